This design comes from an exercise in tuning for small area and a short achievable clock period on the open sky130 flow, not from production work. Only simulation tests tie the RTL to the original design; equivalence was not proved. Order is by start time. A run may have started before the one above it ended, and the first run may already hold edits. Not every run is shown, and edits may drop behaviour that the tests do not exercise.

**flow/config.mk**
```make
export PLATFORM = sky130hd
export DESIGN_NAME = datapathCore
export DESIGN_NICKNAME = datapathCore
export VERILOG_FILES = /design/flow/design.v
export SDC_FILE = /design/flow/constraint.sdc
export NUM_CORES = 4
export LEC_CHECK = 0
export CAP_MARGIN = 20
export CORE_MARGIN = 2
export CORE_UTILIZATION = 40
export SLEW_MARGIN = 20
```
**flow/constraint.sdc**
```tcl
create_clock -name core_clock -period 7.0 [get_ports {clock}]
set_input_delay 1.4000 -clock core_clock [delete_from_list [all_inputs] [get_ports {clock}]]
set_output_delay 1.4000 -clock core_clock [all_outputs]
set_load 0.01 [all_outputs]
```
**flow/design.v**
```verilog
`timescale 1ns/1ps
package cpuPkg;
	typedef enum logic [3:0] {
		opAdd,
		opSub,
		opAnd,
		opOr,
		opXor,
		opSlt,
		opSll,
		opSrl,
		opLui
	} aluOpT;
	typedef struct packed {
		aluOpT aluOp;
		logic [5-1:0] srcA;
		logic [5-1:0] srcB;
		logic [32-1:0] opA;  
		logic [32-1:0] opB;  
		logic useImm;
		logic [32-1:0] imm;  
		logic [4:0] shamt;
		logic [5-1:0] dest;
		logic regWrite;
		logic illegal;
	} decodedT;
	typedef struct packed {
		logic [5-1:0] dest;
		logic [32-1:0] data;
		logic regWrite;
		logic illegal;
	} wbT;
endpackage
`timescale 1ns/1ps
module registerFile (
	input logic clock,
	input logic rst,
	input logic [5-1:0] readSelA,
	input logic [5-1:0] readSelB,
	input logic [5-1:0] writeSel,
	input logic [32-1:0] writeData,
	input logic we,
	output logic [32-1:0] readOutA,
	output logic [32-1:0] readOutB
);
	logic [32-1:0] mem [1:32-1];  
	always_ff @(negedge clock)
	begin
		if (rst)
		begin
			for (int i = 1; i < 32; i++)
			begin
				mem[i] <= '0;
			end
		end
		else if (we && (writeSel != '0))
		begin
			mem[writeSel] <= writeData;
		end
	end
	always_comb
	begin
		if (readSelA == '0)
			readOutA = '0;
		else
			readOutA = mem[readSelA];
	end
	always_comb
	begin
		if (readSelB == '0)
			readOutB = '0;
		else
			readOutB = mem[readSelB];
	end
endmodule
`timescale 1ns/1ps
module pipeStage #(
	parameter int WIDTH = 1
) (
	input logic clock,
	input logic rst,
	input logic inValid,
	input logic [WIDTH-1:0] inData,
	output logic outValid,
	output logic [WIDTH-1:0] outData
);
	always_ff @(posedge clock)
	begin
		if (rst)
			outValid <= 1'b0;
		else
			outValid <= inValid;
	end
	always_ff @(posedge clock)
	begin
		if (inValid)
			outData <= inData;
	end
endmodule
`timescale 1ns/1ps
module instrDecoder (
	input logic clock,
	input logic rst,
	input logic [32-1:0] instr,
	input logic instrValid,
	input logic [32-1:0] readOutA,
	input logic [32-1:0] readOutB,
	output logic [5-1:0] readSelA,
	output logic [5-1:0] readSelB,
	output cpuPkg::decodedT decoded,
	output logic decodedValid
);
	logic [5:0] opcode;
	logic [5:0] funct;
	logic [5-1:0] rs;
	logic [5-1:0] rt;
	logic [5-1:0] rd;
	logic [15:0] imm16;
	cpuPkg::decodedT decodeNext;
	assign opcode = instr[31:26];
	assign rs = instr[25:21];
	assign rt = instr[20:16];
	assign rd = instr[15:11];
	assign imm16 = instr[15:0];
	assign funct = instr[5:0];
	assign readSelA = rs;
	assign readSelB = rt;
	always_comb
	begin
		decodeNext = '0;
		decodeNext.aluOp = cpuPkg::opAdd;
		decodeNext.srcA = rs;
		decodeNext.srcB = rt;
		decodeNext.opA = readOutA;
		decodeNext.opB = readOutB;
		decodeNext.useImm = 1'b1;
		decodeNext.imm = {{(32-16){1'b0}}, imm16};  
		decodeNext.shamt = instr[10:6];
		decodeNext.dest = rt;
		case (opcode)
			6'd0:
			begin
				decodeNext.useImm = 1'b0;
				decodeNext.dest = rd;
				case (funct)
					6'd32: decodeNext.aluOp = cpuPkg::opAdd;
					6'd34: decodeNext.aluOp = cpuPkg::opSub;
					6'd36: decodeNext.aluOp = cpuPkg::opAnd;
					6'd37: decodeNext.aluOp = cpuPkg::opOr;
					6'd38: decodeNext.aluOp = cpuPkg::opXor;
					6'd42: decodeNext.aluOp = cpuPkg::opSlt;
					6'd0: decodeNext.aluOp = cpuPkg::opSll;
					6'd2: decodeNext.aluOp = cpuPkg::opSrl;
					default: decodeNext.illegal = 1'b1;
				endcase
			end
			6'd8: decodeNext.imm = {{(32-16){imm16[15]}}, imm16};
			6'd12: decodeNext.aluOp = cpuPkg::opAnd;
			6'd13: decodeNext.aluOp = cpuPkg::opOr;
			6'd15: decodeNext.aluOp = cpuPkg::opLui;
			default: decodeNext.illegal = 1'b1;
		endcase
		decodeNext.regWrite = !decodeNext.illegal && (decodeNext.dest != '0);  
	end
	pipeStage #(
		.WIDTH(123)  
	) decodeReg_i (
		.clock(clock),
		.rst(rst),
		.inValid(instrValid),
		.inData(decodeNext),
		.outValid(decodedValid),
		.outData(decoded)
	);
endmodule
`timescale 1ns/1ps
module aluExecute (
	input cpuPkg::decodedT decoded,
	input logic decodedValid,
	input cpuPkg::wbT wb,
	input logic wbValid,
	output cpuPkg::wbT exec,
	output logic execValid
);
	logic fwdA;
	logic fwdB;
	logic [32-1:0] opA;
	logic [32-1:0] opB;
	logic [32-1:0] aluIn2;
	logic [32-1:0] aluOut;
	assign fwdA = wbValid && wb.regWrite && (wb.dest == decoded.srcA);
	assign fwdB = wbValid && wb.regWrite && (wb.dest == decoded.srcB);
	assign opA = fwdA ? wb.data : decoded.opA;
	assign opB = fwdB ? wb.data : decoded.opB;
	assign aluIn2 = decoded.useImm ? decoded.imm : opB;
	always_comb
	begin
		case (decoded.aluOp)
			cpuPkg::opAdd: aluOut = opA + aluIn2;  
			cpuPkg::opSub: aluOut = opA - aluIn2;
			cpuPkg::opAnd: aluOut = opA & aluIn2;
			cpuPkg::opOr: aluOut = opA | aluIn2;
			cpuPkg::opXor: aluOut = opA ^ aluIn2;
			cpuPkg::opSlt: aluOut = {{(32-1){1'b0}}, $signed(opA) < $signed(aluIn2)};
			cpuPkg::opSll: aluOut = aluIn2 << decoded.shamt;
			cpuPkg::opSrl: aluOut = aluIn2 >> decoded.shamt;
			cpuPkg::opLui: aluOut = {decoded.imm[15:0], {(32-16){1'b0}}};
			default: aluOut = '0;
		endcase
	end
	always_comb
	begin
		exec.dest = decoded.dest;
		exec.data = decoded.illegal ? '0 : aluOut;  
		exec.regWrite = decoded.regWrite;
		exec.illegal = decoded.illegal;
	end
	assign execValid = decodedValid;
endmodule
`timescale 1ns/1ps
module resultStage (
	input logic clock,
	input logic rst,
	input cpuPkg::wbT exec,
	input logic execValid,
	output cpuPkg::wbT wb,
	output logic wbValid,
	output logic [31:0] retiredCount,
	output logic [31:0] illegalCount
);
	pipeStage #(
		.WIDTH(39)  
	) resultReg_i (
		.clock(clock),
		.rst(rst),
		.inValid(execValid),
		.inData(exec),
		.outValid(wbValid),
		.outData(wb)
	);
	always_ff @(posedge clock)
	begin
		if (rst)
		begin
			retiredCount <= '0;
			illegalCount <= '0;
		end
		else if (execValid)
		begin
			retiredCount <= retiredCount + 32'd1;
			if (exec.illegal)
				illegalCount <= illegalCount + 32'd1;
		end
	end
endmodule
`timescale 1ns/1ps
module datapathCore (
	input logic clock,
	input logic rst,
	input logic [32-1:0] instr,
	input logic instrValid,
	output cpuPkg::wbT result,
	output logic resultValid,
	output logic [31:0] retiredCount,
	output logic [31:0] illegalCount
);
	logic [5-1:0] readSelA;
	logic [5-1:0] readSelB;
	logic [32-1:0] readOutA;
	logic [32-1:0] readOutB;
	cpuPkg::decodedT decoded;
	logic decodedValid;
	cpuPkg::wbT exec;
	logic execValid;
	instrDecoder decoder_i (
		.clock(clock),
		.rst(rst),
		.instr(instr),
		.instrValid(instrValid),
		.readOutA(readOutA),
		.readOutB(readOutB),
		.readSelA(readSelA),
		.readSelB(readSelB),
		.decoded(decoded),
		.decodedValid(decodedValid)
	);
	aluExecute execute_i (
		.decoded(decoded),
		.decodedValid(decodedValid),
		.wb(result),  
		.wbValid(resultValid),
		.exec(exec),
		.execValid(execValid)
	);
	resultStage result_i (
		.clock(clock),
		.rst(rst),
		.exec(exec),
		.execValid(execValid),
		.wb(result),
		.wbValid(resultValid),
		.retiredCount(retiredCount),
		.illegalCount(illegalCount)
	);
	registerFile regFile_i (
		.clock(clock),
		.rst(rst),
		.readSelA(readSelA),
		.readSelB(readSelB),
		.writeSel(result.dest),
		.writeData(result.data),
		.we(result.regWrite && resultValid),
		.readOutA(readOutA),
		.readOutB(readOutB)
	);
endmodule
```
**flow/run.sh**
```bash
#!/bin/bash
# synth_recipe.tcl (not shown) runs the flow's synth.tcl, then flattens the netlist and writes it again
# the make line also repeats each setting of config.mk as NAME=value (left out here)
make -C /OpenROAD-flow-scripts/flow DESIGN_CONFIG=/design/flow/config.mk WORK_HOME=/design/flow/orfs CLKGATE_MAP_FILE= SYNTH_SCRIPT=/design/flow/synth_recipe.tcl finish
```
==> results of run 1 <==
==> kinds of logic (layout without fill, tap and decap cells) <==
logic type      Yosys count  count (layout)  share of synthesized area
compound gates          629             629                     0.0590
mux                     846             846                      0.236
simple gates           1777            1777                      0.136
other cells               1              35                  0.0000525
fa+ha+maj               100             100                     0.0177
xor+xnor                 75              75                    0.00961
flops                  1232            1232                      0.508
buf+inv                 618            1785                     0.0328
==> per-layer routing <==
layer  up-vias  GRT usage  share of wire
met5         -          0       0.000038
li1      22400          -              -
met4         2      0.134          0.042
met3       580     0.0688          0.088
met1     26900      0.365           0.39
met2      2905      0.462           0.48
==> metrics by stage <==
step / instance area (µm²) / util / worst slack (ps)
floorplan: 71600 / - / 252
global placement: 76700 / 0.431 / 305
detailed placement: 76700 / 0.431 / 290
CTS: 85500 / 0.480 / 576
global route: 85500 / 0.480 / 422
finish: 85500 / 0.480 / 453
==> layout make-up <==
cell class,count,area (µm²),area share
multi-input cells,3459,33200,0.388
flip-flops and latches,1232,36300,0.425
repair buffers,388,3860,0.0451
well taps,2355,2950,0.0345
clock inverters,1132,4920,0.0575
inverters,109,409,0.00478
diodes,3,7.51,0.0000878
clock buffers,156,3850,0.0450
==> layout by cell type (no fill, tap or decap), types with 34 or more instances in the layout <==
master / instances
a211oi_1: 36
a21oi_1: 143
a31oi_1: 34
and2_1: 978
buf_12: 46
buf_4: 205
clkbuf_16: 151
clkdlybuf4s50_1: 126
dfxtp_1: 65
edfxtp_1: 1166
ha_1: 98
inv_1: 1159
mux2_2: 54
mux2i_1: 127
mux4_2: 661
nand2_1: 159
nand3_1: 44
nor2_1: 302
nor3_1: 88
o21ai_0: 132
or2_2: 44
xor2_1: 44
==> worst max-delay path, stage by stage (launching register included) <==
cell and delay (ps):
edfxtp_1 600, xnor2_1 240, nand4_1 120, or3_2 480, buf_4 290, mux2_2 390
inv_1 110, fa_1 460, o21ba_2 240, nor4_1 300, o31ai_1 190, a31oi_1 600
a211oi_1 310, o31a_1 430, o41a_1 490, or4_1 440, o2111ai_1 310, a21oi_1 240
==> registers in the layout (all words and copies together) (netlist names) <==
signal,count
decoder_i.decodeReg_i.outData,103
decoder_i.decodeReg_i.outValid,1
regFile_i.mem,1024
result_i.illegalCount,32
result_i.resultReg_i.outData,39
result_i.resultReg_i.outValid,1
result_i.retiredCount,32
==> path summary, 6_finish.rpt <==
path | from | end | slack, ps | depth (start not counted)
max | result_i.resultReg_i.outData[35] | result_i.resultReg_i.outData[2] | 450 | 17
min | decoder_i.decodeReg_i.outData[6] | result_i.resultReg_i.outData[38] | 420 | 0
max reg2reg | result_i.resultReg_i.outData[35] | result_i.resultReg_i.outData[2] | 450 | 17
min reg2reg | decoder_i.decodeReg_i.outData[6] | result_i.resultReg_i.outData[38] | 420 | 0
==> results.toml, run 1 <==
[run_status]
status = "no timing/DRC/antenna violations"

[sta]
finalHoldViolations = 0
worst_pin_slew_ps = 1120
setup_viol = 0
max-slew-margin-rel = 0.242
fin_crit_ps = 6550
holdWs_ps = 420
drv_slew = 0
max_freq_ghz = 0.153
rsz0062_at_grt = "no"
timing.setup.tns_ps = 0
fin_crit_sh = 0.935
fin_worst_skew_ps = 49.2

[drt]
routed_wl_mm = 263
drt_iter0_drc = 6838
wl_per_cell_um = 29.7
viasPerCell = 5.97
first_pass_iters = 6
via_count = 52800
post-route-drc-count = 0
ant_nets = 0

[place]
placedCellCount = 7543
port_buffers = 138
gp_congestion = 1.00
dp_hpwl_mm = 172

[critical_path]
path_class = "reg2reg"
endpoint_kind = "register"
cp.required_ps = 7470
cp.arrival_ps = 7020
crit_fanout = 32
cp-start-kind = "register"

[clock_network]
cts_hold_buf = 0
clockRootBuffer = "clkbuf_16"
clkSlewWorstSetupHoldPaths_ps = 60
cts_made_buffers = 146
cts_resized = 0
cts.path.max_buffers = 3
post_cts_buffers = 0
tritoncts = "done"
cts.htree.levels = 4
clkLatencyLatePin_ps = 780
cts.sink_count = 1232

[global_route]
grt_pass1_vias = 53800
antenna_found_initial = 17
grt_max_degree = 88
grt-ovfl-total = 0
groute.usage.overall = 0.286
grt_pass1_wl_mm = 372

[floorplanning]
rows = 155
die_h_um = 427
design.core.area_um2 = 178000
die_x_um = 427
dieArea_um2 = 182000
initial_utilization = 0.401
ios = 139

[synthesis]
synthCells = 5278
ys_async_sr_fraction = 0
yosysUniqueCellTypes = 80
synthTopCellsByCount = "edfxtp_1 (1166), and2_1 (978), mux4_2 (661), clkbuf_1 (425), nor2_1 (336)"
yosysSeqAreaShare = 0.508
syn_area_um2 = 71500
synth_top_area_frac = 0.490
syn_area_per_cell_um2 = 13.5
synth_edf_count = 1166
yosys_register_bits = 1232
synth.area.top_cells = "edfxtp_1 (49%), mux4_2 (21%), and2_1 (8.6%)"
synthFlopType = "edfxtp_1"
yosys_warnings = 6
synth_top_area_cell = "edfxtp_1"
synth.most_common_cell = "edfxtp_1"

[flow_run]
max_cap_violations = 0

[hold_path]
hold_path_class = "reg2reg"

[final_layout]
drive_gt1_frac = 0.203
syn2layout_area_growth_pct = 19.7
layoutNonFillerInstCount = 8834
fill_cells = 15800
final_nets = 6495
Power of run 1 is not shown: the default activity estimate is doubtful for this run.
==> run 2: changes to the inputs <==
==> flow/design.v (replaced) <==
`timescale 1ns/1ps
package cpuPkg;
	typedef struct packed {
		logic add;  
		logic sub;
		logic slt;
		logic andOp;
		logic orOp;
		logic xorOp;
		logic passB;  
		logic sll;
		logic srl;
	} aluSelT;
	typedef struct packed {
		aluSelT sel;
		logic fwdA;  
		logic fwdB;
		logic [32-1:0] opA;  
		logic [32-1:0] opB;  
		logic [4:0] shamt;
		logic [5-1:0] dest;
		logic regWrite;
		logic illegal;
	} decodedT;
	typedef struct packed {
		logic [5-1:0] dest;
		logic [32-1:0] data;
		logic regWrite;
		logic illegal;
	} wbT;
endpackage
`timescale 1ns/1ps
module registerFile (
	input logic clock,
	input logic rst,
	input logic [5-1:0] readSelA,
	input logic [5-1:0] readSelB,
	input logic [5-1:0] writeSel,
	input logic [32-1:0] writeData,
	input logic we,
	input logic bypass,
	output logic [32-1:0] readOutA,
	output logic [32-1:0] readOutB
);
	logic [32-1:0] mem [1:32-1];  
	logic [32-1:0] loadData;
	assign loadData = rst ? '0 : writeData;
	for (genvar i = 1; i < 32; i++)
	begin : g_reg
		always_ff @(posedge clock)
		begin
			if (rst || (we && (writeSel == i)))
				mem[i] <= loadData;
		end
	end
	logic [32-1:1] hotA;
	logic [32-1:1] hotB;
	logic bypassA;
	logic bypassB;
	assign bypassA = bypass && (readSelA == writeSel);
	assign bypassB = bypass && (readSelB == writeSel);
	always_comb
	begin
		readOutA = {32{bypassA}} & writeData;
		readOutB = {32{bypassB}} & writeData;
		for (int i = 1; i < 32; i++)
		begin
			hotA[i] = (readSelA == i) && !bypassA;
			hotB[i] = (readSelB == i) && !bypassB;
			readOutA = readOutA | ({32{hotA[i]}} & mem[i]);
			readOutB = readOutB | ({32{hotB[i]}} & mem[i]);
		end
	end
endmodule
`timescale 1ns/1ps
module pipeStage #(
	parameter int WIDTH = 1
) (
	input logic clock,
	input logic rst,
	input logic inValid,
	input logic [WIDTH-1:0] inData,
	output logic outValid,
	output logic [WIDTH-1:0] outData
);
	always_ff @(posedge clock)
	begin
		if (rst)
			outValid <= 1'b0;
		else
			outValid <= inValid;
	end
	always_ff @(posedge clock)
	begin
		outData <= inData;
	end
endmodule
`timescale 1ns/1ps
module instrDecoder (
	input logic clock,
	input logic rst,
	input logic [32-1:0] instr,
	input logic instrValid,
	input logic [32-1:0] readOutA,
	input logic [32-1:0] readOutB,
	input logic [5-1:0] execDest,
	input logic execWrite,
	output logic [5-1:0] readSelA,
	output logic [5-1:0] readSelB,
	output cpuPkg::decodedT decoded,
	output logic decodedValid
);
	logic [5:0] opcode;
	logic [5:0] funct;
	logic [5-1:0] rs;
	logic [5-1:0] rt;
	logic [5-1:0] rd;
	logic [15:0] imm16;
	logic rType;
	logic immSext;
	logic immLui;
	cpuPkg::decodedT decodeNext;
	assign opcode = instr[31:26];
	assign rs = instr[25:21];
	assign rt = instr[20:16];
	assign rd = instr[15:11];
	assign imm16 = instr[15:0];
	assign funct = instr[5:0];
	assign readSelA = rs;
	assign readSelB = rt;
	assign rType = (opcode == 6'd0);
	assign immSext = (opcode == 6'd8);
	assign immLui = (opcode == 6'd15);
	always_comb
	begin
		decodeNext = '0;
		decodeNext.opA = readOutA;
		if (rType)
			decodeNext.opB = readOutB;
		else if (immLui)
			decodeNext.opB = {imm16, 16'b0};
		else
			decodeNext.opB = {{16{immSext && imm16[15]}}, imm16};
		decodeNext.shamt = instr[10:6];
		decodeNext.dest = rType ? rd : rt;
		case (opcode)
			6'd0:
			begin
				case (funct)
					6'd32: decodeNext.sel.add = 1'b1;
					6'd34:
					begin
						decodeNext.sel.add = 1'b1;
						decodeNext.sel.sub = 1'b1;
					end
					6'd36: decodeNext.sel.andOp = 1'b1;
					6'd37: decodeNext.sel.orOp = 1'b1;
					6'd38: decodeNext.sel.xorOp = 1'b1;
					6'd42:
					begin
						decodeNext.sel.slt = 1'b1;
						decodeNext.sel.sub = 1'b1;
					end
					6'd0: decodeNext.sel.sll = 1'b1;
					6'd2: decodeNext.sel.srl = 1'b1;
					default: decodeNext.illegal = 1'b1;
				endcase
			end
			6'd8: decodeNext.sel.add = 1'b1;
			6'd12: decodeNext.sel.andOp = 1'b1;
			6'd13: decodeNext.sel.orOp = 1'b1;
			6'd15: decodeNext.sel.passB = 1'b1;
			default: decodeNext.illegal = 1'b1;
		endcase
		decodeNext.regWrite = !decodeNext.illegal && (decodeNext.dest != '0);  
		decodeNext.fwdA = execWrite && (execDest == rs);
		decodeNext.fwdB = execWrite && (execDest == rt) && rType;
	end
	pipeStage #(
		.WIDTH(87)  
	) decodeReg_i (
		.clock(clock),
		.rst(rst),
		.inValid(instrValid),
		.inData(decodeNext),
		.outValid(decodedValid),
		.outData(decoded)
	);
endmodule
`timescale 1ns/1ps
module aluExecute (
	input cpuPkg::decodedT decoded,
	input logic decodedValid,
	input logic [32-1:0] wbData,
	output cpuPkg::wbT exec,
	output logic execValid
);
	logic [32-1:0] opA;
	logic [32-1:0] opB;
	logic [32-1:0] sum;
	logic lt;
	cpuPkg::aluSelT sel;
	assign opA = decoded.fwdA ? wbData : decoded.opA;
	assign opB = decoded.fwdB ? wbData : decoded.opB;
	assign sum = opA + (opB ^ {32{decoded.sel.sub}}) + {{(32-1){1'b0}}, decoded.sel.sub};
	assign lt = (opA[32-1] ^ opB[32-1]) ? opA[32-1] : sum[32-1];
	assign sel = decoded.sel;
	always_comb
	begin
		exec.data = ({32{sel.add}} & sum)
			| ({32{sel.andOp}} & (opA & opB))
			| ({32{sel.orOp}} & (opA | opB))
			| ({32{sel.xorOp}} & (opA ^ opB))
			| ({32{sel.passB}} & opB)
			| ({32{sel.sll}} & (opB << decoded.shamt))
			| ({32{sel.srl}} & (opB >> decoded.shamt))
			| {{(32-1){1'b0}}, sel.slt & lt};
		exec.dest = decoded.dest;
		exec.regWrite = decoded.regWrite;
		exec.illegal = decoded.illegal;
	end
	assign execValid = decodedValid;
endmodule
`timescale 1ns/1ps
module resultStage (
	input logic clock,
	input logic rst,
	input cpuPkg::wbT exec,
	input logic execValid,
	output cpuPkg::wbT wb,
	output logic wbValid,
	output logic [31:0] retiredCount,
	output logic [31:0] illegalCount
);
	pipeStage #(
		.WIDTH(39)  
	) resultReg_i (
		.clock(clock),
		.rst(rst),
		.inValid(execValid),
		.inData(exec),
		.outValid(wbValid),
		.outData(wb)
	);
	always_ff @(posedge clock)
	begin
		if (rst)
		begin
			retiredCount <= '0;
			illegalCount <= '0;
		end
		else
		begin
			retiredCount <= retiredCount + {31'd0, execValid};
			illegalCount <= illegalCount + {31'd0, execValid && exec.illegal};
		end
	end
endmodule
`timescale 1ns/1ps
module datapathCore (
	input logic clock,
	input logic rst,
	input logic [32-1:0] instr,
	input logic instrValid,
	output cpuPkg::wbT result,
	output logic resultValid,
	output logic [31:0] retiredCount,
	output logic [31:0] illegalCount
);
	logic [5-1:0] readSelA;
	logic [5-1:0] readSelB;
	logic [32-1:0] readOutA;
	logic [32-1:0] readOutB;
	cpuPkg::decodedT decoded;
	logic decodedValid;
	cpuPkg::wbT exec;
	logic execValid;
	instrDecoder decoder_i (
		.clock(clock),
		.rst(rst),
		.instr(instr),
		.instrValid(instrValid),
		.readOutA(readOutA),
		.readOutB(readOutB),
		.execDest(decoded.dest),
		.execWrite(decodedValid && decoded.regWrite),
		.readSelA(readSelA),
		.readSelB(readSelB),
		.decoded(decoded),
		.decodedValid(decodedValid)
	);
	aluExecute execute_i (
		.decoded(decoded),
		.decodedValid(decodedValid),
		.wbData(result.data),  
		.exec(exec),
		.execValid(execValid)
	);
	resultStage result_i (
		.clock(clock),
		.rst(rst),
		.exec(exec),
		.execValid(execValid),
		.wb(result),
		.wbValid(resultValid),
		.retiredCount(retiredCount),
		.illegalCount(illegalCount)
	);
	registerFile regFile_i (
		.clock(clock),
		.rst(rst),
		.readSelA(readSelA),
		.readSelB(readSelB),
		.writeSel(result.dest),
		.writeData(result.data),
		.we(resultValid && result.regWrite),
		.bypass(resultValid && result.regWrite),
		.readOutA(readOutA),
		.readOutB(readOutB)
	);
endmodule
--- a/flow/config.mk
+++ b/flow/config.mk
@@ -9,3 +9,4 @@
 export CORE_MARGIN = 2
 export CORE_UTILIZATION = 40
+export SETUP_SLACK_MARGIN = 3.5
 export SLEW_MARGIN = 20
==> run 2 against run 1 <==
  * Via count down 4.3%
  * Largest cell class unchanged
  * Routed wire length up 12%
  * Count of clock-buffer cells in the layout is 12 higher
  * Synthesized area down 21%
  * Setup slack improved by 2900 ps
  * Final cell count is 23% lower
  * Still clean on timing, DRC and antenna
==> results.toml, run 2 <==
[run_status]
status = "no timing/DRC/antenna violations"

[synthesis]
yosysSeqAreaShare = 0.598
syn_area_um2 = 56200
yosys_warnings = 7
synth.area.top_cells = "edfxtp_1 (53%), a22oi_1 (8.8%), dfxtp_1 (6.8%)"
yosysUniqueCellTypes = 79
synth_top_area_frac = 0.530
ys_async_sr_fraction = 0
synth.most_common_cell = "edfxtp_1"
yosys_register_bits = 1184
synthTopCellsByCount = "edfxtp_1 (992), a22oi_1 (656), nand2_1 (241), dfxtp_1 (192), mux2i_1 (191)"
syn_area_per_cell_um2 = 12.6
synthCells = 4474
synth_top_area_cell = "edfxtp_1"
synth_edf_count = 992
synthFlopType = "edfxtp_1"

[critical_path]
cpLargestDelayFamily = "compound AO/OA/AOI/OAI gates"
crit_slowest_cell = "o211ai_1"
max_stage_delay_ps = 450
path_class = "reg2reg"
crit_buf_inv = 3
cp-start-kind = "register"
cp.arrival_ps = 4300
cp.required_ps = 7670
crit_top_cell = "buf_12"
crit_fanout = 13
cp_cell_sequence = "buf_12 -> mux2_4 -> xor2_2 -> ha_4 -> a21oi_1 -> o21ai_0 -> a221o_1 -> a41o_4 -> a211oi_4 -> buf_12 -> buf_6 -> a31oi_1 -> o211ai_1"
endpoint_kind = "register"

[clock_network]
clkLatencyLatePin_ps = 830
cts_made_buffers = 130
clkSlewWorstSetupHoldPaths_ps = 60
cts.path.max_buffers = 3
tritoncts = "done"
cts.sink_count = 1184
clockRootBuffer = "clkbuf_16"
cts.htree.levels = 4

[drt]
routed_wl_mm = 294
drt_iter0_drc = 11100
ant_nets = 0
post-route-drc-count = 0
first_pass_iters = 10
via_count = 50500
wl_per_cell_um = 43.3
viasPerCell = 7.45

[floorplanning]
dieArea_um2 = 144000
design.core.area_um2 = 140000
die_x_um = 379
rows = 137
initial_utilization = 0.403
ios = 139
die_h_um = 379

[place]
port_buffers = 138
placedCellCount = 6366
gp_congestion = 1.04
dp_hpwl_mm = 172
dpl_cell_area_um2 = 61300

[sta]
fin_crit_ps = 3630
fin_crit_sh = 0.519
finalHoldViolations = 0
max_freq_ghz = 0.275
setup_viol = 0
fin_worst_skew_ps = 45.9
timing.setup.tns_ps = 0
max-slew-margin-rel = 0.203
rsz0062_at_grt = "yes"
drv_slew = 0
worst_pin_slew_ps = 1190

[global_route]
grt-ovfl-total = 0
groute.usage.overall = 0.395
grt_pass1_vias = 46700
grt_pass1_wl_mm = 387
antenna_found_initial = 16
grt_max_degree = 47

[final_layout]
reg.largest.list = "regFile_i.mem (992), decoder_i.decodeReg_i.outData (87), result_i.resultReg_i.outData (39)"
layoutNonFillerInstCount = 6780
postLayoutCoreUtil = 0.491
final_nets = 4919
multiInputGateArea_um2 = 22600
syn2layout_area_growth_pct = 21.9
largest_reg_flops = 992
fin_area_um2 = 68600
fill_cells = 12100
layout_commonest_cell = "edfxtp_1"
regArea_um2 = 33700
layout_common_cells = "edfxtp_1 (992), a22oi_1 (653), buf_4 (254)"
top_register = "regFile_i.mem"
drive_gt1_frac = 0.186

[hold_path]
hold_path_class = "reg2reg"

[flow_run]
max_cap_violations = 0
-- run 2: cell type report --
type / count / area share
Antenna cell: 12 / 0.000438
Clock buffer: 168 / 0.0506
Clock inverter: 71 / 0.0134
Inverter: 89 / 0.00494
Multi-Input combinational cell: 2879 / 0.330
Sequential cell: 1184 / 0.491
Tap cell: 1876 / 0.0342
Timing Repair Buffer: 501 / 0.0749
-- run 2: worst reg2reg max path, delay by kind of cell, from the launching register on --
kind / cells / cell delay [ps]
AO/OA/AOI/OAI: 7 / 1740
adder cells (fa/ha/maj): 1 / 260
XOR/XNOR: 1 / 200
buffers and inverters: 3 / 470
flip-flops: 1 / 440
multiplexers: 1 / 370
-- run 2: kinds of logic after synthesis --
family,share of synthesized area
muxes,0.0525
and+or+nand+nor,0.0882
DFF,0.598
AOI/OAI and AO/OA,0.189
buffers and inverters,0.0309
adders and majority gates,0.0222
xor gates and xnor gates,0.0188
-- run 2: path summary, 6_finish.rpt --
path	startpoint	cells after the start	endpoint	slack (ps)
worst max-delay path	decoder_i.decodeReg_i.outData[76]	13	result_i.resultReg_i.outData[26]	3370
worst min-delay path	decoder_i.decodeReg_i.outData[0]	0	result_i.resultReg_i.outData[0]	370
worst max register to register	decoder_i.decodeReg_i.outData[76]	13	result_i.resultReg_i.outData[26]	3370
worst min register to register	decoder_i.decodeReg_i.outData[0]	0	result_i.resultReg_i.outData[0]	370
-- run 2: layer usage --
metal  vias up  part of all wire  global-route usage  wire (µm)
met1     24300              0.33               0.470      97700
li1      18800                 -                   -          -
met4        12             0.096               0.285      28000
met5         -            0.0011             0.00926        309
met3      1734              0.17               0.181      48600
met2      5635              0.41               0.560     119000
-- run 2: stage by stage --
stage,hold slack [ps],setup WS [ps]
2_1_floorplan,323,3000
3_3_place_gp,330,484
3_5_place_dp,347,1380
4_1_cts,374,3470
5_1_grt,382,3300
6_report,372,3370
-- run 2: timing repair --
item,CTS,global route
hold buffers,0,0
setup endpoints to repair,125,151
resized for setup,230,145
setup buffers,94,60
pin swaps,56,36
gates cloned,5,4
Power of run 2 is not shown: the default activity estimate is doubtful for this run.
==> run 3: changes to the inputs <==
--- a/flow/design.v
+++ b/flow/design.v
@@ -14,6 +14,4 @@
 	typedef struct packed {
 		aluSelT sel;
-		logic fwdA;  
-		logic fwdB;
 		logic [32-1:0] opA;  
 		logic [32-1:0] opB;  
@@ -44,32 +42,42 @@
 );
 	logic [32-1:0] mem [1:32-1];  
-	logic [32-1:0] loadData;
-	assign loadData = rst ? '0 : writeData;
+	logic [32-1:1] written;  
 	for (genvar i = 1; i < 32; i++)
 	begin : g_reg
 		always_ff @(posedge clock)
 		begin
-			if (rst || (we && (writeSel == i)))
-				mem[i] <= loadData;
+			if (we && (writeSel == i))
+				mem[i] <= writeData;
+		end
+		always_ff @(posedge clock)
+		begin
+			if (rst)
+				written[i] <= 1'b0;
+			else if (we && (writeSel == i))
+				written[i] <= 1'b1;
 		end
 	end
 	logic [32-1:1] hotA;
 	logic [32-1:1] hotB;
+	logic [32-1:0] storedA;
+	logic [32-1:0] storedB;
 	logic bypassA;
 	logic bypassB;
-	assign bypassA = bypass && (readSelA == writeSel);
-	assign bypassB = bypass && (readSelB == writeSel);
 	always_comb
 	begin
-		readOutA = {32{bypassA}} & writeData;
-		readOutB = {32{bypassB}} & writeData;
+		storedA = '0;
+		storedB = '0;
 		for (int i = 1; i < 32; i++)
 		begin
-			hotA[i] = (readSelA == i) && !bypassA;
-			hotB[i] = (readSelB == i) && !bypassB;
-			readOutA = readOutA | ({32{hotA[i]}} & mem[i]);
-			readOutB = readOutB | ({32{hotB[i]}} & mem[i]);
+			hotA[i] = (readSelA == i) && written[i];
+			hotB[i] = (readSelB == i) && written[i];
+			storedA = storedA | ({32{hotA[i]}} & mem[i]);
+			storedB = storedB | ({32{hotB[i]}} & mem[i]);
 		end
 	end
+	assign bypassA = bypass && (readSelA == writeSel);
+	assign bypassB = bypass && (readSelB == writeSel);
+	assign readOutA = bypassA ? writeData : storedA;
+	assign readOutB = bypassB ? writeData : storedB;
 endmodule
 `timescale 1ns/1ps
@@ -106,4 +114,5 @@
 	input logic [5-1:0] execDest,
 	input logic execWrite,
+	input logic [32-1:0] execData,
 	output logic [5-1:0] readSelA,
 	output logic [5-1:0] readSelB,
@@ -120,4 +129,6 @@
 	logic immSext;
 	logic immLui;
+	logic fwdA;
+	logic fwdB;
 	cpuPkg::decodedT decodeNext;
 	assign opcode = instr[31:26];
@@ -135,6 +146,11 @@
 	begin
 		decodeNext = '0;
-		decodeNext.opA = readOutA;
-		if (rType)
+		if (fwdA)
+			decodeNext.opA = execData;
+		else
+			decodeNext.opA = readOutA;
+		if (fwdB)
+			decodeNext.opB = execData;
+		else if (rType)
 			decodeNext.opB = readOutB;
 		else if (immLui)
@@ -174,9 +190,9 @@
 		endcase
 		decodeNext.regWrite = !decodeNext.illegal && (decodeNext.dest != '0);  
-		decodeNext.fwdA = execWrite && (execDest == rs);
-		decodeNext.fwdB = execWrite && (execDest == rt) && rType;
 	end
+	assign fwdA = execWrite && (execDest == rs);
+	assign fwdB = execWrite && (execDest == rt) && rType;
 	pipeStage #(
-		.WIDTH(87)  
+		.WIDTH(85)  
 	) decodeReg_i (
 		.clock(clock),
@@ -192,5 +208,4 @@
 	input cpuPkg::decodedT decoded,
 	input logic decodedValid,
-	input logic [32-1:0] wbData,
 	output cpuPkg::wbT exec,
 	output logic execValid
@@ -201,6 +216,6 @@
 	logic lt;
 	cpuPkg::aluSelT sel;
-	assign opA = decoded.fwdA ? wbData : decoded.opA;
-	assign opB = decoded.fwdB ? wbData : decoded.opB;
+	assign opA = decoded.opA;
+	assign opB = decoded.opB;
 	assign sum = opA + (opB ^ {32{decoded.sel.sub}}) + {{(32-1){1'b0}}, decoded.sel.sub};
 	assign lt = (opA[32-1] ^ opB[32-1]) ? opA[32-1] : sum[32-1];
@@ -285,4 +300,5 @@
 		.execDest(decoded.dest),
 		.execWrite(decodedValid && decoded.regWrite),
+		.execData(exec.data),
 		.readSelA(readSelA),
 		.readSelB(readSelB),
@@ -293,5 +309,4 @@
 		.decoded(decoded),
 		.decodedValid(decodedValid),
-		.wbData(result.data),  
 		.exec(exec),
 		.execValid(execValid)
==> run 3 against run 2 <==
  * Still clean on timing, DRC and antenna
  * Synthesized cell count increased by 3.0%
  * Cell area decreased by 2.1%
  * Sequential cell count increased by 29
  * Largest cell class unchanged
==> results.toml, run 3 <==
[sta]
max_freq_ghz = 0.265
finalHoldViolations = 0
timing.setup.tns_ps = 0
drv_slew = 0
rsz0062_at_grt = "yes"
holdWs_ps = 354
fin_crit_sh = 0.539
worst_pin_slew_ps = 1230
max-slew-margin-rel = 0.179
fin_worst_skew_ps = 33.6
fin_crit_ps = 3770
setup_viol = 0

[clock_network]
cts.path.max_buffers = 3
cts_made_buffers = 130
clkLatencyLatePin_ps = 800
tritoncts = "done"
cts.sink_count = 1213
clkSlewWorstSetupHoldPaths_ps = 70
cts.htree.levels = 4
cts_hold_buf = 0
clockRootBuffer = "clkbuf_16"

[global_route]
grt_max_degree = 98
grt_pass1_vias = 47000
grt-ovfl-total = 0
antenna_found_initial = 18
groute.usage.overall = 0.390
grt_pass1_wl_mm = 392

[floorplanning]
dieArea_um2 = 145000
die_h_um = 381
rows = 138
design.core.area_um2 = 141000
initial_utilization = 0.402
ios = 139
die_x_um = 381

[drt]
ant_nets = 0
post-route-drc-count = 0
drt_iter0_drc = 13800
wl_per_cell_um = 43.7
first_pass_iters = 14
via_count = 51500
viasPerCell = 7.59
routed_wl_mm = 297

[synthesis]
synthTopCellsByCount = "edfxtp_1 (992), a22oi_1 (502), clkbuf_1 (295), nor2_1 (283), a221oi_1 (229)"
yosysUniqueCellTypes = 81
yosysSeqAreaShare = 0.603
synth_top_area_cell = "edfxtp_1"
ys_async_sr_fraction = 0
synth_edf_count = 992
synth.area.top_cells = "edfxtp_1 (52%), dfxtp_1 (7.8%), a22oi_1 (6.6%)"
yosys_register_bits = 1213
syn_area_per_cell_um2 = 12.3
syn_area_um2 = 56700
synth.most_common_cell = "edfxtp_1"
synthFlopType = "edfxtp_1"
synthCells = 4607
synth_top_area_frac = 0.525
yosys_warnings = 7

[final_layout]
fill_cells = 12600
layout_common_cells = "edfxtp_1 (992), a22oi_1 (501), nor2_1 (249)"
multiInputGateArea_um2 = 21700
top_register = "regFile_i.mem"
layout_commonest_cell = "edfxtp_1"
largest_reg_flops = 992
final_nets = 4907
drive_gt1_frac = 0.167
layoutNonFillerInstCount = 6788
reg.largest.list = "regFile_i.mem (992), decoder_i.decodeReg_i.outData (85), result_i.resultReg_i.outData (39)"
regArea_um2 = 34300
syn2layout_area_growth_pct = 18.3

[place]
gp_congestion = 1.01
dp_hpwl_mm = 172
placedCellCount = 6441
port_buffers = 138

[hold_path]
hold_depth = 0
min_to = "result_i.resultReg_i.outData[1]"
min_from = "decoder_i.decodeReg_i.outData[1]"
hold_path_class = "reg2reg"

[critical_path]
crit_buf_inv = 2
reg2reg_to = "decoder_i.decodeReg_i.outData[72]"
cp.required_ps = 7590
cpLargestDelayFamily = "compound AO/OA/AOI/OAI gates"
crit_slowest_cell = "o211ai_1"
crit_start = "instr[17]"
cp_cell_sequence = "buf_2 -> xnor2_1 -> nand4_1 -> or3_4 -> buf_6 -> o211ai_1 -> a32oi_1"
endpoint_kind = "register"
reg2reg_from = "decoder_i.decodeReg_i.outData[9]"
path_class = "in2reg"
max_stage_delay_ps = 890
cp-start-kind = "input pin"
crit_fanout = 24
r2r_cells = 7
rrSetupSlack_ps = 3470
cp.arrival_ps = 4360

[run_status]
status = "no timing/DRC/antenna violations"

[flow_run]
max_cap_violations = 0
run 3: changes by cell type after synthesis, sizes merged, moves of 53 or more:
cell    before  now
a221oi     177  230
nor2       180  283
mux2i      193   62
and3        23   83
a22oi      656  502
a22o       134  212
clkbuf     159  299
run 3: routing by layer:
metal,track usage,up-vias,part of all wire
met5,0.0248,-,0.0017
met3,0.203,2055,0.18
met4,0.275,22,0.10
met1,0.458,24500,0.32
met2,0.543,6023,0.39
li1,-,19000,-
run 3: cell type report:
| class | count | area share |
|---|---|---|
| clock inverters | 70 | 0.0117 |
| clock buffers | 165 | 0.0524 |
| well taps | 1890 | 0.0352 |
| inverters | 117 | 0.00660 |
| repair buffers | 441 | 0.0593 |
| diodes | 22 | 0.000820 |
| flip-flops and latches | 1213 | 0.510 |
| multi-input cells | 2870 | 0.323 |
run 3: kinds of logic (layout without fill, tap and decap cells):
| kind of cell | count (synthesis) | in the layout | synth area share |
|---|---|---|---|
| DFF | 1213 | 1213 | 0.603 |
| AOI/OAI and AO/OA | 1519 | 1519 | 0.204 |
| adders and majority gates | 99 | 99 | 0.0220 |
| xor gates and xnor gates | 119 | 119 | 0.0186 |
| other | 0 | 22 | 0 |
| buffers and inverters | 531 | 793 | 0.0379 |
| and+or+nand+nor | 1014 | 1021 | 0.0876 |
| muxes | 112 | 112 | 0.0274 |
run 3: stage by stage:
| step | utilization | setup WS (ps) | instance area [µm²] |
|---|---|---|---|
| floorplan | - | 3510 | 56700 |
| global placement | 0.431 | 1800 | 60800 |
| detailed placement | 0.431 | 1820 | 60900 |
| CTS | 0.468 | 3460 | 66100 |
| global route | 0.475 | 3230 | 67100 |
| finish | 0.475 | 3230 | 67100 |
run 3: worst max-delay path by stage:
stage	slack, ps	depth (start not counted)	endpoint
final	3230	7	decoder_i.decodeReg_i.outData[36]
after global routing	3230	11	decoder_i.decodeReg_i.outData[35]
after CTS	3460	11	decoder_i.decodeReg_i.outData[36]
after detailed placement	1820	11	decoder_i.decodeReg_i.outData[35]
after global placement	1800	11	decoder_i.decodeReg_i.outData[35]
after floorplan	3510	13	decoder_i.decodeReg_i.outData[75]
run 3: timing repair:
action,in CTS,in global routing
resized for setup,175,149
pin swaps,26,43
endpoints found under the setup margin,106,92
cloned,3,5
setup buffers,31,51
Power of run 3 is not shown: the default activity estimate is doubtful for this run.
==> run 4: changes to the inputs <==
--- a/flow/design.v
+++ b/flow/design.v
@@ -37,5 +37,5 @@
 	input logic [32-1:0] writeData,
 	input logic we,
-	input logic bypass,
+	input logic bypass,  
 	output logic [32-1:0] readOutA,
 	output logic [32-1:0] readOutB
@@ -43,9 +43,13 @@
 	logic [32-1:0] mem [1:32-1];  
 	logic [32-1:1] written;  
+	logic [32-1:1] load;
+	logic [32-1:1] readable;
 	for (genvar i = 1; i < 32; i++)
 	begin : g_reg
+		assign load[i] = we && (writeSel == i);
+		assign readable[i] = written[i] && !load[i];
 		always_ff @(posedge clock)
 		begin
-			if (we && (writeSel == i))
+			if (load[i])
 				mem[i] <= writeData;
 		end
@@ -54,5 +58,5 @@
 			if (rst)
 				written[i] <= 1'b0;
-			else if (we && (writeSel == i))
+			else if (load[i])
 				written[i] <= 1'b1;
 		end
@@ -60,24 +64,20 @@
 	logic [32-1:1] hotA;
 	logic [32-1:1] hotB;
-	logic [32-1:0] storedA;
-	logic [32-1:0] storedB;
 	logic bypassA;
 	logic bypassB;
+	assign bypassA = bypass && (readSelA == writeSel);
+	assign bypassB = bypass && (readSelB == writeSel);
 	always_comb
 	begin
-		storedA = '0;
-		storedB = '0;
+		readOutA = {32{bypassA}} & writeData;
+		readOutB = {32{bypassB}} & writeData;
 		for (int i = 1; i < 32; i++)
 		begin
-			hotA[i] = (readSelA == i) && written[i];
-			hotB[i] = (readSelB == i) && written[i];
-			storedA = storedA | ({32{hotA[i]}} & mem[i]);
-			storedB = storedB | ({32{hotB[i]}} & mem[i]);
+			hotA[i] = (readSelA == i) && readable[i];
+			hotB[i] = (readSelB == i) && readable[i];
+			readOutA = readOutA | ({32{hotA[i]}} & mem[i]);
+			readOutB = readOutB | ({32{hotB[i]}} & mem[i]);
 		end
 	end
-	assign bypassA = bypass && (readSelA == writeSel);
-	assign bypassB = bypass && (readSelB == writeSel);
-	assign readOutA = bypassA ? writeData : storedA;
-	assign readOutB = bypassB ? writeData : storedB;
 endmodule
 `timescale 1ns/1ps
@@ -218,5 +218,29 @@
 	assign opA = decoded.opA;
 	assign opB = decoded.opB;
-	assign sum = opA + (opB ^ {32{decoded.sel.sub}}) + {{(32-1){1'b0}}, decoded.sel.sub};
+	localparam int W = 32 + 1;
+	localparam int LEVELS = 6;  
+	logic [32-1:0] bx;
+	logic [W-1:0] gen [0:LEVELS];
+	logic [W-1:0] prop [0:LEVELS];
+	assign bx = opB ^ {32{decoded.sel.sub}};
+	assign gen[0] = {opA & bx, decoded.sel.sub};
+	assign prop[0] = {opA ^ bx, 1'b0};
+	for (genvar l = 0; l < LEVELS; l++)
+	begin : g_level
+		for (genvar i = 0; i < W; i++)
+		begin : g_bit
+			if (i >= (1 << l))
+			begin : g_merge
+				assign gen[l + 1][i] = gen[l][i] | (prop[l][i] & gen[l][i - (1 << l)]);
+				assign prop[l + 1][i] = prop[l][i] & prop[l][i - (1 << l)];
+			end
+			else
+			begin : g_pass
+				assign gen[l + 1][i] = gen[l][i];
+				assign prop[l + 1][i] = prop[l][i];
+			end
+		end
+	end
+	assign sum = prop[0][W-1:1] ^ gen[LEVELS][W-2:0];
 	assign lt = (opA[32-1] ^ opB[32-1]) ? opA[32-1] : sum[32-1];
 	assign sel = decoded.sel;
==> flow/flow/run.sh (new file) <==
#!/bin/bash
# The standard layout (the standard flow's own synthesis and ORFS steps), with two resizer settings
# changed: ports get plain buffers instead of delay cells, and repair may swap a cell for
# one of another footprint. Each tool's output is in orfs/logs/; make's own in standard.log.
set -euo pipefail
bash standard.sh MATCH_CELL_FOOTPRINT=0 "BUFFER_PORTS_ARGS=-buffer_cell sky130_fd_sc_hd__buf_4" finish > standard.log 2>&1
==> flow/standard.sh (new file) <==
#!/bin/bash
# synth_recipe.tcl (not shown) runs the flow's synth.tcl, then flattens the netlist and writes it again
# the make line also repeats each setting of config.mk as NAME=value (left out here)
make -C /OpenROAD-flow-scripts/flow DESIGN_CONFIG=/design/flow/config.mk WORK_HOME=/design/flow/orfs CLKGATE_MAP_FILE= SYNTH_SCRIPT=/design/flow/synth_recipe.tcl "${@:-finish}"
--- a/flow/config.mk
+++ b/flow/config.mk
@@ -9,4 +9,6 @@
 export CORE_MARGIN = 2
 export CORE_UTILIZATION = 40
-export SETUP_SLACK_MARGIN = 3.5
+export CTS_CLUSTER_DIAMETER = 120
+export CTS_CLUSTER_SIZE = 25
+export SETUP_SLACK_MARGIN = 4.0
 export SLEW_MARGIN = 20
removed: flow/run.sh
==> run 4 against run 3 <==
  * Sequential cell count did not move
  * Count of clock-buffer cells in the layout fell by 67
  * Critical path depth rose by 4
  * Maximum frequency rose by 16%
  * Die area rose by 0.39%
  * Global-route usage rose by 0.82 points
  * Utilization rose by 1.2 points
  * Cell area rose by 2.7%
  * Routed wire length rose by 3.6%
  * Worst hold slack barely moved
  * Synthesized area rose by 0.39%
==> results.toml, run 4 <==
[synthesis]
ys_async_sr_fraction = 0
synth.most_common_cell = "edfxtp_1"
yosys_register_bits = 1213
yosys_warnings = 9
synth_top_area_frac = 0.523
syn_area_um2 = 57000
synthFlopType = "edfxtp_1"
synthCells = 4506
synth.area.top_cells = "edfxtp_1 (52%), a22oi_1 (11%), dfxtp_1 (7.8%)"
synthTopCellsByCount = "edfxtp_1 (992), a22oi_1 (818), nor2_1 (260), nand4_1 (242), dfxtp_1 (221)"
yosysUniqueCellTypes = 87
synth_edf_count = 992
synth_top_area_cell = "edfxtp_1"
yosysSeqAreaShare = 0.601
syn_area_per_cell_um2 = 12.6

[final_layout]
fill_cells = 12200
drive_gt1_frac = 0.253
largest_reg_flops = 992
layout_commonest_cell = "edfxtp_1"
top_register = "regFile_i.mem"
layout_common_cells = "edfxtp_1 (992), a22oi_1 (766), buf_4 (427)"
final_nets = 4971
reg.largest.list = "regFile_i.mem (992), decoder_i.decodeReg_i.outData (85), result_i.resultReg_i.outData (39)"
syn2layout_area_growth_pct = 21.0

[sta]
max_freq_ghz = 0.307
drv_slew = 0
fin_crit_ps = 3250
worst_pin_slew_ps = 1230
max-slew-margin-rel = 0.178
fin_crit_sh = 0.465
setup_ws_ps = 3750
setup_viol = 0
finalHoldViolations = 0
fin_worst_skew_ps = 39.5
timing.setup.tns_ps = 0
rsz0062_at_grt = "yes"

[critical_path]
max_stage_delay_ps = 770
cp.arrival_ps = 3920
crit_fanout = 5
path_class = "reg2reg"
cp.required_ps = 7670
r2r_cells = 11
crit_buf_inv = 2
crit_slowest_cell = "dfxtp_1"
crit_cells = 11
cp_cell_sequence = "ha_2 -> and4_1 -> o21a_1 -> o22ai_2 -> buf_6 -> o211ai_1 -> buf_4 -> a31o_4 -> or4_4 -> and3_4 -> a22oi_2"
endpoint_kind = "register"
rrSetupSlack_ps = 3750
cpLargestDelayFamily = "simple AND/OR/NAND/NOR gates"
cp-start-kind = "register"

[drt]
viasPerCell = 7.73
drt_iter0_drc = 12700
met2_length_mm = 122
via_count = 52500
top_layer = "met5"
routed_wl_mm = 307
ant_nets = 0
post-route-drc-count = 0
wl_per_cell_um = 45.3
drt-met1-wl_mm = 98.1
first_pass_iters = 11
wl_met3_mm = 54.2

[floorplanning]
ios = 139
dieArea_um2 = 145000
initial_utilization = 0.403
rows = 138
die_h_um = 381
die_x_um = 381
design.core.area_um2 = 141000

[clock_network]
cts.path.max_buffers = 3
cts_made_buffers = 55
tritoncts = "done"
cts.htree.levels = 2
clockRootBuffer = "clkbuf_16"
cts.sink_count = 1213
cts_hold_buf = 0
clkLatencyLatePin_ps = 760
clkSlewWorstSetupHoldPaths_ps = 110

[global_route]
grt_max_degree = 98
grt_pass1_vias = 46900
groute.usage.overall = 0.398
grt_pass1_wl_mm = 400
antenna_found_initial = 19
grt-ovfl-total = 0

[hold_path]
hold_depth = 0
hold_path_class = "reg2reg"

[place]
port_buffers = 138
dp_hpwl_mm = 170
gp_congestion = 0.997
dp_slack_ps = 2460

[run_status]
status = "no timing/DRC/antenna violations"

[flow_run]
max_cap_violations = 0
run 4: routing by layer:
metal  global-route usage  vias up
met5              0.00397        -
met4                0.306       14
met3                0.193     2024
met2                0.553     6197
met1                0.469    25300
li1                     -    19000
run 4: kinds of logic after synthesis:
logic type               count (synthesis)  synth area share
XOR/XNOR                               120            0.0184
buffers and inverters                  469            0.0356
AO/OA/AOI/OAI                         1473             0.194
AND/OR/NAND/NOR                       1010            0.0942
adder cells (fa/ha/maj)                 99            0.0217
multiplexers                           122            0.0354
flip-flops                            1213             0.601
run 4: final timing paths:
| kind | from | to |
|---|---|---|
| setup / recovery | decoder_i.decodeReg_i.outData[53] | decoder_i.decodeReg_i.outData[42] |
| hold / removal | decoder_i.decodeReg_i.outData[0] | result_i.resultReg_i.outData[0] |
| setup reg to reg | decoder_i.decodeReg_i.outData[53] | decoder_i.decodeReg_i.outData[42] |
| hold reg to reg | decoder_i.decodeReg_i.outData[0] | result_i.resultReg_i.outData[0] |
run 4: metrics by stage:
step	std cells	hold slack (ps)	util	cell area (µm²)
floorplan	4506	323	-	58000
global placement	6375	326	0.435	61500
detailed placement	6378	332	0.435	61500
CTS	6636	353	0.470	66500
global route	6776	369	0.487	68900
finish	6792	354	0.487	68900
run 4: cell type report:
type	count	area (µm²)	share of cell area
Sequential cell	1213	34300	0.497
Multi-Input combinational cell	2829	23600	0.342
Clock buffer	98	1580	0.0229
Clock inverter	5	46.3	0.000672
Timing Repair Buffer	633	6600	0.0957
Inverter	105	417	0.00604
Tap cell	1890	2360	0.0343
Antenna cell	19	47.5	0.000690
run 4: worst register-to-register path, stage by stage (launching register included):
cell and delay [ps]:
dfxtp_1 770, ha_2 450, and4_1 230, o21a_1 120
o22ai_2 130, buf_6 150, o211ai_1 100, buf_4 180
a31o_4 230, or4_4 410, and3_4 260, a22oi_2 150
run 4: repair_timing:
action | in CTS | in global routing
gates resized for setup | 431 | 228
pin swaps | 89 | 94
setup buffers | 139 | 125
cloned | 16 | 12
setup endpoints to repair | 239 | 131
Power of run 4 is not shown: the default activity estimate is doubtful for this run.
==> run 5: changes to the inputs <==
--- a/flow/design.v
+++ b/flow/design.v
@@ -37,4 +37,6 @@
 	input logic [32-1:0] writeData,
 	input logic we,
+	input logic [5-1:0] writeSelNext,
+	input logic weNext,
 	input logic bypass,  
 	output logic [32-1:0] readOutA,
@@ -42,11 +44,11 @@
 );
 	logic [32-1:0] mem [1:32-1];  
-	logic [32-1:1] written;  
 	logic [32-1:1] load;
+	logic [32-1:1] loadNext;
 	logic [32-1:1] readable;
 	for (genvar i = 1; i < 32; i++)
 	begin : g_reg
 		assign load[i] = we && (writeSel == i);
-		assign readable[i] = written[i] && !load[i];
+		assign loadNext[i] = weNext && (writeSelNext == i);
 		always_ff @(posedge clock)
 		begin
@@ -57,7 +59,7 @@
 		begin
 			if (rst)
-				written[i] <= 1'b0;
-			else if (load[i])
-				written[i] <= 1'b1;
+				readable[i] <= 1'b0;
+			else
+				readable[i] <= (readable[i] || load[i]) && !loadNext[i];
 		end
 	end
@@ -190,4 +192,5 @@
 		endcase
 		decodeNext.regWrite = !decodeNext.illegal && (decodeNext.dest != '0);  
+		decodeNext.opB = decodeNext.opB ^ {32{decodeNext.sel.sub}};
 	end
 	assign fwdA = execWrite && (execDest == rs);
@@ -223,5 +226,5 @@
 	logic [W-1:0] gen [0:LEVELS];
 	logic [W-1:0] prop [0:LEVELS];
-	assign bx = opB ^ {32{decoded.sel.sub}};
+	assign bx = opB;  
 	assign gen[0] = {opA & bx, decoded.sel.sub};
 	assign prop[0] = {opA ^ bx, 1'b0};
@@ -243,5 +246,5 @@
 	end
 	assign sum = prop[0][W-1:1] ^ gen[LEVELS][W-2:0];
-	assign lt = (opA[32-1] ^ opB[32-1]) ? opA[32-1] : sum[32-1];
+	assign lt = (opA[32-1] == opB[32-1]) ? opA[32-1] : sum[32-1];
 	assign sel = decoded.sel;
 	always_comb
@@ -354,4 +357,6 @@
 		.writeData(result.data),
 		.we(resultValid && result.regWrite),
+		.writeSelNext(exec.dest),
+		.weNext(execValid && exec.regWrite),
 		.bypass(resultValid && result.regWrite),
 		.readOutA(readOutA),
==> run 5 against run 4 <==
  * Still clean on timing, DRC and antenna
  * Clock skew increased by 26 ps
  * Synthesized area fell by 0.39%
  * Non-clock buffer count up 23
  * Utilization grew 1.0 points
  * Worst hold slack gained 0.62 ps
  * Sequential cell count unchanged
  * Routed wire length grew 2.0%
  * Highest routed layer unchanged
==> results.toml, run 5 <==
[global_route]
groute.usage.overall = 0.412
grt_pass1_wl_mm = 411
grt_max_degree = 98
antenna_found_initial = 21
grt_pass1_vias = 47400
grt-ovfl-total = 0

[synthesis]
synthTopCellsByCount = "edfxtp_1 (992), a22oi_1 (475), clkbuf_1 (276), a221oi_1 (250), nor2_1 (239)"
yosysSeqAreaShare = 0.603
synth_top_area_cell = "edfxtp_1"
yosysUniqueCellTypes = 97
syn_area_um2 = 56700
syn_area_per_cell_um2 = 12.5
synth.area.top_cells = "edfxtp_1 (52%), dfxtp_1 (7.8%), a22oi_1 (6.3%)"
synthFlopType = "edfxtp_1"
synthCells = 4534
yosys_warnings = 9
synth_top_area_frac = 0.525
yosys_register_bits = 1213
synth_edf_count = 992
synth.most_common_cell = "edfxtp_1"
ys_async_sr_fraction = 0

[critical_path]
cp.arrival_ps = 3890
crit_fanout = 21
path_class = "in2reg"
cp-start-kind = "input pin"
endpoint_kind = "register"
cp.required_ps = 7640

[place]
gp_congestion = 1.00
dpl_cell_area_um2 = 61600
dp_hpwl_mm = 173
port_buffers = 138

[floorplanning]
design.core.area_um2 = 141000
initial_utilization = 0.402
rows = 138
ios = 139
die_h_um = 381
dieArea_um2 = 145000
die_x_um = 381

[sta]
worst_pin_slew_ps = 1200
fin_crit_ps = 3250
drv_slew = 0
setup_viol = 0
fin_worst_skew_ps = 65.5
holdWs_ps = 355
max_freq_ghz = 0.308
fin_crit_sh = 0.464
timing.setup.tns_ps = 0
rsz0062_at_grt = "yes"
max-slew-margin-rel = 0.201
finalHoldViolations = 0

[clock_network]
tritoncts = "done"
clkLatencyLatePin_ps = 810
clockRootBuffer = "clkbuf_16"
cts.path.max_buffers = 3
cts_made_buffers = 54
cts.sink_count = 1213
cts.htree.levels = 2
cts_hold_buf = 0
clkSlewWorstSetupHoldPaths_ps = 100

[drt]
viasPerCell = 7.71
via_count = 52600
post-route-drc-count = 0
wl_per_cell_um = 46.0
routed_wl_mm = 314
drt_iter0_drc = 12200
first_pass_iters = 19
ant_nets = 0

[final_layout]
top_register = "regFile_i.mem"
layout_common_cells = "edfxtp_1 (992), a22oi_1 (436), buf_4 (425)"
drive_gt1_frac = 0.286
final_nets = 4976
largest_reg_flops = 992
syn2layout_area_growth_pct = 23.9
layout_commonest_cell = "edfxtp_1"
reg.largest.list = "regFile_i.mem (992), decoder_i.decodeReg_i.outData (85), result_i.resultReg_i.outData (39)"
postLayoutCoreUtil = 0.498
fin_area_um2 = 70300

[hold_path]
hold_path_class = "reg2reg"

[run_status]
status = "no timing/DRC/antenna violations"

[flow_run]
max_cap_violations = 0
[run 5: cell count changes after synthesis, moves of 36 or more]
| cell | change |
|---|---|
| a22oi_1 | -343 |
| a22o_1 | +138 |
| a221oi_1 | +101 |
| nand4_1 | -69 |
| a21oi_1 | +63 |
| clkbuf_1 | +63 |
| and3_1 | +56 |
| xnor2_1 | +47 |
| xor2_1 | -47 |
| a222oi_1 | +37 |
| nand2_1 | +36 |
[run 5: cell families (layout without fill, tap and decap cells)]
kind of cell,Yosys count,in the layout,share of synthesized area
buffers and inverters,491,854,0.0364
xor gates and xnor gates,120,120,0.0185
AOI/OAI and AO/OA,1559,1559,0.210
adders and majority gates,69,69,0.0153
muxes,117,117,0.0304
DFF,1213,1213,0.603
other,0,16,0
and+or+nand+nor,965,980,0.0867
[run 5: critical path: stages]
cell,delay [ps]
buf_12,130
and2_4,170
and3_2,230
buf_6,250
a22oi_1,220
nand4_1,160
nor4_4,820
a211o_1,250
o21ai_1,80
xnor2_1,130
[run 5: repair_timing]
item,4_1_cts,5_1_grt
gates resized for setup,468,319
pin swaps,130,175
endpoints found under the hold margin,0,0
setup buffers,203,108
gates cloned,23,9
endpoints found under the setup margin,147,96
[run 5: worst paths after layout]
check / slack, ps / endpoint / depth (start not counted) / startpoint
setup / recovery: 3750 / decoder_i.decodeReg_i.outData[20] / 10 / instr[18]
hold / removal: 360 / result_i.resultReg_i.outData[0] / 0 / decoder_i.decodeReg_i.outData[0]
setup reg to reg: 3900 / decoder_i.decodeReg_i.outData[24] / 9 / decoder_i.decodeReg_i.outData[8]
hold reg to reg: 360 / result_i.resultReg_i.outData[0] / 0 / decoder_i.decodeReg_i.outData[0]
[run 5: stage by stage]
step	setup slack [ps]	instances
after floorplan	3720	4534
after global placement	2240	6362
after detailed placement	2310	6363
after CTS	3920	6685
after global routing	3830	6807
final	3750	6818
[run 5: area by class of cell]
cell class | count | area (µm²)
Antenna cell | 16 | 40.0
Clock buffer | 93 | 1530
Clock inverter | 3 | 71.3
Fill cell | 12200 | 71000
Inverter | 102 | 392
Multi-Input combinational cell | 2845 | 24300
Sequential cell | 1213 | 34300
Tap cell | 1890 | 2360
Timing Repair Buffer | 656 | 7200
[run 5: layer usage]
layer | track usage | vias up | routed length, µm
met1 | 0.477 | 25300 | 102000
met5 | 0.0202 | - | 858
met3 | 0.218 | 2057 | 54000
li1 | - | 19200 | -
met4 | 0.312 | 37 | 33500
met2 | 0.571 | 5969 | 123000
Power of run 5 is not shown: the default activity estimate is doubtful for this run.
==> run 6: changes to the inputs <==
--- a/flow/design.v
+++ b/flow/design.v
@@ -37,6 +37,4 @@
 	input logic [32-1:0] writeData,
 	input logic we,
-	input logic [5-1:0] writeSelNext,
-	input logic weNext,
 	input logic bypass,  
 	output logic [32-1:0] readOutA,
@@ -44,11 +42,11 @@
 );
 	logic [32-1:0] mem [1:32-1];  
+	logic [32-1:1] written;  
 	logic [32-1:1] load;
-	logic [32-1:1] loadNext;
 	logic [32-1:1] readable;
 	for (genvar i = 1; i < 32; i++)
 	begin : g_reg
 		assign load[i] = we && (writeSel == i);
-		assign loadNext[i] = weNext && (writeSelNext == i);
+		assign readable[i] = written[i] && !load[i];
 		always_ff @(posedge clock)
 		begin
@@ -59,7 +57,7 @@
 		begin
 			if (rst)
-				readable[i] <= 1'b0;
-			else
-				readable[i] <= (readable[i] || load[i]) && !loadNext[i];
+				written[i] <= 1'b0;
+			else if (load[i])
+				written[i] <= 1'b1;
 		end
 	end
@@ -192,5 +190,4 @@
 		endcase
 		decodeNext.regWrite = !decodeNext.illegal && (decodeNext.dest != '0);  
-		decodeNext.opB = decodeNext.opB ^ {32{decodeNext.sel.sub}};
 	end
 	assign fwdA = execWrite && (execDest == rs);
@@ -226,5 +223,5 @@
 	logic [W-1:0] gen [0:LEVELS];
 	logic [W-1:0] prop [0:LEVELS];
-	assign bx = opB;  
+	assign bx = opB ^ {32{decoded.sel.sub}};
 	assign gen[0] = {opA & bx, decoded.sel.sub};
 	assign prop[0] = {opA ^ bx, 1'b0};
@@ -246,5 +243,5 @@
 	end
 	assign sum = prop[0][W-1:1] ^ gen[LEVELS][W-2:0];
-	assign lt = (opA[32-1] == opB[32-1]) ? opA[32-1] : sum[32-1];
+	assign lt = (opA[32-1] ^ opB[32-1]) ? opA[32-1] : sum[32-1];
 	assign sel = decoded.sel;
 	always_comb
@@ -357,6 +354,4 @@
 		.writeData(result.data),
 		.we(resultValid && result.regWrite),
-		.writeSelNext(exec.dest),
-		.weNext(execValid && exec.regWrite),
 		.bypass(resultValid && result.regWrite),
 		.readOutA(readOutA),
--- a/flow/config.mk
+++ b/flow/config.mk
@@ -11,4 +11,4 @@
 export CTS_CLUSTER_DIAMETER = 120
 export CTS_CLUSTER_SIZE = 25
-export SETUP_SLACK_MARGIN = 4.0
+export SETUP_SLACK_MARGIN = 3.8
 export SLEW_MARGIN = 20
==> run 6 against run 5 <==
  * Worst hold slack worse by 8.4 ps
  * Register-to-register slack worse by 470 ps
  * Clock skew shrank 17 ps
  * Maximum frequency fell by 8.9%
  * Sequential share of layout area is 3.0 points higher
  * Sequential cell count did not move
  * Critical path depth unchanged
  * Die area grew 0.39%
  * Utilization down 3.0 points
  * Critical endpoint is now decoder_i.decodeReg_i.outData[32]
  * Highest routed layer unchanged
==> results.toml, run 6 <==
[global_route]
grt_pass1_vias = 46500
grt_max_degree = 98
grt_pass1_wl_mm = 396
antenna_found_initial = 20
grt-ovfl-total = 0
groute.usage.overall = 0.393

[synthesis]
synthTopCellsByCount = "edfxtp_1 (992), a22oi_1 (818), nor2_1 (260), nand4_1 (242), dfxtp_1 (221)"
synthFlopType = "edfxtp_1"
synth_top_area_cell = "edfxtp_1"
synthCells = 4506
ys_async_sr_fraction = 0
synth_top_area_frac = 0.523
yosys_warnings = 9
syn_area_um2 = 57000
synth.area.top_cells = "edfxtp_1 (52%), a22oi_1 (11%), dfxtp_1 (7.8%)"
yosysSeqAreaShare = 0.601
synth_edf_count = 992
syn_area_per_cell_um2 = 12.6
synth.most_common_cell = "edfxtp_1"
yosysUniqueCellTypes = 87
yosys_register_bits = 1213

[sta]
finalHoldViolations = 0
timing.setup.tns_ps = 0
fin_worst_skew_ps = 48.4
max-slew-margin-rel = 0.178
rsz0062_at_grt = "yes"
fin_crit_ps = 3570
fin_crit_sh = 0.510
worst_pin_slew_ps = 1230
setup_viol = 0
max_freq_ghz = 0.280
drv_slew = 0

[floorplanning]
rows = 138
design.core.area_um2 = 141000
die_h_um = 381
dieArea_um2 = 145000
die_x_um = 381
initial_utilization = 0.403
ios = 139

[critical_path]
rrSetupSlack_ps = 3430
cp.required_ps = 7580
cp.arrival_ps = 4150
endpoint_kind = "register"
crit_fanout = 19
path_class = "reg2reg"
cp-start-kind = "register"

[place]
gp_congestion = 1.01
port_buffers = 138
dp_hpwl_mm = 169

[clock_network]
clockRootBuffer = "clkbuf_16"
cts_made_buffers = 55
cts.htree.levels = 2
cts.sink_count = 1213
cts.path.max_buffers = 3
clkLatencyLatePin_ps = 760
clkSlewWorstSetupHoldPaths_ps = 110
tritoncts = "done"

[hold_path]
hold_path_class = "reg2reg"

[flow_run]
max_cap_violations = 0

[drt]
first_pass_iters = 13
viasPerCell = 7.71
wl_per_cell_um = 45.0
routed_wl_mm = 299
ant_nets = 0
via_count = 51300
post-route-drc-count = 0
drt_iter0_drc = 11900

[final_layout]
drive_gt1_frac = 0.211
top_register = "regFile_i.mem"
layout_commonest_cell = "edfxtp_1"
largest_reg_flops = 992
layout_common_cells = "edfxtp_1 (992), a22oi_1 (807), buf_4 (402)"
reg.largest.list = "regFile_i.mem (992), decoder_i.decodeReg_i.outData (85), result_i.resultReg_i.outData (39)"
syn2layout_area_growth_pct = 16.1
final_nets = 4840

[run_status]
status = "no timing/DRC/antenna violations"
## run 6: cell count changes in the layout (fill, tap and decap cells not counted), moves of 49 or more
cell and delta:
a221oi_1 +55, buf_12 -76, a221oi_2 -156, a21oi_1 -49
nand4_1 +69, and3_4 -61, a22oi_1 +371, a22o_1 -137
## run 6: logic make-up after synthesis
group	after synthesis	synth area share
adders and majority gates	99	0.0217
AOI/OAI and AO/OA	1473	0.194
xor gates and xnor gates	120	0.0184
and+or+nand+nor	1010	0.0942
muxes	122	0.0354
buffers and inverters	469	0.0356
DFF	1213	0.601
## run 6: layout make-up
class | instances | area (µm²)
Antenna cell | 19 | 47.5
Clock buffer | 99 | 1580
Clock inverter | 3 | 42.5
Fill cell | 12500 | 75300
Inverter | 105 | 404
Multi-Input combinational cell | 2830 | 22900
Sequential cell | 1213 | 34300
Tap cell | 1890 | 2360
Timing Repair Buffer | 501 | 4560
## run 6: repair_timing
item | in CTS | in global routing
gates resized for setup | 244 | 173
hold buffers | 0 | 0
endpoints found under the hold margin | 0 | 0
pin swaps | 46 | 64
endpoints found under the setup margin | 97 | 78
cloned | 9 | 2
setup buffers | 79 | 64
## run 6: worst max-delay path, stage by stage, from the launching register on
cell and delay [ps]:
dfxtp_4 410, nand3b_4 260, buf_12 190, o31a_1 420, nor3b_4 250, buf_6 240
a22o_1 280, a221oi_1 360, nand4_1 160, o21ai_1 690, a22oi_1 130
## run 6: worst paths after layout
path,startpoint,to,cells past startpoint
setup / recovery,result_i.resultReg_i.outData[38],decoder_i.decodeReg_i.outData[32],10
setup reg to reg,result_i.resultReg_i.outData[38],decoder_i.decodeReg_i.outData[32],10
hold / removal,decoder_i.decodeReg_i.outData[0],result_i.resultReg_i.outData[0],0
hold reg to reg,decoder_i.decodeReg_i.outData[0],result_i.resultReg_i.outData[0],0
## run 6: routing by layer
metal	global-route usage	vias up	wire [µm]
met5	0.0179	-	444
met4	0.305	24	32300
met3	0.181	1930	50500
met2	0.549	6034	119000
met1	0.466	24600	97000
li1	-	18700	-
## run 6: metrics by stage
stage / setup slack, ps / util / hold WS (ps) / instance area (µm²) / cells
4_1_cts: 3710 / 0.458 / 346 / 64800 / 6575
2_1_floorplan: 3780 / - / 323 / 57300 / 4506
3_5_place_dp: 2080 / 0.433 / 331 / 61200 / 6385
6_report: 3430 / 0.468 / 347 / 66100 / 6660
5_1_grt: 3650 / 0.467 / 346 / 66100 / 6644
3_3_place_gp: 1960 / 0.432 / 332 / 61200 / 6381
Power of run 6 is not shown: the default activity estimate is doubtful for this run.
==> run 7: changes to the inputs <==
--- a/flow/config.mk
+++ b/flow/config.mk
@@ -11,4 +11,4 @@
 export CTS_CLUSTER_DIAMETER = 120
 export CTS_CLUSTER_SIZE = 25
-export SETUP_SLACK_MARGIN = 3.8
+export SETUP_SLACK_MARGIN = 4.15
 export SLEW_MARGIN = 20
==> run 7 against run 6 <==
  * Register-to-register slack better by 220 ps
  * Synthesized area unchanged
  * Sequential cell count unchanged
  * Final cell count up 5.3%
  * Setup slack better by 220 ps
  * Global-route usage up 2.8 points
==> results.toml, run 7 <==
[global_route]
antenna_found_initial = 19
grt_pass1_wl_mm = 422
grt_pass1_vias = 49300
grt-ovfl-total = 0
grt_max_degree = 98
groute.usage.overall = 0.422

[synthesis]
synthTopCellsByCount = "edfxtp_1 (992), a22oi_1 (818), nor2_1 (260), nand4_1 (242), dfxtp_1 (221)"
yosysSeqAreaShare = 0.601
syn_area_per_cell_um2 = 12.6
synth_top_area_frac = 0.523
yosys_register_bits = 1213
synth.area.top_cells = "edfxtp_1 (52%), a22oi_1 (11%), dfxtp_1 (7.8%)"
synthCells = 4506
synth.most_common_cell = "edfxtp_1"
syn_area_um2 = 57000
synthFlopType = "edfxtp_1"
ys_async_sr_fraction = 0
synth_top_area_cell = "edfxtp_1"
yosys_warnings = 9
yosysUniqueCellTypes = 87
synth_edf_count = 992

[critical_path]
crit_fanout = 6
cp-start-kind = "register"
reg2reg_from = "decoder_i.decodeReg_i.outData[83]"
endpoint_kind = "register"
cp.required_ps = 7690
path_class = "reg2reg"
cp.arrival_ps = 4040
crit_start = "decoder_i.decodeReg_i.outData[83]"

[sta]
max_freq_ghz = 0.299
fin_crit_ps = 3350
rsz0062_at_grt = "yes"
holdWs_ps = 351
setup_viol = 0
worst_pin_slew_ps = 1240
timing.setup.tns_ps = 0
finalHoldViolations = 0
fin_crit_sh = 0.478
max-slew-margin-rel = 0.176
drv_slew = 0
fin_worst_skew_ps = 31.3

[final_layout]
fin_area_um2 = 73100
reg.largest.list = "regFile_i.mem (992), decoder_i.decodeReg_i.outData (85), result_i.resultReg_i.outData (39)"
final_nets = 5192
drive_gt1_frac = 0.312
largest_reg_flops = 992
syn2layout_area_growth_pct = 28.2
layoutNonFillerInstCount = 7014
layout_commonest_cell = "edfxtp_1"
fill_cells = 11600
top_register = "regFile_i.mem"
layout_common_cells = "edfxtp_1 (992), a22oi_1 (709), buf_4 (524)"

[floorplanning]
die_h_um = 381
design.core.area_um2 = 141000
ios = 139
initial_utilization = 0.403
dieArea_um2 = 145000
die_x_um = 381
rows = 138

[place]
dp_hpwl_mm = 170
gp_congestion = 1.03
dpl_cell_area_um2 = 61800
placedCellCount = 6388
port_buffers = 138

[run_status]
status = "no timing/DRC/antenna violations"

[drt]
first_pass_iters = 15
via_count = 55000
post-route-drc-count = 0
wl_per_cell_um = 46.1
routed_wl_mm = 324
viasPerCell = 7.84
drt_iter0_drc = 13700
ant_nets = 0

[clock_network]
cts_made_buffers = 55
cts_hold_buf = 0
tritoncts = "done"
clockRootBuffer = "clkbuf_16"
cts.path.max_buffers = 3
clkSlewWorstSetupHoldPaths_ps = 100
cts.htree.levels = 2
clkLatencyLatePin_ps = 760
cts.sink_count = 1213

[hold_path]
hold_path_class = "reg2reg"
min_from = "decoder_i.decodeReg_i.outData[0]"

[flow_run]
max_cap_violations = 0
## run 7: metal layers
| layer | vias to the layer above | wire (µm) | track usage |
|---|---|---|---|
| met1 | 26200 | 99100 | 0.477 |
| li1 | 19400 | - | - |
| met5 | - | 764 | 0.0341 |
| met4 | 24 | 39000 | 0.339 |
| met2 | 6842 | 124000 | 0.570 |
| met3 | 2501 | 60600 | 0.243 |
## run 7: kinds of logic (layout without fill, tap and decap cells)
logic type	Yosys count	after routing	synth area share
compound gates	1473	1473	0.194
xor+xnor	120	120	0.0184
fa+ha+maj	99	99	0.0217
buf+inv	469	1056	0.0356
flops	1213	1213	0.601
mux	122	122	0.0354
other cells	0	20	0
simple gates	1010	1021	0.0942
## run 7: cell type report
class	instances	area [µm²]	area share
diodes	20	50.0	0.000685
well taps	1890	2360	0.0324
flip-flops and latches	1213	34400	0.471
clock buffers	99	1610	0.0220
clock inverters	4	37.5	0.000514
inverters	105	407	0.00557
repair buffers	848	9590	0.131
multi-input cells	2835	24600	0.337
## run 7: final timing paths
check                                     endpoint  slack (ps)  cells past startpoint
hold reg to reg    result_i.resultReg_i.outData[0]         350                      0
hold / removal     result_i.resultReg_i.outData[0]         350                      0
setup / recovery  result_i.resultReg_i.outData[32]        3650                     12
setup reg to reg  result_i.resultReg_i.outData[32]        3650                     12
## run 7: timing repair
action                     CTS  global route
setup endpoints to repair  303           155
setup buffers              324           121
pin swaps                  197           179
gates resized for setup    737           262
gates cloned                44            14
## run 7: through the flow
step           setup WS, ps   util
4_1_cts                3800  0.497
5_1_grt                3590  0.516
3_3_place_gp           2110  0.436
2_1_floorplan          3810      -
3_5_place_dp           2100  0.437
6_report               3650  0.517
## run 7: critical path, cell delays in order, from the launching register on
cell and delay, ps:
dfxtp_4 430, clkbuf_16 190, xor2_2 180, ha_1 340, a21o_1 210, a21o_1 190, a221oi_2 310, o211ai_1 260
a31o_2 310, or4_1 400, and3_4 250, buf_12 160, inv_2 40
Power of run 7 is not shown: the default activity estimate is doubtful for this run.

-- static timing again, ports no longer ideal --
The flow's constraints put no driver on any port. The routed layouts listed below were extracted and timed again, unchanged, in two steps. Step 1 sets driving cells, clkbuf_16 on the clock port and buf_2 on the other inputs (assumed; they add their load-dependent delay and slew). Step 2 times the ports against the registers' clock, not the clock port: input delays grow and output delays shrink by t, the midpoint of the rising clock arrivals with the driver on. Slacks: no drivers / after step 1 / after step 2; pairs: no drivers / after step 1.
| run | t (ns) | slack for setup (ns) | worst register clock-pin slew, ns | worst data-port slew with drivers (ns) |
|---|---|---|---|---|
| run 2 | 0.887 | 3.367 / 3.343 / 2.455 | 0.08 / 0.08 | 0.25 |
| run 3 | 0.863 | 3.229 / 3.287 / 2.424 | 0.07 / 0.07 | 0.07 |
| run 4 | 0.816 | 3.747 / 3.747 / 3.024 | 0.12 / 0.12 | 0.14 |
| run 5 | 0.855 | 3.749 / 3.697 / 2.841 | 0.11 / 0.11 | 0.16 |
| run 6 | 0.821 | 3.432 / 3.432 / 2.806 | 0.12 / 0.12 | 0.06 |
| run 7 | 0.826 | 3.651 / 3.651 / 2.999 | 0.12 / 0.12 | 0.08 |
After both steps setup and hold are still met in every run listed. For run 2, which loses most, drivers alone change the setup slack by -0.024 ns; drivers and shift together by -0.912 ns.
